Background: an optimization exercise with open tools, aiming at small area, a short achievable clock period and few clock cycles. Do not read the settings as production practice. RTL that was checked went through simulation tests only; none was proved equivalent to the original. The runs stand in the order in which they began. Some may have run side by side, so a run need not build on the results above it, and the first need not be the original design. Some runs may be left out. An edit can pass the tests and still lose a function that they never use. The RTL of runs 3, 4 and 8 was laid out without a check of its function.

==> flow/design.v <==
package core_pkg;
    typedef enum logic [6-1:0] {
        OP_NOP   = 6'h00,
        OP_ADD   = 6'h01,
        OP_SUB   = 6'h02,
        OP_AND   = 6'h03,
        OP_OR    = 6'h04,
        OP_MOV   = 6'h05,
        OP_ADDI  = 6'h06,
        OP_BEQZ  = 6'h07,
        OP_BNEQZ = 6'h08,
        OP_JALR  = 6'h09,
        OP_DONE  = 6'h0A
    } opcode_e;
    typedef enum logic [1:0] {
        NET_PC    = 2'd0,
        NET_INSTR = 2'd1,
        NET_REG   = 2'd2,
        NET_NONE  = 2'd3
    } net_op_e;
    typedef enum logic {
        IDLE = 1'b0,
        RUN  = 1'b1
    } state_e;
    typedef struct packed {
        opcode_e                 opcode;
        logic [5-1:0]  rd;
        logic [5-1:0]  rs;
    } instr_reg_s;
    typedef struct packed {
        opcode_e                       opcode;
        logic [5-1:0]        rd;
        logic signed [5-1:0] imm;
    } instr_imm_s;
    typedef union packed {
        instr_reg_s r;
        instr_imm_s i;
    } instr_u;
endpackage
`timescale 1ns/100ps
module net_ctrl (
    input  logic                       clk,
    input  logic                       n_reset,
    input  logic                       pkt_valid_i,
    input  logic [10-1:0]  pkt_id_i,
    input  core_pkg::net_op_e          pkt_op_i,
    input  logic [8-1:0]   pkt_addr_i,
    input  logic [32-1:0]    pkt_data_i,
    input  logic                       done_i,
    output logic                       imem_we_o,
    output logic [8-1:0]   imem_waddr_o,
    output core_pkg::instr_u           imem_wdata_o,
    output logic                       net_rf_we_o,
    output logic [5-1:0]     net_rf_waddr_o,
    output logic [32-1:0]    net_rf_wdata_o,
    output logic                       start_o,
    output logic [8-1:0]   start_pc_o,
    output logic                       running_o,
    output logic                       exception_o
);
    core_pkg::state_e state_r;
    logic             pkt_hit;
    logic             idle;
    logic             pc_cmd;
    assign pkt_hit = pkt_valid_i && (pkt_id_i == 10'd1);
    assign idle    = (state_r == core_pkg::IDLE);
    assign pc_cmd  = pkt_hit && (pkt_op_i == core_pkg::NET_PC);
    assign imem_we_o    = pkt_hit && idle && (pkt_op_i == core_pkg::NET_INSTR);
    assign imem_waddr_o = pkt_addr_i;
    assign imem_wdata_o = pkt_data_i[16-1:0];
    assign net_rf_we_o    = pkt_hit && idle && (pkt_op_i == core_pkg::NET_REG)
                            && (pkt_addr_i[8-1:5] == '0);
    assign net_rf_waddr_o = pkt_addr_i[5-1:0];
    assign net_rf_wdata_o = pkt_data_i;
    assign start_o    = pc_cmd && idle;
    assign start_pc_o = pkt_addr_i;
    assign running_o = (state_r == core_pkg::RUN);
    always_ff @(posedge clk)
    begin
        if (!n_reset)
        begin
            state_r     <= core_pkg::IDLE;
            exception_o <= 1'b0;
        end
        else
        begin
            if (start_o)
                state_r <= core_pkg::RUN;
            else if (done_i && running_o)
                state_r <= core_pkg::IDLE;
            if (pc_cmd && running_o)
                exception_o <= 1'b1;
        end
    end
endmodule
`timescale 1ns/100ps
module fetch_unit (
    input  logic                      clk,
    input  logic                      n_reset,
    input  logic                      running_i,
    input  logic                      start_i,
    input  logic [8-1:0]  start_pc_i,
    input  logic                      redirect_i,
    input  logic [8-1:0]  redirect_pc_i,
    input  logic                      imem_we_i,
    input  logic [8-1:0]  imem_waddr_i,
    input  core_pkg::instr_u          imem_wdata_i,
    output logic                      f_valid_o,
    output core_pkg::instr_u          f_instr_o,
    output logic [8-1:0]  f_pc_o
);
    logic [8-1:0] pc_r;
    logic [8-1:0] pc_n;
    logic [16-1:0] imem [0:2**8-1];
    always_comb
    begin
        pc_n = pc_r;
        if (start_i)
            pc_n = start_pc_i;
        else if (redirect_i)
            pc_n = redirect_pc_i;
        else if (running_i)
            pc_n = pc_r + 1'b1;
    end
    always_ff @(posedge clk)
    begin
        if (!n_reset)
            pc_r <= 8'd0;
        else
            pc_r <= pc_n;
    end
    always_ff @(posedge clk)
    begin
        if (imem_we_i)
            imem[imem_waddr_i] <= imem_wdata_i;
        f_instr_o <= imem[pc_r];
        f_pc_o    <= pc_r;
    end
    always_ff @(posedge clk)
    begin
        if (!n_reset)
            f_valid_o <= 1'b0;
        else
            f_valid_o <= running_i && !redirect_i && !start_i;
    end
endmodule
`timescale 1ns/100ps
module decode_stage (
    input  logic                      clk,
    input  logic                      n_reset,
    input  logic                      f_valid_i,
    input  core_pkg::instr_u          f_instr_i,
    input  logic [8-1:0]  f_pc_i,
    input  logic                      flush_i,
    input  logic                      rf_we_i,
    input  logic [5-1:0]    rf_waddr_i,
    input  logic [32-1:0]   rf_wdata_i,
    output logic                      d_valid_o,
    output core_pkg::instr_u          d_instr_o,
    output logic [8-1:0]  d_pc_o,
    output logic [32-1:0]   d_rs_val_o,
    output logic [32-1:0]   d_rd_val_o,
    output logic                      d_writes_rf_o
);
    logic [32-1:0] rf [2**5];
    logic [32-1:0] rs_val;
    logic [32-1:0] rd_val;
    logic                    writes_rf;
    function automatic logic [32-1:0] rf_read(input logic [5-1:0] addr);
        if (addr == {5{1'b0}})
            rf_read = {32{1'b0}};
        else if (rf_we_i && (rf_waddr_i == addr))
            rf_read = rf_wdata_i;
        else
            rf_read = rf[addr];
    endfunction
    always_ff @(posedge clk)
    begin
        if (rf_we_i)
            rf[rf_waddr_i] <= rf_wdata_i;
    end
    always_comb
    begin
        rs_val = rf_read(f_instr_i.r.rs);
        rd_val = rf_read(f_instr_i.r.rd);
    end
    always_comb
    begin
        case (f_instr_i.r.opcode)
            core_pkg::OP_ADD,
            core_pkg::OP_SUB,
            core_pkg::OP_AND,
            core_pkg::OP_OR,
            core_pkg::OP_MOV,
            core_pkg::OP_ADDI,
            core_pkg::OP_JALR:
                writes_rf = 1'b1;
            default:
                writes_rf = 1'b0;
        endcase
    end
    always_ff @(posedge clk)
    begin
        if (!n_reset)
            d_valid_o <= 1'b0;
        else
            d_valid_o <= f_valid_i && !flush_i;
    end
    always_ff @(posedge clk)
    begin
        d_instr_o     <= f_instr_i;
        d_pc_o        <= f_pc_i;
        d_rs_val_o    <= rs_val;
        d_rd_val_o    <= rd_val;
        d_writes_rf_o <= writes_rf;
    end
endmodule
`timescale 1ns/100ps
module execute_stage (
    input  logic                      clk,
    input  logic                      n_reset,
    input  logic                      d_valid_i,
    input  core_pkg::instr_u          d_instr_i,
    input  logic [8-1:0]  d_pc_i,
    input  logic [32-1:0]   d_rs_val_i,
    input  logic [32-1:0]   d_rd_val_i,
    input  logic                      d_writes_rf_i,
    input  logic                      fwd_we_i,
    input  logic [5-1:0]    fwd_addr_i,
    input  logic [32-1:0]   fwd_data_i,
    output logic                      redirect_o,
    output logic [8-1:0]  redirect_pc_o,
    output logic                      x_valid_o,
    output logic                      x_we_o,
    output logic [5-1:0]    x_waddr_o,
    output logic [32-1:0]   x_wdata_o,
    output logic                      x_done_o
);
    core_pkg::opcode_e               op;
    logic [32-1:0]         rs_val;
    logic [32-1:0]         rd_val;
    logic signed [32-1:0]  imm_ext;
    logic [8-1:0]        ret_pc;
    logic [8-1:0]        br_target;
    logic [32-1:0]         alu_res;
    logic                            taken;
    logic                            jump;
    assign op = d_instr_i.r.opcode;
    assign rs_val = (fwd_we_i && (fwd_addr_i != '0) && (fwd_addr_i == d_instr_i.r.rs))
                    ? fwd_data_i : d_rs_val_i;
    assign rd_val = (fwd_we_i && (fwd_addr_i != '0) && (fwd_addr_i == d_instr_i.r.rd))
                    ? fwd_data_i : d_rd_val_i;
    assign imm_ext   = d_instr_i.i.imm;
    assign br_target = d_pc_i + imm_ext[8-1:0];
    assign ret_pc    = d_pc_i + 1'b1;
    always_comb
    begin
        alu_res = rd_val;
        taken   = 1'b0;
        jump    = 1'b0;
        case (op)
            core_pkg::OP_ADD:   alu_res = rd_val + rs_val;
            core_pkg::OP_SUB:   alu_res = rd_val - rs_val;
            core_pkg::OP_AND:   alu_res = rd_val & rs_val;
            core_pkg::OP_OR:    alu_res = rd_val | rs_val;
            core_pkg::OP_MOV:   alu_res = rs_val;
            core_pkg::OP_ADDI:  alu_res = rd_val + imm_ext;
            core_pkg::OP_JALR:
            begin
                alu_res = {{(32-8){1'b0}}, ret_pc};
                jump    = 1'b1;
            end
            core_pkg::OP_BEQZ:  taken = (rd_val == '0);
            core_pkg::OP_BNEQZ: taken = (rd_val != '0);
            default:            alu_res = rd_val;
        endcase
    end
    assign redirect_o    = d_valid_i && (taken || jump);
    assign redirect_pc_o = jump ? rs_val[8-1:0] : br_target;
    always_ff @(posedge clk)
    begin
        if (!n_reset)
        begin
            x_valid_o <= 1'b0;
            x_we_o    <= 1'b0;
            x_done_o  <= 1'b0;
        end
        else
        begin
            x_valid_o <= d_valid_i;
            x_we_o    <= d_valid_i && d_writes_rf_i;
            x_done_o  <= d_valid_i && (op == core_pkg::OP_DONE);
        end
    end
    always_ff @(posedge clk)
    begin
        x_waddr_o <= d_instr_i.r.rd;
        x_wdata_o <= alu_res;
    end
endmodule
`timescale 1ns/100ps
module result_stage (
    input  logic                     clk,
    input  logic                     n_reset,
    input  logic                     x_valid_i,
    input  logic                     x_we_i,
    input  logic [5-1:0]   x_waddr_i,
    input  logic [32-1:0]  x_wdata_i,
    input  logic                     x_done_i,
    input  logic                     net_rf_we_i,
    input  logic [5-1:0]   net_rf_waddr_i,
    input  logic [32-1:0]  net_rf_wdata_i,
    output logic                     rf_we_o,
    output logic [5-1:0]   rf_waddr_o,
    output logic [32-1:0]  rf_wdata_o,
    output logic                     done_o
);
    logic stopped_r;
    logic pipe_we;
    logic net_we;
    always_ff @(posedge clk)
    begin
        if (!n_reset)
            stopped_r <= 1'b0;
        else if (done_o)
            stopped_r <= 1'b1;
        else if (!x_valid_i)
            stopped_r <= 1'b0;
    end
    assign done_o = x_valid_i && x_done_i && !stopped_r;
    assign pipe_we = x_valid_i && x_we_i && !stopped_r && (x_waddr_i != '0);
    assign net_we  = net_rf_we_i && (net_rf_waddr_i != '0);
    assign rf_we_o    = net_we || pipe_we;
    assign rf_waddr_o = net_rf_we_i ? net_rf_waddr_i : x_waddr_i;
    assign rf_wdata_o = net_rf_we_i ? net_rf_wdata_i : x_wdata_i;
endmodule
`timescale 1ns/100ps
module net_core (
    input  logic                      clk,
    input  logic                      n_reset,
    input  logic                      pkt_valid_i,
    input  logic [10-1:0] pkt_id_i,
    input  core_pkg::net_op_e         pkt_op_i,
    input  logic [8-1:0]  pkt_addr_i,
    input  logic [32-1:0]   pkt_data_i,
    output logic                      running_o,
    output logic                      exception_o,
    output logic                      trace_we_o,
    output logic [5-1:0]    trace_addr_o,
    output logic [32-1:0]   trace_data_o
);
    logic                     imem_we;
    logic [8-1:0] imem_waddr;
    core_pkg::instr_u         imem_wdata;
    logic                     net_rf_we;
    logic [5-1:0]   net_rf_waddr;
    logic [32-1:0]  net_rf_wdata;
    logic                     start;
    logic [8-1:0] start_pc;
    logic                     done;
    logic                     f_valid;
    core_pkg::instr_u         f_instr;
    logic [8-1:0] f_pc;
    logic                     d_valid;
    core_pkg::instr_u         d_instr;
    logic [8-1:0] d_pc;
    logic [32-1:0]  d_rs_val;
    logic [32-1:0]  d_rd_val;
    logic                     d_writes_rf;
    logic                     x_valid;
    logic                     x_we;
    logic [5-1:0]   x_waddr;
    logic [32-1:0]  x_wdata;
    logic                     x_done;
    logic                     redirect;
    logic [8-1:0] redirect_pc;
    logic                     kill;
    assign kill = redirect || done;
    net_ctrl u_net_ctrl (
        .clk(clk), .n_reset(n_reset),
        .pkt_valid_i(pkt_valid_i), .pkt_id_i(pkt_id_i), .pkt_op_i(pkt_op_i),
        .pkt_addr_i(pkt_addr_i), .pkt_data_i(pkt_data_i), .done_i(done),
        .imem_we_o(imem_we), .imem_waddr_o(imem_waddr), .imem_wdata_o(imem_wdata),
        .net_rf_we_o(net_rf_we), .net_rf_waddr_o(net_rf_waddr),
        .net_rf_wdata_o(net_rf_wdata), .start_o(start), .start_pc_o(start_pc),
        .running_o(running_o), .exception_o(exception_o)
    );
    fetch_unit u_fetch (
        .clk(clk), .n_reset(n_reset), .running_i(running_o),
        .start_i(start), .start_pc_i(start_pc),
        .redirect_i(kill), .redirect_pc_i(redirect_pc),
        .imem_we_i(imem_we), .imem_waddr_i(imem_waddr), .imem_wdata_i(imem_wdata),
        .f_valid_o(f_valid), .f_instr_o(f_instr), .f_pc_o(f_pc)
    );
    decode_stage u_decode (
        .clk(clk), .n_reset(n_reset),
        .f_valid_i(f_valid), .f_instr_i(f_instr), .f_pc_i(f_pc), .flush_i(kill),
        .rf_we_i(trace_we_o), .rf_waddr_i(trace_addr_o), .rf_wdata_i(trace_data_o),
        .d_valid_o(d_valid), .d_instr_o(d_instr), .d_pc_o(d_pc),
        .d_rs_val_o(d_rs_val), .d_rd_val_o(d_rd_val), .d_writes_rf_o(d_writes_rf)
    );
    execute_stage u_execute (
        .clk(clk), .n_reset(n_reset),
        .d_valid_i(d_valid), .d_instr_i(d_instr), .d_pc_i(d_pc),
        .d_rs_val_i(d_rs_val), .d_rd_val_i(d_rd_val), .d_writes_rf_i(d_writes_rf),
        .fwd_we_i(trace_we_o), .fwd_addr_i(trace_addr_o), .fwd_data_i(trace_data_o),
        .redirect_o(redirect), .redirect_pc_o(redirect_pc),
        .x_valid_o(x_valid), .x_we_o(x_we), .x_waddr_o(x_waddr),
        .x_wdata_o(x_wdata), .x_done_o(x_done)
    );
    result_stage u_result (
        .clk(clk), .n_reset(n_reset),
        .x_valid_i(x_valid), .x_we_i(x_we), .x_waddr_i(x_waddr),
        .x_wdata_i(x_wdata), .x_done_i(x_done),
        .net_rf_we_i(net_rf_we), .net_rf_waddr_i(net_rf_waddr),
        .net_rf_wdata_i(net_rf_wdata),
        .rf_we_o(trace_we_o), .rf_waddr_o(trace_addr_o), .rf_wdata_o(trace_data_o),
        .done_o(done)
    );
endmodule
==> flow/run.sh <==
#!/bin/bash
# synth_recipe.tcl (not shown) runs the flow's synth.tcl, then flattens the netlist and writes it again
# the make line also repeats each setting of config.mk as NAME=value (left out here)
make -C /OpenROAD-flow-scripts/flow DESIGN_CONFIG=/design/flow/config.mk WORK_HOME=/design/flow/orfs CLKGATE_MAP_FILE= SYNTH_SCRIPT=/design/flow/synth_recipe.tcl finish
==> flow/config.mk <==
export PLATFORM = sky130hd
export DESIGN_NAME = net_core
export DESIGN_NICKNAME = net_core
export VERILOG_FILES = /design/flow/design.v
export SDC_FILE = /design/flow/constraint.sdc
export NUM_CORES = 4
export LEC_CHECK = 0
export CAP_MARGIN = 20
export CORE_MARGIN = 2
export CORE_UTILIZATION = 40
export SLEW_MARGIN = 20
==> flow/constraint.sdc <==
create_clock -name core_clock -period 7.2 [get_ports {clk}]
set_input_delay 1.4400 -clock core_clock [delete_from_list [all_inputs] [get_ports {clk}]]
set_output_delay 1.4400 -clock core_clock [all_outputs]
set_load 0.01 [all_outputs]
==> results of run 1 <==
==> worst max-delay path: stages <==
cell and delay (ns):
sky130_fd_sc_hd__clkdlybuf4s50_1 0.50, sky130_fd_sc_hd__buf_4 0.25, sky130_fd_sc_hd__and4b_1 0.31, sky130_fd_sc_hd__buf_4 0.17, sky130_fd_sc_hd__nand2_2 0.06, sky130_fd_sc_hd__buf_4 0.29, sky130_fd_sc_hd__buf_4 0.24, sky130_fd_sc_hd__buf_4 0.31
sky130_fd_sc_hd__mux2i_1 0.54, sky130_fd_sc_hd__inv_1 0.46, sky130_fd_sc_hd__clkdlybuf4s50_1 0.65
==> cells by family after synthesis <==
family          Yosys count
compound gates          413
xor+xnor                 69
fa+ha+maj                42
buf+inv                 612
flops                  5286
mux                    2151
simple gates            821
==> through the flow <==
step / TNS (ns) / worst slack [ns] / area, µm² / cells
floorplan: 0 / 0.391 / 214000 / 9394
detailed placement: -0.318 / -0.210 / 228000 / 16664
global route: 0 / 0.493 / 246000 / 17670
CTS: 0 / 0.606 / 246000 / 17659
finish: 0 / 0.501 / 246000 / 17683
global placement: -1.92 / -0.324 / 228000 / 16664
==> synth_stat cells (all sizes together) (32+ instances only) <==
master / count
edfxtp: 5120
mux2: 52
clkbuf: 385
xor2: 33
o21ai: 102
dfxtp: 166
xnor2: 35
nand3: 47
mux4: 1999
a211oi: 75
a21oi: 93
buf: 185
inv: 42
nand2: 149
nor2: 444
mux2i: 100
ha: 40
nor3: 32
==> routing by layer <==
metal,up-vias,share of wire (%),global-route usage [%]
li1,42179,-,-
met5,-,0.015,0
met2,5254,49,37.1
met1,58487,39,30.3
met3,988,8.2,4.18
met4,14,3.7,7.65
==> final cells by class <==
cell class / count / area share [%]
clock buffers: 715 / 5.99
multi-input cells: 3496 / 22.2
repair buffers: 824 / 3.01
inverters: 42 / 0.0641
well taps: 7020 / 3.57
flip-flops and latches: 5286 / 63.9
diodes: 20 / 0.0203
clock inverters: 280 / 1.25
==> registers in the layout, summed over array words and instances (netlist names), 5 cells and up <==
signal	flops
u_fetch.pc_r	8
u_execute.x_wdata_o	32
u_execute.x_waddr_o	5
u_decode.d_instr_o	16
u_decode.d_pc_o	8
u_fetch.f_pc_o	8
u_decode.d_rd_val_o	32
u_decode.rf	1024
u_decode.d_rs_val_o	32
u_fetch.f_instr_o	16
u_fetch.imem	4096
==> worst paths after layout <==
check / from / end / slack (ns) / depth (start not counted)
hold reg to reg: u_fetch.f_pc_o[0] / u_decode.d_pc_o[0] / 0.32 / 0
setup reg to reg: u_net_ctrl.state_r / u_execute.x_wdata_o[29] / 1.20 / 20
hold / removal: u_fetch.f_pc_o[0] / u_decode.d_pc_o[0] / 0.32 / 0
setup / recovery: pkt_addr_i[5] / trace_data_o[19] / 0.50 / 11
==> flow_summary_export.csv, run 1 <==
group,metric,value,unit
clock_tree,post_cts.repair.setup_buffers,0,
timing,rsz0062_at_grt,"false",
clock_tree,tritoncts_num_sinks,5286,
die,rows,268,
critical_path,worstPathArrival,5.26,ns
routing,detail_route.first_pass.iterations,5,
final_layout,final_core_utilization,46.2,%
die,ios,95,
clock_tree,holdBufCountCts,0,
clock_tree,clock-root-buffer,"sky130_fd_sc_hd__clkbuf_16",
timing,holdWs,0.324,ns
yosys,yosys-mux-area-fraction,21.8,%
yosys,yosys_register_bits,5286,
final_layout,finish.net_count,10300,
yosys,synth_enable_flop_cells,5120,
grt,overflow,0,
die,floorplan.die.height,735,µm
yosys,synthAdderAreaFrac,0.253,%
final_layout,fillCellCount,43227,
clock_tree,clk_pin_slew_worst_paths,0.05,ns
routing,avgRoutedWirePerCell,35.0,µm
timing,maxSlewHeadroom,4.98,%
routing,total_via_count_in_the_routed_design,106922,
grt,grt_pass1_vias,108568,
yosys,top_ff_cell_synth,"sky130_fd_sc_hd__edfxtp_1",
final_layout,mostFrequentLayoutCells,"sky130_fd_sc_hd__edfxtp_1, sky130_fd_sc_hd__mux4_2, sky130_fd_sc_hd__buf_4",
min_path,worstHoldPathType,"reg2reg",
yosys,post_synth_and_or_nand_nor_area_fraction,1.71,%
job,cap_viol_max_count,0,
timing,setup_viol,0,
grt,first_pass_grt_wire_length,860000,µm
timing,peak_freq,149,MHz
yosys,synthXorXnorAreaFrac,0.289,%
yosys,post_synth.cell_area_avg,22.7,µm²
final_layout,final_common_cell,"sky130_fd_sc_hd__edfxtp_1",
critical_path,critPathLaunchType,"input port",
clock_tree,cts-root-to-sink-buffers,4,
die,initial_util,40.1,%
final_layout,share_of_layout_cells_above_drive_strength_1,34.6,%
die,fp.dieArea,540000,µm²
routing,detailed_route_wl,618000,µm
yosys,syn_inst,9394,
timing,clock-skew-final,0.117,ns
timing,timing_worst_slew_pin_value,1.43,ns
critical_path,endpoint_kind,"primary output",
die,chipWidth,735,µm
timing,part_of_the_cycle_the_worst_path_needs,93.0,%
routing,final_antenna_net_count,0,
yosys,yosysTopAreaCellShare,72.0,%
yosys,synth_comb_area_leader,"multiplexers",
routing,drc_errors,0,
grt,track_usage,22.5,%
yosys,ys_seq_area_share,73.6,%
yosys,yosysWarningCount,5,
yosys,async_set_or_reset_flop_fraction_in_the_synthesized_netlist,0,%
clock_tree,tritoncts,"built",
yosys,syn-cell-area,214000,µm²
yosys,synth_top_cell_by_area,"sky130_fd_sc_hd__edfxtp_1",
timing,timing_max_transition_violations_final,0,
yosys,synthDistinctLibCells,81,
yosys,synth-compound-area-share,1.28,%
yosys,synth.top_cells.by_area,"sky130_fd_sc_hd__edfxtp_1, sky130_fd_sc_hd__mux4_2, sky130_fd_sc_hd__dfxtp_1",
placed_design,gp_routability_congestion,0.886,
grt,pin_count_of_the_biggest_net_entering_global_routing,209,
die,placeableCoreArea,532000,µm²
final_layout,seqCellArea,157000,µm²
routing,detailedRoute.firstIterationViolations,13827,
timing,hold_violations,0,
yosys,synth_nets,9491,
timing,fin_crit,6.70,ns
clock_tree,post_cts_resized,0,
placed_design,numPortBuffers,94,
clock_tree,h_tree_depth,6,
critical_path,cp.required,5.76,ns
routing,via_per_inst,6.05,
critical_path,timing.setup.critical_path_class,"in2out",
clock_tree,tritoncts.num_buffers,553,
outcome,run_status,"finished clean",
clock_tree,clock_latency,1.11,ns
critical_path,critPathMaxFanout,18,
placed_design,place_hpwl,374000,µm
final_layout,multiInputGateArea,54600,µm²
final_layout,area.growth.synth_to_final,15.2,%
grt,grt_antenna_before_repair,40,
Testbench counts, summed over its fixed seeds: cycles 91,963.
Power of run 1 is not shown: the default activity estimate is doubtful for this run.
==> run 2, diff against run 1 <==
==> flow/design.v (replaced) <==
package core_pkg;
    typedef enum logic [6-1:0] {
        OP_NOP   = 6'h00,
        OP_ADD   = 6'h01,
        OP_SUB   = 6'h02,
        OP_AND   = 6'h03,
        OP_OR    = 6'h04,
        OP_MOV   = 6'h05,
        OP_ADDI  = 6'h06,
        OP_BEQZ  = 6'h07,
        OP_BNEQZ = 6'h08,
        OP_JALR  = 6'h09,
        OP_DONE  = 6'h0A
    } opcode_e;
    typedef enum logic [1:0] {
        NET_PC    = 2'd0,
        NET_INSTR = 2'd1,
        NET_REG   = 2'd2,
        NET_NONE  = 2'd3
    } net_op_e;
    typedef enum logic {
        IDLE = 1'b0,
        RUN  = 1'b1
    } state_e;
    typedef struct packed {
        opcode_e                 opcode;
        logic [5-1:0]  rd;
        logic [5-1:0]  rs;
    } instr_reg_s;
    typedef struct packed {
        opcode_e                       opcode;
        logic [5-1:0]        rd;
        logic signed [5-1:0] imm;
    } instr_imm_s;
    typedef union packed {
        instr_reg_s r;
        instr_imm_s i;
    } instr_u;
endpackage
`timescale 1ns/100ps
module net_core (
    input  logic                      clk,
    input  logic                      n_reset,
    input  logic                      pkt_valid_i,
    input  logic [10-1:0] pkt_id_i,
    input  logic [1:0]                pkt_op_i,
    input  logic [8-1:0]  pkt_addr_i,
    input  logic [32-1:0]   pkt_data_i,
    output logic                      running_o,
    output logic                      exception_o,
    output logic                      trace_we_o,
    output logic [5-1:0]    trace_addr_o,
    output logic [32-1:0]   trace_data_o
);
    localparam logic [3:0] C_NOP  = 4'd0,  C_ADD  = 4'd1,  C_SUB  = 4'd2,
                           C_AND  = 4'd3,  C_OR   = 4'd4,  C_MOV  = 4'd5,
                           C_ADDI = 4'd6,  C_BEQZ = 4'd7,  C_BNEZ = 4'd8,
                           C_JALR = 4'd9,  C_DONE = 4'd10, C_JR   = 4'd11,
                           C_J    = 4'd12;
    localparam int NB = 4;   
    logic running_r;
    logic pkt_hit;
    logic start;
    logic reg_pkt;
    assign pkt_hit = pkt_valid_i && (pkt_id_i == 10'd1);
    assign start   = pkt_hit && !running_r && (pkt_op_i == 2'd0);
    assign reg_pkt = pkt_hit && !running_r && (pkt_op_i == 2'd2)
                     && (pkt_addr_i[7:5] == 3'd0) && (pkt_addr_i[4:0] != 5'd0);
    assign running_o = running_r;
    always_ff @(posedge clk)
    begin
        if (!n_reset)
            exception_o <= 1'b0;
        else if (pkt_hit && running_r && (pkt_op_i == 2'd0))
            exception_o <= 1'b1;
    end
    function automatic logic [13:0] encode(input logic [15:0] w);
        logic [3:0] c;
        logic       rd0;
        rd0 = (w[9:5] == 5'd0);
        case (w[15:10])
            6'h01:   c = rd0 ? C_NOP : C_ADD;
            6'h02:   c = rd0 ? C_NOP : C_SUB;
            6'h03:   c = rd0 ? C_NOP : C_AND;
            6'h04:   c = rd0 ? C_NOP : C_OR;
            6'h05:   c = rd0 ? C_NOP : C_MOV;
            6'h06:   c = rd0 ? C_NOP : C_ADDI;
            6'h07:   c = rd0 ? C_J   : C_BEQZ;
            6'h08:   c = rd0 ? C_NOP : C_BNEZ;
            6'h09:   c = rd0 ? C_JR  : C_JALR;
            6'h0A:   c = C_DONE;
            default: c = C_NOP;
        endcase
        encode = {c, w[9:0]};
    endfunction
    logic        iw_v;
    logic [7:0]  iw_a;
    logic [13:0] iw_d;
    always_ff @(posedge clk)
    begin
        if (!n_reset)
            iw_v <= 1'b0;
        else
            iw_v <= pkt_hit && !running_r && (pkt_op_i == 2'd1);
        iw_a <= pkt_addr_i;
        iw_d <= encode(pkt_data_i[15:0]);
    end
    logic [13:0] imem [0:255];
    always_ff @(posedge clk)
    begin
        if (iw_v)
            imem[iw_a] <= iw_d;
    end
    logic [7:0]  pc_r;
    logic        fd_valid;
    logic [13:0] fd_ins;
    logic [7:0]  fd_pc;
    logic        fd_fold;
    logic        fd_ftype;       
    logic        de_valid;
    logic        de_wr, de_alu, de_add, de_sub, de_and, de_or, de_mov, de_link;
    logic        de_beqz, de_bnez, de_j, de_jr, de_done, de_imm;
    logic [4:0]  de_rd;
    logic [4:0]  de_rs;
    logic [7:0]  de_pc;
    logic [7:0]  de_tgt;
    logic [7:0]  de_lnk;
    logic [31:0] de_a;
    logic [31:0] de_b;
    logic        de_az;
    logic        de_fold;
    logic        de_ftype;
    logic        w_we;
    logic        w_alu;
    logic [4:0]  w_rd;
    logic [31:0] w_res;
    logic [7:0]  w_pc;
    logic        w_fold;
    logic        w_ftype;
    logic        w_zero;
    logic        redir_w;
    logic [7:0]  w_fall;
    assign w_zero  = (w_res == 32'd0);
    assign redir_w = w_fold && (w_ftype ? !w_zero : w_zero);
    assign w_fall  = w_pc + 8'd2;
    assign trace_we_o   = w_we;
    assign trace_addr_o = w_rd;
    assign trace_data_o = w_res;
    logic        fwd_a, fwd_b;
    logic [31:0] a, b;
    logic        a_zero;
    logic [31:0] addsub;
    logic [31:0] alu_res;
    logic        e_live;
    logic        br_taken;
    logic        redir_e;
    logic [7:0]  e_tgt;
    logic        done_e;
    logic        kill_fd;
    assign fwd_a  = w_we && (w_rd == de_rd);
    assign fwd_b  = w_we && (w_rd == de_rs) && !de_imm;
    assign a      = fwd_a ? w_res : de_a;
    assign b      = fwd_b ? w_res : de_b;
    assign a_zero = fwd_a ? w_zero : de_az;
    assign addsub  = a + (b ^ {32{de_sub}}) + {31'd0, de_sub};
    assign alu_res = ({32{de_add}}  & addsub)
                   | ({32{de_and}}  & (a & b))
                   | ({32{de_or}}   & (a | b))
                   | ({32{de_mov}}  & b)
                   | ({32{de_link}} & {24'd0, de_lnk});
    assign e_live   = de_valid && !redir_w;
    assign br_taken = (de_beqz && a_zero) || (de_bnez && !a_zero) || de_j;
    assign redir_e  = e_live && (br_taken || de_jr);
    assign e_tgt    = de_jr ? b[7:0] : de_tgt;
    assign done_e   = e_live && de_done;
    assign kill_fd  = redir_w || redir_e || done_e;
    always_ff @(posedge clk)
    begin
        if (!n_reset)
        begin
            w_we   <= 1'b0;
            w_fold <= 1'b0;
        end
        else
        begin
            w_we   <= e_live && de_wr;
            w_fold <= e_live && de_fold;
        end
        w_alu   <= de_alu;
        w_rd    <= de_rd;
        w_res   <= alu_res;
        w_pc    <= de_pc;
        w_ftype <= de_ftype;
    end
    always_ff @(posedge clk)
    begin
        if (!n_reset)
            running_r <= 1'b0;
        else if (start)
            running_r <= 1'b1;
        else if (done_e)
            running_r <= 1'b0;
    end
    logic [NB-1:0] bt_v;
    logic [7:0]    bt_tag [NB];
    logic [7:0]    bt_tgt [NB];
    logic [NB-1:0] bt_eq;
    logic [1:0]    bt_rr;
    logic          bt_hit;
    logic [7:0]    bt_hit_tgt;
    logic          bt_hit_type;
    logic          bt_alloc;
    always_comb
    begin
        bt_hit      = 1'b0;
        bt_hit_tgt  = 8'd0;
        bt_hit_type = 1'b0;
        for (int i = 0; i < NB; i++)
        begin
            if (bt_v[i] && (bt_tag[i] == pc_r))
            begin
                bt_hit      = 1'b1;
                bt_hit_tgt  = bt_hit_tgt | bt_tgt[i];
                bt_hit_type = bt_hit_type | bt_eq[i];
            end
        end
    end
    assign bt_alloc = e_live && (de_beqz || de_bnez) && br_taken
                      && w_we && w_alu && (w_pc + 8'd1 == de_pc) && (w_rd == de_rd);
    always_ff @(posedge clk)
    begin
        if (!n_reset || iw_v)
            bt_v <= '0;
        else if (bt_alloc)
            bt_v[bt_rr] <= 1'b1;
        if (!n_reset)
            bt_rr <= '0;
        else if (bt_alloc)
            bt_rr <= bt_rr + 1'b1;
        if (bt_alloc)
        begin
            bt_tag[bt_rr] <= w_pc;
            bt_tgt[bt_rr] <= de_tgt;
            bt_eq[bt_rr]  <= de_beqz;
        end
    end
    always_ff @(posedge clk)
    begin
        if (!n_reset)
            pc_r <= 8'd0;
        else if (!running_r)
            pc_r <= pkt_addr_i;
        else if (redir_w)
            pc_r <= w_fall;
        else if (redir_e)
            pc_r <= e_tgt;
        else if (bt_hit)
            pc_r <= bt_hit_tgt;
        else
            pc_r <= pc_r + 8'd1;
    end
    always_ff @(posedge clk)
    begin
        if (!n_reset)
            fd_valid <= 1'b0;
        else
            fd_valid <= running_r && !kill_fd;
        fd_ins   <= imem[pc_r];
        fd_pc    <= pc_r;
        fd_fold  <= bt_hit;
        fd_ftype <= bt_hit_type;
    end
    logic [1023:0] rf;           
    logic [3:0]  d_op;
    logic [4:0]  d_rd, d_rs;
    logic [31:0] d_rdv, d_rsv;
    assign d_op = fd_ins[13:10];
    assign d_rd = fd_ins[9:5];
    assign d_rs = fd_ins[4:0];
    assign rf[31:0] = 32'd0;
    for (genvar i = 1; i < 32; i++)
    begin : g_rf
        always_ff @(posedge clk)
        begin
            if (w_we && (w_rd == i))
                rf[32*i +: 32] <= w_res;
        end
    end
    function automatic logic [31:0] rf_read(input logic [4:0] ad);
        if (w_we && (w_rd == ad))
            rf_read = w_res;
        else
            rf_read = rf[32*ad +: 32];
    endfunction
    assign d_rdv = rf_read(d_rd);
    assign d_rsv = rf_read(d_rs);
    always_ff @(posedge clk)
    begin
        if (!n_reset)
            de_valid <= 1'b0;
        else
            de_valid <= (fd_valid && !kill_fd) || reg_pkt;
        if (!running_r)
        begin
            de_wr   <= 1'b1;
            de_alu  <= 1'b0;
            de_add  <= 1'b0;
            de_sub  <= 1'b0;
            de_and  <= 1'b0;
            de_or   <= 1'b0;
            de_mov  <= 1'b1;
            de_link <= 1'b0;
            de_beqz <= 1'b0;
            de_bnez <= 1'b0;
            de_j    <= 1'b0;
            de_jr   <= 1'b0;
            de_done <= 1'b0;
            de_imm  <= 1'b1;
            de_rd   <= pkt_addr_i[4:0];
            de_b    <= pkt_data_i;
            de_fold <= 1'b0;
        end
        else
        begin
            de_wr   <= (d_op >= C_ADD && d_op <= C_ADDI) || d_op == C_JALR;
            de_alu  <= (d_op >= C_ADD && d_op <= C_ADDI);
            de_add  <= d_op == C_ADD || d_op == C_SUB || d_op == C_ADDI;
            de_sub  <= d_op == C_SUB;
            de_and  <= d_op == C_AND;
            de_or   <= d_op == C_OR;
            de_mov  <= d_op == C_MOV;
            de_link <= d_op == C_JALR;
            de_beqz <= d_op == C_BEQZ;
            de_bnez <= d_op == C_BNEZ;
            de_j    <= d_op == C_J;
            de_jr   <= d_op == C_JALR || d_op == C_JR;
            de_done <= d_op == C_DONE;
            de_imm  <= d_op == C_ADDI;
            de_rd   <= d_rd;
            de_b    <= (d_op == C_ADDI) ? {{27{d_rs[4]}}, d_rs} : d_rsv;
            de_fold <= fd_fold;
        end
        de_rs    <= d_rs;
        de_pc    <= fd_pc;
        de_tgt   <= fd_pc + {{3{d_rs[4]}}, d_rs};
        de_lnk   <= fd_pc + 8'd1;
        de_a     <= d_rdv;
        de_az    <= (d_rdv == 32'd0);
        de_ftype <= fd_ftype;
    end
endmodule
==> flow_summary_export.csv, run 2 <==
group,metric,value,unit
critical_path,reg2regPathDepth,16,
clock_tree,post_cts_resized,0,
critical_path,critPathLaunchType,"register",
yosys,post-synth-top-count-cell,"sky130_fd_sc_hd__edfxtp_1",
timing,fin_setup_tns,0,ns
min_path,whs_path_depth,0,
final_layout,fillCellCount,40210,
routing,drc_errors,0,
clock_tree,clock-root-buffer,"sky130_fd_sc_hd__clkbuf_16",
clock_tree,clk_pin_slew_worst_paths,0.06,ns
final_layout,area.growth.synth_to_final,13.7,%
timing,timing_worst_slew_pin_value,1.32,ns
min_path,hold_path_end,"w_ftype",
yosys,top_ff_cell_synth,"sky130_fd_sc_hd__edfxtp_1",
clock_tree,holdBufCountCts,0,
die,ios,95,
routing,detailed_route_wl,549000,µm
die,initial_util,40.1,%
grt,track_usage,21.7,%
clock_tree,tritoncts_num_sinks,4873,
timing,part_of_the_cycle_the_worst_path_needs,75.0,%
yosys,yosysTopAreaCellShare,70.9,%
critical_path,worstPathArrival,6.28,ns
yosys,synth_top_cell_by_area,"sky130_fd_sc_hd__edfxtp_1",
yosys,ys_seq_area_share,73.3,%
die,fp.dieArea,497000,µm²
timing,rsz0062_at_grt,"false",
placed_design,numPortBuffers,94,
min_path,worstHoldPathType,"reg2reg",
yosys,post_synth.cell_area_avg,22.1,µm²
yosys,syn-cell-area,197000,µm²
timing,timing_max_transition_violations_final,0,
die,rows,257,
timing,fin_crit,5.40,ns
critical_path,timing.setup.critical_path_class,"reg2reg",
placed_design,gp_routability_congestion,0.824,
final_layout,reg.largest.list,"imem: 3584 flops, rf: 992 flops",
critical_path,worstReg2RegEnd,"w_res[30]",
grt,pin_count_of_the_biggest_net_entering_global_routing,230,
timing,hold_violations,0,
final_layout,regMostFlops,"imem",
yosys,synth_nets,8985,
critical_path,critPathMaxFanout,34,
critical_path,critical_path.top_delay_family,"compound AO/OA/AOI/OAI gates",
min_path,hp-start,"de_ftype",
clock_tree,tritoncts.num_buffers,468,
routing,detailedRoute.firstIterationViolations,13175,
clock_tree,post_cts.repair.setup_buffers,0,
critical_path,endpoint_kind,"register",
die,chipWidth,705,µm
critical_path,cp.required,8.08,ns
yosys,syn_inst,8880,
grt,overflow,0,
routing,detail_route.first_pass.iterations,5,
timing,setup_viol,0,
critical_path,cp_cell_sequence,"xor2_1, nor4_1, nand2_2, buf_4, mux2i_1, xnor2_1, ha_1, nand3_1, a21oi_1, o21a_1, o2111ai_1, a2111oi_0, o221ai_1, o21ai_0, nand4b_1, o311ai_0",
routing,avgRoutedWirePerCell,33.8,µm
yosys,async_set_or_reset_flop_fraction_in_the_synthesized_netlist,0,%
critical_path,regToRegSetupSlack,1.80,ns
yosys,synth_enable_flop_cells,4644,
die,placeableCoreArea,490000,µm²
yosys,post_synth_most_frequent_cells,"sky130_fd_sc_hd__edfxtp_1, sky130_fd_sc_hd__mux4_2, sky130_fd_sc_hd__nor2_1",
clock_tree,h_tree_depth,5,
final_layout,largest_reg_flops,3584,
critical_path,cp_num_buf_inv,1,
critical_path,worst_r2r_src,"w_rd[2]",
critical_path,delay_of_the_slowest_critical_path_stage,0.81,ns
clock_tree,tritoncts,"built",
timing,peak_freq,185,MHz
timing,clock-skew-final,0.0824,ns
routing,via_per_inst,6.03,
timing,maxSlewHeadroom,11.7,%
routing,final_antenna_net_count,0,
yosys,synthDistinctLibCells,71,
clock_tree,cts-root-to-sink-buffers,4,
grt,grt_antenna_before_repair,26,
grt,first_pass_grt_wire_length,769000,µm
yosys,yosys_register_bits,4873,
yosys,synth.top_cells.by_area,"sky130_fd_sc_hd__edfxtp_1, sky130_fd_sc_hd__mux4_2, sky130_fd_sc_hd__dfxtp_1",
grt,grt_pass1_vias,98256,
routing,total_via_count_in_the_routed_design,97782,
placed_design,place_hpwl,321000,µm
critical_path,slowest_stage,"sky130_fd_sc_hd__a2111oi_0",
outcome,run_status,"finished clean",
final_layout,mostFrequentLayoutCells,"sky130_fd_sc_hd__edfxtp_1, sky130_fd_sc_hd__mux4_2, sky130_fd_sc_hd__clkbuf_16",
final_layout,final_common_cell,"sky130_fd_sc_hd__edfxtp_1",
die,floorplan.die.height,705,µm
final_layout,finish.net_count,9425,
final_layout,share_of_layout_cells_above_drive_strength_1,32.1,%
job,cap_viol_max_count,0,
clock_tree,clock_latency,1.05,ns
yosys,yosysWarningCount,1,
[run 2: changes by cell type in the layout (fill, tap and decap cells not counted), moves of 38 or more]
cell,before,now
sky130_fd_sc_hd__edfxtp_1,5120,4644
sky130_fd_sc_hd__buf_4,657,360
sky130_fd_sc_hd__mux4_2,1999,1764
sky130_fd_sc_hd__nor2_1,378,275
sky130_fd_sc_hd__clkbuf_16,560,478
sky130_fd_sc_hd__a21oi_1,92,171
sky130_fd_sc_hd__xnor2_1,35,112
sky130_fd_sc_hd__mux2i_1,99,168
sky130_fd_sc_hd__a211oi_1,75,8
sky130_fd_sc_hd__clkbuf_1,141,78
sky130_fd_sc_hd__dfxtp_1,148,193
sky130_fd_sc_hd__inv_1,42,82
sky130_fd_sc_hd__nor2_2,35,73
[run 2: kinds of logic after synthesis]
logic type,synth area share (%)
flops,73.3
mux,21.3
simple gates,1.70
buf+inv,1.27
compound gates,1.45
xor+xnor,0.642
fa+ha+maj,0.326
[run 2: layout make-up]
class                   instances  area [µm²]  area share [%]
inverters                      84         315           0.141
flip-flops and latches       4873      144000            64.5
diodes                         19        47.5          0.0213
multi-input cells            3384       50700            22.7
well taps                    6475        8100            3.63
repair buffers                509        4690            2.10
clock inverters               295        2940            1.31
clock buffers                 578       12500            5.62
[run 2: how the worst max path moves through the flow]
stage	cells past startpoint	startpoint	slack, ns	end
3_5_place_dp	16	w_rd[2]	1.81	w_res[30]
4_1_cts	16	w_rd[2]	1.77	w_res[30]
3_3_place_gp	16	w_rd[2]	1.69	w_res[24]
5_1_grt	16	w_rd[2]	1.25	w_res[30]
2_1_floorplan	18	w_rd[0]	2.31	w_res[25]
6_report	16	w_rd[2]	1.80	w_res[30]
[run 2: worst register-to-register path: cells and delay by family (launching register included)]
| kind | cells | cell delay (ns) |
|---|---|---|
| AO/OA/AOI/OAI | 7 | 2.46 |
| AND/OR/NAND/NOR | 4 | 0.85 |
| flip-flops | 1 | 0.57 |
| multiplexers | 1 | 0.42 |
| adder cells (fa/ha/maj) | 1 | 0.39 |
| buffers and inverters | 1 | 0.35 |
| XOR/XNOR | 2 | 0.26 |
[run 2: metrics by stage]
| stage | worst slack (ns) | instance area, µm² | hold WS [ns] | util, % | instances |
|---|---|---|---|---|---|
| floorplan | 2.31 | 197000 | 0.310 | - | 8880 |
| global placement | 1.69 | 208000 | 0.311 | 42.4 | 15311 |
| detailed placement | 1.81 | 208000 | 0.313 | 42.4 | 15317 |
| CTS | 1.77 | 223000 | 0.334 | 45.6 | 16190 |
| global route | 1.25 | 223000 | 0.339 | 45.6 | 16199 |
| finish | 1.80 | 223000 | 0.330 | 45.6 | 16217 |
[run 2: metal layers]
metal	wire length, µm	track usage [%]	part of all wire [%]	up-vias
met3	43700	3.32	8.0	851
met4	17700	6.65	3.2	4
met1	218000	30.2	40	53494
li1	-	-	-	38769
met5	34	0	0.0062	-
met2	269000	35.5	49	4664
Testbench counts for the RTL of run 2, summed over its fixed seeds: cycles 74,754.
Power of run 2 is not shown: the default activity estimate is doubtful for this run.
==> run 3, diff against run 2 <==
--- a/flow/design.v
+++ b/flow/design.v
@@ -106,10 +106,23 @@
         iw_d <= encode(pkt_data_i[15:0]);
     end
     logic [13:0] imem [0:255];
-    always_ff @(posedge clk)
+    logic [255:0] im_sel;
+    logic [13:0]  im_rd;
+    for (genvar i = 0; i < 256; i++)
+    begin : g_im
+        always_ff @(posedge clk)
+        begin
+            if (iw_v && (iw_a == i))
+                imem[i] <= iw_d;
+        end
+    end
+    always_comb
     begin
-        if (iw_v)
-            imem[iw_a] <= iw_d;
+        for (int i = 0; i < 256; i++)
+            im_sel[i] = (pc_r == i);
+        im_rd = 14'd0;
+        for (int i = 0; i < 256; i++)
+            im_rd = im_rd | ({14{im_sel[i]}} & imem[i]);
     end
     logic [7:0]  pc_r;
     logic        fd_valid;
@@ -119,7 +132,7 @@
     logic        fd_ftype;       
     logic        de_valid;
     logic        de_wr, de_alu, de_add, de_sub, de_and, de_or, de_mov, de_link;
-    logic        de_beqz, de_bnez, de_j, de_jr, de_done, de_imm;
+    logic        de_beqz, de_bnez, de_j, de_jr, de_imm;
     logic [4:0]  de_rd;
     logic [4:0]  de_rs;
     logic [7:0]  de_pc;
@@ -130,19 +143,15 @@
     logic        de_az;
     logic        de_fold;
     logic        de_ftype;
+    logic        de_fwa;
+    logic        de_fwb;
     logic        w_we;
     logic        w_alu;
     logic [4:0]  w_rd;
     logic [31:0] w_res;
     logic [7:0]  w_pc;
-    logic        w_fold;
-    logic        w_ftype;
     logic        w_zero;
-    logic        redir_w;
-    logic [7:0]  w_fall;
     assign w_zero  = (w_res == 32'd0);
-    assign redir_w = w_fold && (w_ftype ? !w_zero : w_zero);
-    assign w_fall  = w_pc + 8'd2;
     assign trace_we_o   = w_we;
     assign trace_addr_o = w_rd;
     assign trace_data_o = w_res;
@@ -155,10 +164,16 @@
     logic        br_taken;
     logic        redir_e;
     logic [7:0]  e_tgt;
-    logic        done_e;
+    logic        res_zero;
+    logic        fold_miss;
+    logic        done_d;
     logic        kill_fd;
-    assign fwd_a  = w_we && (w_rd == de_rd);
-    assign fwd_b  = w_we && (w_rd == de_rs) && !de_imm;
+    function automatic logic sum_zero(input logic [31:0] x, input logic [31:0] y,
+                                      input logic cin);
+        sum_zero = ((x ^ y) == {x[30:0] | y[30:0], cin});
+    endfunction
+    assign fwd_a  = de_fwa;
+    assign fwd_b  = de_fwb;
     assign a      = fwd_a ? w_res : de_a;
     assign b      = fwd_b ? w_res : de_b;
     assign a_zero = fwd_a ? w_zero : de_az;
@@ -168,29 +183,27 @@
                    | ({32{de_or}}   & (a | b))
                    | ({32{de_mov}}  & b)
                    | ({32{de_link}} & {24'd0, de_lnk});
-    assign e_live   = de_valid && !redir_w;
+    assign res_zero = (de_add && sum_zero(a, b ^ {32{de_sub}}, de_sub))
+                    || (de_and && ((a & b) == 32'd0))
+                    || (de_or  && ((a | b) == 32'd0))
+                    || (de_mov && (b == 32'd0));
+    assign fold_miss = de_fold && (de_ftype ? !res_zero : res_zero);
+    assign e_live   = de_valid;
     assign br_taken = (de_beqz && a_zero) || (de_bnez && !a_zero) || de_j;
-    assign redir_e  = e_live && (br_taken || de_jr);
+    assign redir_e  = e_live && (br_taken || de_jr || fold_miss);
     assign e_tgt    = de_jr ? b[7:0] : de_tgt;
-    assign done_e   = e_live && de_done;
-    assign kill_fd  = redir_w || redir_e || done_e;
+    assign done_d   = fd_valid && (fd_ins[13:10] == C_DONE) && !redir_e;
+    assign kill_fd  = redir_e || done_d;
     always_ff @(posedge clk)
     begin
         if (!n_reset)
-        begin
             w_we   <= 1'b0;
-            w_fold <= 1'b0;
-        end
         else
-        begin
             w_we   <= e_live && de_wr;
-            w_fold <= e_live && de_fold;
-        end
         w_alu   <= de_alu;
         w_rd    <= de_rd;
         w_res   <= alu_res;
         w_pc    <= de_pc;
-        w_ftype <= de_ftype;
     end
     always_ff @(posedge clk)
     begin
@@ -198,7 +211,7 @@
             running_r <= 1'b0;
         else if (start)
             running_r <= 1'b1;
-        else if (done_e)
+        else if (done_d)
             running_r <= 1'b0;
     end
     logic [NB-1:0] bt_v;
@@ -250,8 +263,6 @@
             pc_r <= 8'd0;
         else if (!running_r)
             pc_r <= pkt_addr_i;
-        else if (redir_w)
-            pc_r <= w_fall;
         else if (redir_e)
             pc_r <= e_tgt;
         else if (bt_hit)
@@ -265,7 +276,7 @@
             fd_valid <= 1'b0;
         else
             fd_valid <= running_r && !kill_fd;
-        fd_ins   <= imem[pc_r];
+        fd_ins   <= im_rd;
         fd_pc    <= pc_r;
         fd_fold  <= bt_hit;
         fd_ftype <= bt_hit_type;
@@ -287,10 +298,14 @@
         end
     end
     function automatic logic [31:0] rf_read(input logic [4:0] ad);
+        logic [31:0] v;
+        v = 32'd0;
+        for (int i = 1; i < 32; i++)
+            v = v | ({32{ad == i}} & rf[32*i +: 32]);
         if (w_we && (w_rd == ad))
             rf_read = w_res;
         else
-            rf_read = rf[32*ad +: 32];
+            rf_read = v;
     endfunction
     assign d_rdv = rf_read(d_rd);
     assign d_rsv = rf_read(d_rs);
@@ -314,11 +329,12 @@
             de_bnez <= 1'b0;
             de_j    <= 1'b0;
             de_jr   <= 1'b0;
-            de_done <= 1'b0;
             de_imm  <= 1'b1;
             de_rd   <= pkt_addr_i[4:0];
             de_b    <= pkt_data_i;
             de_fold <= 1'b0;
+            de_fwa  <= 1'b0;
+            de_fwb  <= 1'b0;
         end
         else
         begin
@@ -334,15 +350,16 @@
             de_bnez <= d_op == C_BNEZ;
             de_j    <= d_op == C_J;
             de_jr   <= d_op == C_JALR || d_op == C_JR;
-            de_done <= d_op == C_DONE;
             de_imm  <= d_op == C_ADDI;
             de_rd   <= d_rd;
             de_b    <= (d_op == C_ADDI) ? {{27{d_rs[4]}}, d_rs} : d_rsv;
             de_fold <= fd_fold;
+            de_fwa  <= de_valid && de_wr && (de_rd == d_rd);
+            de_fwb  <= de_valid && de_wr && (de_rd == d_rs) && (d_op != C_ADDI);
         end
         de_rs    <= d_rs;
         de_pc    <= fd_pc;
-        de_tgt   <= fd_pc + {{3{d_rs[4]}}, d_rs};
+        de_tgt   <= fd_pc + (fd_fold ? 8'd2 : {{3{d_rs[4]}}, d_rs});
         de_lnk   <= fd_pc + 8'd1;
         de_a     <= d_rdv;
         de_az    <= (d_rdv == 32'd0);
--- a/flow/config.mk
+++ b/flow/config.mk
@@ -8,4 +8,5 @@
 export CAP_MARGIN = 20
 export CORE_MARGIN = 2
 export CORE_UTILIZATION = 40
+export SETUP_SLACK_MARGIN = 4.5
 export SLEW_MARGIN = 20
==> flow_summary_export.csv, run 3 <==
group,metric,value,unit
die,initial_util,40.1,%
die,rows,251,
yosys,post_synth_most_frequent_cells,"sky130_fd_sc_hd__edfxtp_1, sky130_fd_sc_hd__a22oi_1, sky130_fd_sc_hd__nor2_1",
clock_tree,h_tree_depth,6,
yosys,yosys_register_bits,4866,
grt,first_pass_grt_wire_length,1920000,µm
die,ios,95,
outcome,run_status,"did not finish",
clock_tree,tritoncts.num_buffers,532,
clock_tree,tritoncts_num_sinks,4866,
yosys,post_synth.cell_area_avg,16.1,µm²
clock_tree,holdBufCountCts,0,
die,chipWidth,688,µm
yosys,yosysTopAreaCellShare,74.6,%
yosys,synth_enable_flop_cells,4644,
grt,overflow,3,
grt,track_usage,64.9,%
placed_design,place_hpwl,994000,µm
yosys,top_ff_cell_synth,"sky130_fd_sc_hd__edfxtp_1",
yosys,async_set_or_reset_flop_fraction_in_the_synthesized_netlist,0,%
yosys,synth_top_cell_by_area,"sky130_fd_sc_hd__edfxtp_1",
yosys,synth.top_cells.by_area,"sky130_fd_sc_hd__edfxtp_1, sky130_fd_sc_hd__a22oi_1, sky130_fd_sc_hd__dfxtp_1",
die,floorplan.die.height,688,µm
outcome,outcome.stop_stage,"global routing (5_1_grt)",
placed_design,numPortBuffers,94,
placed_design,gp_routability_congestion,1.32,
yosys,ys_seq_area_share,77.0,%
grt,pin_count_of_the_biggest_net_entering_global_routing,156,
outcome,stop_error,"[ERROR GRT-0116] Global routing finished with congestion. Check the congestion regions in the DRC Viewer.",
yosys,synth_nets,11763,
yosys,syn_inst,11627,
yosys,synthDistinctLibCells,91,
clock_tree,cts-root-to-sink-buffers,4,
clock_tree,clock-root-buffer,"sky130_fd_sc_hd__clkbuf_16",
yosys,syn-cell-area,187000,µm²
grt,grt_pass1_vias,156244,
yosys,yosysWarningCount,2,
yosys,post-synth-top-count-cell,"sky130_fd_sc_hd__edfxtp_1",
## run 3: cell types whose count changed after synthesis, sizes merged, moves of 215 or more
cell | before | now
nor2 | 390 | 841
nand3 | 38 | 253
clkbuf | 316 | 545
a22oi | 16 | 1984
nand4 | 21 | 301
a221oi | 10 | 275
nand2 | 178 | 457
mux4 | 1764 | 1
a22o | 2 | 308
## run 3: per-stage QoR
stage / util (%) / cell area, µm² / TNS [ns] / instances / setup slack (ns)
3_5_place_dp: 44.3 / 206000 / 0 / 18431 / 0.872
3_3_place_gp: 44.0 / 205000 / -1.31 / 18362 / -0.664
2_1_floorplan: - / 188000 / 0 / 11627 / 3.53
4_1_cts: 52.0 / 242000 / 0 / 20319 / 2.81
## run 3: timing repair
| action | in CTS |
|---|---|
| resized for setup | 2093 |
| cloned | 67 |
| pin swaps | 584 |
| setup endpoints to repair | 4548 |
| setup buffers | 871 |
## run 3: cells by family after synthesis
kind of cell | synth area share [%]
DFF | 77.0
AOI/OAI and AO/OA | 13.4
and+or+nand+nor | 6.02
buffers and inverters | 1.70
xor gates and xnor gates | 0.813
muxes | 0.583
adders and majority gates | 0.556
## run 3: worst min-delay path by stage
stage | end | from | cells after the start
3_3_place_gp | de_ftype | fd_ftype | 0
3_5_place_dp | de_ftype | fd_ftype | 0
4_1_cts | w_alu | de_alu | 0
2_1_floorplan | de_ftype | fd_ftype | 0
## run 3: layer usage
| layer | overflow | GRT usage [%] |
|---|---|---|
| met5 | 1 | 37.4 |
| met4 | 2 | 62.5 |
| met3 | 0 | 55.6 |
| met2 | 0 | 76.5 |
| met1 | 0 | 64.4 |
==> run 4, diff against run 3 <==
--- a/flow/design.v
+++ b/flow/design.v
@@ -119,17 +119,24 @@
     always_comb
     begin
         for (int i = 0; i < 256; i++)
-            im_sel[i] = (pc_r == i);
+            im_sel[i] = pc_hi[i / 16] && pc_lo[i % 16];
         im_rd = 14'd0;
         for (int i = 0; i < 256; i++)
             im_rd = im_rd | ({14{im_sel[i]}} & imem[i]);
     end
     logic [7:0]  pc_r;
+    logic [7:0]  pc_n;
+    logic [15:0] pc_hi;          
+    logic [15:0] pc_lo;          
     logic        fd_valid;
     logic [13:0] fd_ins;
     logic [7:0]  fd_pc;
     logic        fd_fold;
     logic        fd_ftype;       
+    logic        fd_pnt;         
+    logic [1:0]  fd_bidx;
+    logic [3:0]  fd_bcnt;
+    logic [7:0]  fd_btgt;
     logic        de_valid;
     logic        de_wr, de_alu, de_add, de_sub, de_and, de_or, de_mov, de_link;
     logic        de_beqz, de_bnez, de_j, de_jr, de_imm;
@@ -140,22 +147,23 @@
     logic [7:0]  de_lnk;
     logic [31:0] de_a;
     logic [31:0] de_b;
-    logic        de_az;
     logic        de_fold;
     logic        de_ftype;
-    logic        de_fwa;
-    logic        de_fwb;
+    logic        de_pnt;
+    logic [1:0]  de_bidx;
+    logic [3:0]  de_bcnt;
+    logic        m_a;
+    logic        m_b;
+    logic [31:0] fw_a;           
+    logic [31:0] fw_b;           
     logic        w_we;
     logic        w_alu;
     logic [4:0]  w_rd;
     logic [31:0] w_res;
     logic [7:0]  w_pc;
-    logic        w_zero;
-    assign w_zero  = (w_res == 32'd0);
     assign trace_we_o   = w_we;
     assign trace_addr_o = w_rd;
     assign trace_data_o = w_res;
-    logic        fwd_a, fwd_b;
     logic [31:0] a, b;
     logic        a_zero;
     logic [31:0] addsub;
@@ -172,11 +180,9 @@
                                       input logic cin);
         sum_zero = ((x ^ y) == {x[30:0] | y[30:0], cin});
     endfunction
-    assign fwd_a  = de_fwa;
-    assign fwd_b  = de_fwb;
-    assign a      = fwd_a ? w_res : de_a;
-    assign b      = fwd_b ? w_res : de_b;
-    assign a_zero = fwd_a ? w_zero : de_az;
+    assign a      = de_a | fw_a;
+    assign b      = de_b | fw_b;
+    assign a_zero = (a == 32'd0);
     assign addsub  = a + (b ^ {32{de_sub}}) + {31'd0, de_sub};
     assign alu_res = ({32{de_add}}  & addsub)
                    | ({32{de_and}}  & (a & b))
@@ -187,7 +193,7 @@
                     || (de_and && ((a & b) == 32'd0))
                     || (de_or  && ((a | b) == 32'd0))
                     || (de_mov && (b == 32'd0));
-    assign fold_miss = de_fold && (de_ftype ? !res_zero : res_zero);
+    assign fold_miss = de_fold && ((de_ftype ? res_zero : !res_zero) == de_pnt);
     assign e_live   = de_valid;
     assign br_taken = (de_beqz && a_zero) || (de_bnez && !a_zero) || de_j;
     assign redir_e  = e_live && (br_taken || de_jr || fold_miss);
@@ -203,6 +209,8 @@
         w_alu   <= de_alu;
         w_rd    <= de_rd;
         w_res   <= alu_res;
+        fw_a    <= alu_res & {32{m_a}};
+        fw_b    <= alu_res & {32{m_b}};
         w_pc    <= de_pc;
     end
     always_ff @(posedge clk)
@@ -218,28 +226,50 @@
     logic [7:0]    bt_tag [NB];
     logic [7:0]    bt_tgt [NB];
     logic [NB-1:0] bt_eq;
+    logic [3:0]    bt_trip [NB];   
+    logic [3:0]    bt_cnt [NB];    
     logic [1:0]    bt_rr;
+    logic [NB-1:0] bt_hv;
+    logic [NB-1:0] bt_last;
     logic          bt_hit;
     logic [7:0]    bt_hit_tgt;
     logic          bt_hit_type;
+    logic          bt_pnt;
+    logic [1:0]    bt_hit_idx;
+    logic [3:0]    bt_hit_cnt;
     logic          bt_alloc;
+    logic          bt_upd_f;
+    logic          bt_upd_e;
+    function automatic logic [3:0] sat_inc(input logic [3:0] c);
+        sat_inc = (c == 4'hF) ? c : c + 4'd1;
+    endfunction
     always_comb
     begin
         bt_hit      = 1'b0;
         bt_hit_tgt  = 8'd0;
         bt_hit_type = 1'b0;
+        bt_pnt      = 1'b0;
+        bt_hit_idx  = 2'd0;
+        bt_hit_cnt  = 4'd0;
         for (int i = 0; i < NB; i++)
         begin
-            if (bt_v[i] && (bt_tag[i] == pc_r))
+            bt_hv[i]   = bt_v[i] && (bt_tag[i] == pc_r);
+            bt_last[i] = (bt_trip[i] != 4'd0) && (bt_cnt[i] == bt_trip[i]);
+            if (bt_hv[i])
             begin
                 bt_hit      = 1'b1;
                 bt_hit_tgt  = bt_hit_tgt | bt_tgt[i];
                 bt_hit_type = bt_hit_type | bt_eq[i];
+                bt_pnt      = bt_pnt | bt_last[i];
+                bt_hit_idx  = bt_hit_idx | 2'(i);
+                bt_hit_cnt  = bt_hit_cnt | bt_cnt[i];
             end
         end
     end
     assign bt_alloc = e_live && (de_beqz || de_bnez) && br_taken
                       && w_we && w_alu && (w_pc + 8'd1 == de_pc) && (w_rd == de_rd);
+    assign bt_upd_f = running_r && !kill_fd;
+    assign bt_upd_e = e_live && fold_miss;
     always_ff @(posedge clk)
     begin
         if (!n_reset || iw_v)
@@ -250,25 +280,52 @@
             bt_rr <= '0;
         else if (bt_alloc)
             bt_rr <= bt_rr + 1'b1;
-        if (bt_alloc)
+        for (int i = 0; i < NB; i++)
         begin
-            bt_tag[bt_rr] <= w_pc;
-            bt_tgt[bt_rr] <= de_tgt;
-            bt_eq[bt_rr]  <= de_beqz;
+            if (bt_alloc && (bt_rr == i))
+            begin
+                bt_tag[i]  <= w_pc;
+                bt_tgt[i]  <= de_tgt;
+                bt_eq[i]   <= de_beqz;
+                bt_trip[i] <= 4'd0;
+                bt_cnt[i]  <= 4'd1;
+            end
+            else if (bt_upd_e && (de_bidx == i))
+            begin
+                if (!de_pnt)
+                begin
+                    bt_trip[i] <= (de_bcnt == 4'hF) ? 4'd0 : de_bcnt;
+                    bt_cnt[i]  <= 4'd0;
+                end
+                else
+                begin
+                    bt_trip[i] <= 4'd0;
+                    bt_cnt[i]  <= sat_inc(de_bcnt);
+                end
+            end
+            else if (bt_upd_f && bt_hv[i])
+                bt_cnt[i] <= bt_last[i] ? 4'd0 : sat_inc(bt_cnt[i]);
         end
     end
-    always_ff @(posedge clk)
+    always_comb
     begin
-        if (!n_reset)
-            pc_r <= 8'd0;
-        else if (!running_r)
-            pc_r <= pkt_addr_i;
+        if (!running_r)
+            pc_n = pkt_addr_i;
         else if (redir_e)
-            pc_r <= e_tgt;
+            pc_n = e_tgt;
         else if (bt_hit)
-            pc_r <= bt_hit_tgt;
+            pc_n = bt_pnt ? pc_r + 8'd2 : bt_hit_tgt;
         else
-            pc_r <= pc_r + 8'd1;
+            pc_n = pc_r + 8'd1;
+    end
+    always_ff @(posedge clk)
+    begin
+        pc_r <= pc_n;
+        for (int i = 0; i < 16; i++)
+        begin
+            pc_hi[i] <= (pc_n[7:4] == i);
+            pc_lo[i] <= (pc_n[3:0] == i);
+        end
     end
     always_ff @(posedge clk)
     begin
@@ -280,6 +337,10 @@
         fd_pc    <= pc_r;
         fd_fold  <= bt_hit;
         fd_ftype <= bt_hit_type;
+        fd_pnt   <= bt_pnt;
+        fd_bidx  <= bt_hit_idx;
+        fd_bcnt  <= bt_hit_cnt;
+        fd_btgt  <= bt_hit_tgt;
     end
     logic [1023:0] rf;           
     logic [3:0]  d_op;
@@ -308,6 +369,8 @@
             rf_read = v;
     endfunction
     assign d_rdv = rf_read(d_rd);
+    assign m_a = running_r && de_valid && de_wr && (de_rd == d_rd);
+    assign m_b = running_r && de_valid && de_wr && (de_rd == d_rs) && (d_op != C_ADDI);
     assign d_rsv = rf_read(d_rs);
     always_ff @(posedge clk)
     begin
@@ -333,8 +396,6 @@
             de_rd   <= pkt_addr_i[4:0];
             de_b    <= pkt_data_i;
             de_fold <= 1'b0;
-            de_fwa  <= 1'b0;
-            de_fwb  <= 1'b0;
         end
         else
         begin
@@ -352,17 +413,18 @@
             de_jr   <= d_op == C_JALR || d_op == C_JR;
             de_imm  <= d_op == C_ADDI;
             de_rd   <= d_rd;
-            de_b    <= (d_op == C_ADDI) ? {{27{d_rs[4]}}, d_rs} : d_rsv;
+            de_b    <= (d_op == C_ADDI) ? {{27{d_rs[4]}}, d_rs} : (m_b ? 32'd0 : d_rsv);
             de_fold <= fd_fold;
-            de_fwa  <= de_valid && de_wr && (de_rd == d_rd);
-            de_fwb  <= de_valid && de_wr && (de_rd == d_rs) && (d_op != C_ADDI);
         end
         de_rs    <= d_rs;
         de_pc    <= fd_pc;
-        de_tgt   <= fd_pc + (fd_fold ? 8'd2 : {{3{d_rs[4]}}, d_rs});
+        de_tgt   <= fd_fold ? (fd_pnt ? fd_btgt : fd_pc + 8'd2)
+                            : fd_pc + {{3{d_rs[4]}}, d_rs};
         de_lnk   <= fd_pc + 8'd1;
-        de_a     <= d_rdv;
-        de_az    <= (d_rdv == 32'd0);
+        de_a     <= m_a ? 32'd0 : d_rdv;
         de_ftype <= fd_ftype;
+        de_pnt   <= fd_pnt;
+        de_bidx  <= fd_bidx;
+        de_bcnt  <= fd_bcnt;
     end
 endmodule
--- a/flow/config.mk
+++ b/flow/config.mk
@@ -7,6 +7,7 @@
 export LEC_CHECK = 0
 export CAP_MARGIN = 20
 export CORE_MARGIN = 2
-export CORE_UTILIZATION = 40
-export SETUP_SLACK_MARGIN = 4.5
+export CORE_UTILIZATION = 55
+export PLACE_DENSITY = 0.65
+export SETUP_SLACK_MARGIN = 3.5
 export SLEW_MARGIN = 20
==> flow_summary_export.csv, run 4 <==
group,metric,value,unit
outcome,stop_error,"[ERROR GRT-0116] Global routing finished with congestion. Check the congestion regions in the DRC Viewer.",
grt,first_pass_grt_wire_length,1720000,µm
yosys,post_synth_and_or_nand_nor_area_fraction,5.33,%
placed_design,gp_routability_congestion,1.34,
yosys,synthAdderAreaFrac,0.578,%
yosys,synth-compound-area-share,14.1,%
yosys,top_ff_cell_synth,"sky130_fd_sc_hd__edfxtp_1",
clock_tree,tritoncts_num_sinks,5013,
yosys,yosys-mux-area-fraction,0.173,%
clock_tree,tritoncts.num_buffers,483,
yosys,synthDistinctLibCells,86,
yosys,async_set_or_reset_flop_fraction_in_the_synthesized_netlist,0,%
yosys,synthXorXnorAreaFrac,0.898,%
die,floorplan.die.height,593,µm
grt,overflow,23,
yosys,yosysTopAreaCellShare,73.1,%
yosys,ys_seq_area_share,76.9,%
die,initial_util,55.2,%
clock_tree,holdBufCountCts,0,
yosys,post_synth.cell_area_avg,16.5,µm²
yosys,synth_nets,11710,
grt,pin_count_of_the_biggest_net_entering_global_routing,169,
die,ios,95,
yosys,synth_comb_area_leader,"compound AO/OA/AOI/OAI gates",
yosys,yosysWarningCount,6,
yosys,post-synth-top-count-cell,"sky130_fd_sc_hd__edfxtp_1",
die,rows,216,
yosys,synth.top_cells.by_area,"sky130_fd_sc_hd__edfxtp_1, sky130_fd_sc_hd__a221oi_1, sky130_fd_sc_hd__a22o_1",
yosys,yosys_register_bits,5013,
grt,grt_pass1_vias,157055,
outcome,run_status,"did not finish",
placed_design,place_hpwl,821000,µm
placed_design,numPortBuffers,94,
die,chipWidth,593,µm
yosys,synth_top_cell_by_area,"sky130_fd_sc_hd__edfxtp_1",
clock_tree,h_tree_depth,5,
yosys,post_synth_most_frequent_cells,"sky130_fd_sc_hd__edfxtp_1, sky130_fd_sc_hd__a221oi_1, sky130_fd_sc_hd__a22o_1",
outcome,outcome.stop_stage,"global routing (5_1_grt)",
yosys,syn_inst,11568,
yosys,syn-cell-area,191000,µm²
grt,track_usage,76.7,%
clock_tree,clock-root-buffer,"sky130_fd_sc_hd__clkbuf_16",
clock_tree,cts-root-to-sink-buffers,4,
yosys,synth_enable_flop_cells,4644,
run 4: repair_timing:
item / CTS
pin swaps: 89
setup endpoints to repair: 274
setup buffers: 77
gates cloned: 3
resized for setup: 514
run 4: cell families after synthesis:
logic type               after synthesis
multiplexers                          32
buffers and inverters               1011
adder cells (fa/ha/maj)               87
flip-flops                          5013
AO/OA/AOI/OAI                       3266
XOR/XNOR                             194
AND/OR/NAND/NOR                     1965
run 4: per-stage QoR:
step                      area, µm²  worst slack [ns]  hold WS, ns  cells
after global placement       204000              1.15        0.318  16347
after detailed placement     205000              1.46        0.314  16374
after floorplan              191000              3.51        0.310  11568
after CTS                    224000              3.29        0.327  17362
run 4: routing by layer:
metal  GRT overflow  track usage, %
met1              0            76.9
met2             12            87.7
met3              1            68.3
met4             10            72.3
met5              0            48.7
run 4: worst min-delay path by stage:
stage / start / end / slack (ns) / depth (start not counted)
4_1_cts: fd_bidx[0] / de_bidx[0] / 0.33 / 0
3_3_place_gp: fd_bcnt[1] / de_bcnt[1] / 0.32 / 0
2_1_floorplan: fd_bcnt[0] / de_bcnt[0] / 0.31 / 0
3_5_place_dp: fd_bidx[0] / de_bidx[0] / 0.31 / 0
==> run 5, diff against run 4 <==
--- a/flow/design.v
+++ b/flow/design.v
@@ -106,28 +106,13 @@
         iw_d <= encode(pkt_data_i[15:0]);
     end
     logic [13:0] imem [0:255];
-    logic [255:0] im_sel;
-    logic [13:0]  im_rd;
-    for (genvar i = 0; i < 256; i++)
-    begin : g_im
-        always_ff @(posedge clk)
-        begin
-            if (iw_v && (iw_a == i))
-                imem[i] <= iw_d;
-        end
-    end
-    always_comb
+    always_ff @(posedge clk)
     begin
-        for (int i = 0; i < 256; i++)
-            im_sel[i] = pc_hi[i / 16] && pc_lo[i % 16];
-        im_rd = 14'd0;
-        for (int i = 0; i < 256; i++)
-            im_rd = im_rd | ({14{im_sel[i]}} & imem[i]);
+        if (iw_v)
+            imem[iw_a] <= iw_d;
     end
     logic [7:0]  pc_r;
     logic [7:0]  pc_n;
-    logic [15:0] pc_hi;          
-    logic [15:0] pc_lo;          
     logic        fd_valid;
     logic [13:0] fd_ins;
     logic [7:0]  fd_pc;
@@ -140,6 +125,7 @@
     logic        de_valid;
     logic        de_wr, de_alu, de_add, de_sub, de_and, de_or, de_mov, de_link;
     logic        de_beqz, de_bnez, de_j, de_jr, de_imm;
+    logic        de_ptk;         
     logic [4:0]  de_rd;
     logic [4:0]  de_rs;
     logic [7:0]  de_pc;
@@ -176,6 +162,9 @@
     logic        fold_miss;
     logic        done_d;
     logic        kill_fd;
+    logic        d_ptk;
+    logic        redir_d;
+    logic [7:0]  d_tgt;
     function automatic logic sum_zero(input logic [31:0] x, input logic [31:0] y,
                                       input logic cin);
         sum_zero = ((x ^ y) == {x[30:0] | y[30:0], cin});
@@ -183,23 +172,27 @@
     assign a      = de_a | fw_a;
     assign b      = de_b | fw_b;
     assign a_zero = (a == 32'd0);
-    assign addsub  = a + (b ^ {32{de_sub}}) + {31'd0, de_sub};
+    assign addsub  = a + b + {31'd0, de_sub};
     assign alu_res = ({32{de_add}}  & addsub)
                    | ({32{de_and}}  & (a & b))
                    | ({32{de_or}}   & (a | b))
                    | ({32{de_mov}}  & b)
                    | ({32{de_link}} & {24'd0, de_lnk});
-    assign res_zero = (de_add && sum_zero(a, b ^ {32{de_sub}}, de_sub))
+    assign res_zero = (de_add && sum_zero(a, b, de_sub))
                     || (de_and && ((a & b) == 32'd0))
                     || (de_or  && ((a | b) == 32'd0))
                     || (de_mov && (b == 32'd0));
     assign fold_miss = de_fold && ((de_ftype ? res_zero : !res_zero) == de_pnt);
     assign e_live   = de_valid;
     assign br_taken = (de_beqz && a_zero) || (de_bnez && !a_zero) || de_j;
-    assign redir_e  = e_live && (br_taken || de_jr || fold_miss);
-    assign e_tgt    = de_jr ? b[7:0] : de_tgt;
+    assign redir_e  = e_live && ((br_taken != de_ptk) || de_jr || fold_miss);
+    assign e_tgt    = de_jr ? b[7:0] : (de_ptk ? de_lnk : de_tgt);
     assign done_d   = fd_valid && (fd_ins[13:10] == C_DONE) && !redir_e;
     assign kill_fd  = redir_e || done_d;
+    assign d_ptk    = (fd_ins[13:10] == C_J)
+                      || (((fd_ins[13:10] == C_BEQZ) || (fd_ins[13:10] == C_BNEZ)) && fd_ins[4]);
+    assign redir_d  = fd_valid && d_ptk && !redir_e;
+    assign d_tgt    = fd_pc + {{3{fd_ins[4]}}, fd_ins[4:0]};
     always_ff @(posedge clk)
     begin
         if (!n_reset)
@@ -210,7 +203,7 @@
         w_rd    <= de_rd;
         w_res   <= alu_res;
         fw_a    <= alu_res & {32{m_a}};
-        fw_b    <= alu_res & {32{m_b}};
+        fw_b    <= (alu_res ^ {32{d_op == C_SUB}}) & {32{m_b}};
         w_pc    <= de_pc;
     end
     always_ff @(posedge clk)
@@ -268,7 +261,7 @@
     end
     assign bt_alloc = e_live && (de_beqz || de_bnez) && br_taken
                       && w_we && w_alu && (w_pc + 8'd1 == de_pc) && (w_rd == de_rd);
-    assign bt_upd_f = running_r && !kill_fd;
+    assign bt_upd_f = running_r && !kill_fd && !redir_d;
     assign bt_upd_e = e_live && fold_miss;
     always_ff @(posedge clk)
     begin
@@ -307,33 +300,30 @@
                 bt_cnt[i] <= bt_last[i] ? 4'd0 : sat_inc(bt_cnt[i]);
         end
     end
+    logic [7:0]  pc_o;
     always_comb
     begin
         if (!running_r)
-            pc_n = pkt_addr_i;
-        else if (redir_e)
-            pc_n = e_tgt;
+            pc_o = pkt_addr_i;
+        else if (redir_d)
+            pc_o = d_tgt;
         else if (bt_hit)
-            pc_n = bt_pnt ? pc_r + 8'd2 : bt_hit_tgt;
+            pc_o = bt_pnt ? pc_r + 8'd2 : bt_hit_tgt;
         else
-            pc_n = pc_r + 8'd1;
+            pc_o = pc_r + 8'd1;
     end
+    assign pc_n = redir_e ? e_tgt : pc_o;
     always_ff @(posedge clk)
     begin
         pc_r <= pc_n;
-        for (int i = 0; i < 16; i++)
-        begin
-            pc_hi[i] <= (pc_n[7:4] == i);
-            pc_lo[i] <= (pc_n[3:0] == i);
-        end
     end
     always_ff @(posedge clk)
     begin
         if (!n_reset)
             fd_valid <= 1'b0;
         else
-            fd_valid <= running_r && !kill_fd;
-        fd_ins   <= im_rd;
+            fd_valid <= running_r && !kill_fd && !redir_d;
+        fd_ins   <= imem[pc_r];
         fd_pc    <= pc_r;
         fd_fold  <= bt_hit;
         fd_ftype <= bt_hit_type;
@@ -359,14 +349,10 @@
         end
     end
     function automatic logic [31:0] rf_read(input logic [4:0] ad);
-        logic [31:0] v;
-        v = 32'd0;
-        for (int i = 1; i < 32; i++)
-            v = v | ({32{ad == i}} & rf[32*i +: 32]);
         if (w_we && (w_rd == ad))
             rf_read = w_res;
         else
-            rf_read = v;
+            rf_read = rf[32*ad +: 32];
     endfunction
     assign d_rdv = rf_read(d_rd);
     assign m_a = running_r && de_valid && de_wr && (de_rd == d_rd);
@@ -391,6 +377,7 @@
             de_beqz <= 1'b0;
             de_bnez <= 1'b0;
             de_j    <= 1'b0;
+            de_ptk  <= 1'b0;
             de_jr   <= 1'b0;
             de_imm  <= 1'b1;
             de_rd   <= pkt_addr_i[4:0];
@@ -410,16 +397,18 @@
             de_beqz <= d_op == C_BEQZ;
             de_bnez <= d_op == C_BNEZ;
             de_j    <= d_op == C_J;
+            de_ptk  <= d_ptk;
             de_jr   <= d_op == C_JALR || d_op == C_JR;
             de_imm  <= d_op == C_ADDI;
             de_rd   <= d_rd;
-            de_b    <= (d_op == C_ADDI) ? {{27{d_rs[4]}}, d_rs} : (m_b ? 32'd0 : d_rsv);
+            de_b    <= (d_op == C_ADDI) ? {{27{d_rs[4]}}, d_rs}
+                     : m_b ? 32'd0 : (d_rsv ^ {32{d_op == C_SUB}});
             de_fold <= fd_fold;
         end
         de_rs    <= d_rs;
         de_pc    <= fd_pc;
         de_tgt   <= fd_fold ? (fd_pnt ? fd_btgt : fd_pc + 8'd2)
-                            : fd_pc + {{3{d_rs[4]}}, d_rs};
+                            : d_tgt;
         de_lnk   <= fd_pc + 8'd1;
         de_a     <= m_a ? 32'd0 : d_rdv;
         de_ftype <= fd_ftype;
--- a/flow/config.mk
+++ b/flow/config.mk
@@ -7,7 +7,6 @@
 export LEC_CHECK = 0
 export CAP_MARGIN = 20
 export CORE_MARGIN = 2
-export CORE_UTILIZATION = 55
-export PLACE_DENSITY = 0.65
-export SETUP_SLACK_MARGIN = 3.5
+export CORE_UTILIZATION = 40
+export SETUP_SLACK_MARGIN = 2.5
 export SLEW_MARGIN = 20
==> flow_summary_export.csv, run 5 <==
group,metric,value,unit
final_layout,fillCellCount,42037,
final_layout,largest_reg_flops,3584,
timing,timing_worst_slew_pin_value,1.32,ns
yosys,synth_enable_flop_cells,4645,
yosys,syn-cell-area,203000,µm²
critical_path,slowest_stage,"sky130_fd_sc_hd__or3_1",
clock_tree,tritoncts.num_buffers,529,
routing,total_via_count_in_the_routed_design,107763,
critical_path,delay_of_the_slowest_critical_path_stage,0.52,ns
yosys,post_synth_most_frequent_cells,"sky130_fd_sc_hd__edfxtp_1, sky130_fd_sc_hd__mux4_2, sky130_fd_sc_hd__nor2_1",
critical_path,regToRegSetupSlack,2.58,ns
grt,grt_pass1_vias,107622,
yosys,synth_comb_area_leader,"multiplexers",
grt,pin_count_of_the_biggest_net_entering_global_routing,208,
yosys,syn_inst,10218,
yosys,synth.top_cells.by_area,"sky130_fd_sc_hd__edfxtp_1, sky130_fd_sc_hd__mux4_2, sky130_fd_sc_hd__dfxtp_1",
timing,fin_crit,4.62,ns
die,floorplan.die.height,716,µm
final_layout,share_of_layout_cells_above_drive_strength_1,26.8,%
timing,setup_viol,0,
timing,hold_violations,0,
critical_path,endpoint_kind,"register",
routing,via_per_inst,6.04,
yosys,yosysWarningCount,5,
critical_path,critPathLaunchType,"register",
routing,detailedRoute.firstIterationViolations,13899,
die,rows,261,
critical_path,critical_path.top_delay_family,"simple AND/OR/NAND/NOR gates",
outcome,run_status,"finished clean",
yosys,synthAdderAreaFrac,0.567,%
routing,detail_route.first_pass.iterations,6,
routing,drc_errors,0,
yosys,synth_nets,10363,
clock_tree,clock_latency,1.08,ns
yosys,yosys-mux-area-fraction,19.3,%
yosys,post_synth_and_or_nand_nor_area_fraction,2.89,%
clock_tree,clock-root-buffer,"sky130_fd_sc_hd__clkbuf_16",
timing,clock-skew-final,0.129,ns
timing,post-route-worst-setup-slack,2.58,ns
timing,rsz0062_at_grt,"false",
timing,fin_setup_tns,0,ns
critical_path,worstPathArrival,5.59,ns
yosys,async_set_or_reset_flop_fraction_in_the_synthesized_netlist,0,%
grt,first_pass_grt_wire_length,820000,µm
yosys,top_ff_cell_synth,"sky130_fd_sc_hd__edfxtp_1",
die,ios,95,
grt,track_usage,22.3,%
critical_path,timing.setup.critical_path_class,"reg2reg",
timing,timing_max_transition_violations_final,0,
die,initial_util,40.2,%
die,chipWidth,716,µm
critical_path,cp_num_buf_inv,0,
clock_tree,h_tree_depth,6,
yosys,post-synth-top-count-cell,"sky130_fd_sc_hd__edfxtp_1",
yosys,synth_top_cell_by_area,"sky130_fd_sc_hd__edfxtp_1",
placed_design,place_hpwl,341000,µm
clock_tree,tritoncts,"built",
critical_path,critPathMaxFanout,15,
final_layout,area.growth.synth_to_final,14.1,%
clock_tree,cts-root-to-sink-buffers,4,
critical_path,cp_cell_sequence,"or2_2, fa_1, nand2b_1, nor4_1, nand4_1, nor4_2, nor4b_1, a221o_2, or3_1, or4b_1, a311oi_1",
yosys,synthDistinctLibCells,73,
yosys,yosysTopAreaCellShare,68.8,%
clock_tree,clk_pin_slew_worst_paths,0.06,ns
placed_design,gp_routability_congestion,0.890,
yosys,synth-compound-area-share,2.73,%
grt,overflow,0,
clock_tree,holdBufCountCts,0,
final_layout,final_common_cell,"sky130_fd_sc_hd__edfxtp_1",
routing,avgRoutedWirePerCell,32.7,µm
clock_tree,tritoncts_num_sinks,4982,
die,placeableCoreArea,505000,µm²
timing,peak_freq,217,MHz
yosys,post_synth.cell_area_avg,19.8,µm²
yosys,synthXorXnorAreaFrac,0.868,%
yosys,ys_seq_area_share,72.1,%
routing,detailed_route_wl,584000,µm
final_layout,mostFrequentLayoutCells,"sky130_fd_sc_hd__edfxtp_1, sky130_fd_sc_hd__mux4_2, sky130_fd_sc_hd__clkbuf_16",
yosys,yosys_register_bits,4982,
final_layout,reg.largest.list,"imem: 3584 flops, rf: 992 flops",
final_layout,finish.net_count,10847,
grt,grt_antenna_before_repair,42,
placed_design,numPortBuffers,94,
timing,part_of_the_cycle_the_worst_path_needs,64.1,%
job,cap_viol_max_count,0,
critical_path,cp.required,8.18,ns
final_layout,regMostFlops,"imem",
min_path,worstHoldPathType,"reg2reg",
timing,maxSlewHeadroom,11.3,%
placed_design,preCtsSetupSlack,2.21,ns
die,fp.dieArea,513000,µm²
routing,final_antenna_net_count,0,
[run 5: cell count changes after synthesis, sizes merged, moves of 114 or more]
cell / before / now
mux4: 0 / 1519
a221oi: 1100 / 14
a22o: 1093 / 34
a22oi: 545 / 32
mux2i: 24 / 445
clkbuf: 802 / 389
nand4: 378 / 43
and2: 273 / 24
o21ai: 90 / 312
buf: 72 / 247
nand2: 138 / 292
nand3: 211 / 97
[run 5: per-layer routing]
| metal | up-vias | global-route usage (%) | part of all wire, % |
|---|---|---|---|
| met5 | - | 0 | 0.014 |
| met4 | 12 | 6.85 | 3.4 |
| met3 | 977 | 4.42 | 9.3 |
| met2 | 5570 | 35.7 | 47 |
| li1 | 43276 | - | - |
| met1 | 57928 | 31.2 | 40 |
[run 5: layout make-up]
cell class	count	area [µm²]	area share, %
Antenna cell	16	40.0	0.0173
Inverter	118	444	0.192
Tap cell	6706	8390	3.63
Clock buffer	668	14200	6.13
Sequential cell	4982	146000	63.3
Timing Repair Buffer	588	5180	2.24
Multi-Input combinational cell	4483	54000	23.3
Clock inverter	291	2700	1.17
[run 5: cell families after synthesis]
family | Yosys count
buffers and inverters | 754
and+or+nand+nor | 1286
adders and majority gates | 90
DFF | 4982
muxes | 2010
xor gates and xnor gates | 201
AOI/OAI and AO/OA | 895
[run 5: path summary, 6_finish.rpt]
path,startpoint,end,depth (start not counted)
worst max-delay path,fw_b[0],bt_cnt[0][2],11
worst min-delay path,fd_ftype,de_ftype,0
worst max register to register,fw_b[0],bt_cnt[0][2],11
worst min register to register,fd_ftype,de_ftype,0
[run 5: metrics by stage]
| stage | hold slack, ns | utilization, % | cell area, µm² | instances |
|---|---|---|---|---|
| finish | 0.326 | 45.8 | 231000 | 17852 |
| CTS | 0.325 | 45.8 | 231000 | 17832 |
| global route | 0.328 | 45.8 | 231000 | 17840 |
| global placement | 0.312 | 42.4 | 214000 | 16870 |
| detailed placement | 0.312 | 42.4 | 214000 | 16871 |
| floorplan | 0.310 | - | 203000 | 10218 |
[run 5: repair_timing]
item	4_1_cts	5_1_grt
setup buffers	2	0
gates resized for setup	1	1
setup endpoints to repair	12	3
cloned	0	1
[run 5: worst reg2reg max path, stage by stage, from the launching register on]
cell	delay (ns)
sky130_fd_sc_hd__dfxtp_1	0.32
sky130_fd_sc_hd__or2_2	0.35
sky130_fd_sc_hd__fa_1	0.48
sky130_fd_sc_hd__nand2b_1	0.15
sky130_fd_sc_hd__nor4_1	0.50
sky130_fd_sc_hd__nand4_1	0.22
sky130_fd_sc_hd__nor4_2	0.40
sky130_fd_sc_hd__nor4b_1	0.22
sky130_fd_sc_hd__a221o_2	0.51
sky130_fd_sc_hd__or3_1	0.53
sky130_fd_sc_hd__or4b_1	0.51
sky130_fd_sc_hd__a311oi_1	0.32
Testbench counts for the RTL of run 5, summed over its fixed seeds: cycles 70,945.
Power of run 5 is not shown: the default activity estimate is doubtful for this run.
==> run 6, diff against run 5 <==
--- a/flow/config.mk
+++ b/flow/config.mk
@@ -8,5 +8,5 @@
 export CAP_MARGIN = 20
 export CORE_MARGIN = 2
 export CORE_UTILIZATION = 40
-export SETUP_SLACK_MARGIN = 2.5
+export SETUP_SLACK_MARGIN = 3.5
 export SLEW_MARGIN = 20
==> flow_summary_export.csv, run 6 <==
group,metric,value,unit
grt,grt_antenna_before_repair,42,
critical_path,reg2regPathDepth,12,
critical_path,worst_r2r_src,"fw_b[5]",
final_layout,reg.largest.list,"imem: 3584 flops, rf: 992 flops",
yosys,ys_seq_area_share,72.1,%
outcome,run_status,"finished clean",
critical_path,critical_path.top_delay_family,"simple AND/OR/NAND/NOR gates",
die,chipWidth,716,µm
die,ios,95,
placed_design,numPortBuffers,94,
clock_tree,holdBufCountCts,0,
yosys,synth_enable_flop_cells,4645,
die,floorplan.die.height,716,µm
die,rows,261,
grt,first_pass_grt_wire_length,835000,µm
clock_tree,clk_pin_slew_worst_paths,0.06,ns
timing,clock-skew-final,0.117,ns
clock_tree,clock-root-buffer,"sky130_fd_sc_hd__clkbuf_16",
routing,avgRoutedWirePerCell,33.5,µm
critical_path,cp_cell_sequence,"or2_4, ha_4, xnor2_4, nor4_4, nand4_1, nor4_4, nor4b_2, a221o_1, buf_12, or3_4, or4b_4, a311oi_2",
critical_path,worstReg2RegEnd,"bt_cnt[0][2]",
routing,via_per_inst,6.06,
yosys,synth.top_cells.by_area,"sky130_fd_sc_hd__edfxtp_1, sky130_fd_sc_hd__mux4_2, sky130_fd_sc_hd__dfxtp_1",
yosys,synthDistinctLibCells,73,
yosys,post_synth.cell_area_avg,19.8,µm²
timing,timing_max_transition_violations_final,0,
grt,grt_pass1_vias,108307,
timing,setup_viol,0,
critical_path,worstSetupEndpoint,"bt_cnt[0][2]",
critical_path,slowest_stage,"sky130_fd_sc_hd__or4b_4",
critical_path,timing.setup.critical_path_class,"reg2reg",
critical_path,critPathLaunchType,"register",
critical_path,cp.required,8.19,ns
yosys,yosysTopAreaCellShare,68.8,%
die,initial_util,40.2,%
die,placeableCoreArea,505000,µm²
timing,part_of_the_cycle_the_worst_path_needs,53.3,%
grt,pin_count_of_the_biggest_net_entering_global_routing,211,
grt,overflow,0,
clock_tree,tritoncts_num_sinks,4982,
timing,hold_violations,0,
job,cap_viol_max_count,0,
critical_path,regToRegSetupSlack,3.36,ns
critical_path,delay_of_the_slowest_critical_path_stage,0.50,ns
yosys,post-synth-top-count-cell,"sky130_fd_sc_hd__edfxtp_1",
yosys,yosysWarningCount,5,
yosys,syn-cell-area,203000,µm²
yosys,top_ff_cell_synth,"sky130_fd_sc_hd__edfxtp_1",
yosys,yosys_register_bits,4982,
clock_tree,clock_latency,1.08,ns
final_layout,finish.net_count,10917,
yosys,synth_top_cell_by_area,"sky130_fd_sc_hd__edfxtp_1",
routing,detail_route.first_pass.iterations,9,
timing,fin_crit,3.84,ns
yosys,async_set_or_reset_flop_fraction_in_the_synthesized_netlist,0,%
clock_tree,h_tree_depth,6,
final_layout,area.growth.synth_to_final,15.6,%
final_layout,regMostFlops,"imem",
timing,rsz0062_at_grt,"true",
critical_path,critical_path_cell_count,12,
timing,fin_setup_tns,0,ns
final_layout,largest_reg_flops,3584,
final_layout,mostFrequentLayoutCells,"sky130_fd_sc_hd__edfxtp_1, sky130_fd_sc_hd__mux4_2, sky130_fd_sc_hd__clkbuf_16",
final_layout,final_common_cell,"sky130_fd_sc_hd__edfxtp_1",
critical_path,critPathMaxFanout,5,
yosys,post_synth_most_frequent_cells,"sky130_fd_sc_hd__edfxtp_1, sky130_fd_sc_hd__mux4_2, sky130_fd_sc_hd__nor2_1",
yosys,syn_inst,10218,
timing,maxSlewHeadroom,17.0,%
min_path,worstHoldPathType,"reg2reg",
clock_tree,cts-root-to-sink-buffers,4,
die,fp.dieArea,513000,µm²
critical_path,endpoint_kind,"register",
critical_path,crit_top_cell,"sky130_fd_sc_hd__nor4_4",
timing,timing_worst_slew_pin_value,1.24,ns
routing,detailed_route_wl,599000,µm
yosys,synth_nets,10363,
critical_path,cp_num_buf_inv,1,
placed_design,place_hpwl,338000,µm
clock_tree,tritoncts.num_buffers,527,
routing,final_antenna_net_count,0,
timing,peak_freq,261,MHz
routing,drc_errors,0,
routing,detailedRoute.firstIterationViolations,15215,
grt,track_usage,22.9,%
critical_path,crit_start,"fw_b[5]",
critical_path,worstPathArrival,4.83,ns
final_layout,share_of_layout_cells_above_drive_strength_1,28.6,%
placed_design,gp_routability_congestion,0.882,
clock_tree,tritoncts,"built",
routing,total_via_count_in_the_routed_design,108628,
run 6: cells by family after synthesis:
logic type      share of synthesized area (%)
mux                                      19.3
buf+inv                                  1.48
compound gates                           2.73
simple gates                             2.89
xor+xnor                                0.868
flops                                    72.1
fa+ha+maj                               0.567
run 6: worst reg2reg max path: cells and delay by family (launching register included):
kind,cells,cell delay [ns]
buf+inv,1,0.15
fa+ha+maj,1,0.32
flops,1,0.31
simple gates,7,2.22
compound gates,2,0.63
xor+xnor,1,0.12
run 6: final cells by class:
cell class	instances	area, µm²
inverters	118	448
clock inverters	257	2360
diodes	18	45.0
well taps	6706	8390
repair buffers	659	7210
multi-input cells	4484	55000
clock buffers	690	14400
flip-flops and latches	4982	146000
fillers	41689	271000
run 6: worst min-delay path by stage:
stage / from / depth (start not counted) / slack, ns / to
after floorplan: fd_bcnt[0] / 0 / 0.31 / de_bcnt[0]
after global placement: fd_bidx[0] / 0 / 0.31 / de_bidx[0]
after detailed placement: fd_ftype / 0 / 0.31 / de_ftype
after CTS: fd_bcnt[2] / 0 / 0.33 / de_bcnt[2]
after global routing: fd_bidx[1] / 0 / 0.34 / de_bidx[1]
final: fd_bcnt[2] / 0 / 0.33 / de_bcnt[2]
run 6: metrics by stage:
step                hold slack, ns  setup slack (ns)  util (%)  area (µm²)  std cells
detailed placement           0.313              2.34      42.4      214000      16858
global route                 0.337              3.28      46.4      234000      17903
floorplan                    0.310              3.65         -      203000      10218
CTS                          0.328              3.37      46.2      233000      17873
finish                       0.327              3.36      46.4      234000      17914
global placement             0.314              2.43      42.4      214000      16856
run 6: layer usage:
layer	GRT usage, %	vias up	part of all wire [%]
li1	-	43440	-
met1	31.9	58530	40
met2	36.2	5655	47
met3	4.64	983	9.4
met4	7.10	20	3.4
met5	0.236	-	0.049
run 6: repair_timing:
item / in CTS / in global routing
setup buffers: 41 / 14
resized for setup: 350 / 97
endpoints found under the setup margin: 357 / 87
gates cloned: 27 / 8
pin swaps: 33 / 29
Power of run 6 is not shown: the default activity estimate is doubtful for this run.
==> run 7, diff against run 6 <==
--- a/flow/config.mk
+++ b/flow/config.mk
@@ -7,6 +7,8 @@
 export LEC_CHECK = 0
 export CAP_MARGIN = 20
 export CORE_MARGIN = 2
-export CORE_UTILIZATION = 40
+export CORE_UTILIZATION = 48
+export CTS_CLUSTER_DIAMETER = 60
+export CTS_CLUSTER_SIZE = 20
 export SETUP_SLACK_MARGIN = 3.5
 export SLEW_MARGIN = 20
==> flow_summary_export.csv, run 7 <==
group,metric,value,unit
outcome,run_status,"finished clean",
yosys,syn_inst,10218,
die,placeableCoreArea,420000,µm²
final_layout,layout.cells.non_filler,16706,
critical_path,cp.required,8.04,ns
clock_tree,tritoncts,"built",
timing,peak_freq,264,MHz
yosys,post_synth.cell_area_avg,19.8,µm²
placed_design,place_hpwl,344000,µm
die,fp.dieArea,428000,µm²
grt,grt_use_met3,4.53,%
clock_tree,clock-root-buffer,"sky130_fd_sc_hd__clkbuf_16",
grt,pin_count_of_the_biggest_net_entering_global_routing,217,
final_layout,final_cell_area,231000,µm²
yosys,async_set_or_reset_flop_fraction_in_the_synthesized_netlist,0,%
routing,via_per_inst,6.47,
yosys,top_ff_cell_synth,"sky130_fd_sc_hd__edfxtp_1",
grt,grt_pass1_vias,106816,
final_layout,mostFrequentLayoutCells,"sky130_fd_sc_hd__edfxtp_1, sky130_fd_sc_hd__mux4_2, sky130_fd_sc_hd__buf_4",
die,chipWidth,654,µm
die,initial_util,48.2,%
final_layout,largest_reg_flops,3584,
placed_design,placed_cells,15812,
clock_tree,h_tree_depth,5,
yosys,post-synth-top-count-cell,"sky130_fd_sc_hd__edfxtp_1",
clock_tree,tritoncts_num_sinks,4982,
min_path,hp-start,"fd_bcnt[2]",
critical_path,crit_start,"fd_ins[1]",
yosys,synth.top_cells.by_area,"sky130_fd_sc_hd__edfxtp_1, sky130_fd_sc_hd__mux4_2, sky130_fd_sc_hd__dfxtp_1",
grt,grt-busiest-layer,"met2",
die,ios,95,
timing,part_of_the_cycle_the_worst_path_needs,52.6,%
routing,detailed_route_wl,596000,µm
routing,avgRoutedWirePerCell,35.7,µm
final_layout,area.growth.synth_to_final,14.0,%
timing,fin_crit,3.79,ns
critical_path,endpoint_kind,"register",
final_layout,final_common_cell,"sky130_fd_sc_hd__edfxtp_1",
critical_path,worstPathArrival,4.62,ns
timing,clock-skew-final,0.0645,ns
timing,fin_setup_tns,0,ns
final_layout,share_of_layout_cells_above_drive_strength_1,30.0,%
job,cap_viol_max_count,0,
yosys,yosysWarningCount,5,
routing,drc_errors,0,
final_layout,reg.largest.list,"imem: 3584 flops, rf: 992 flops",
grt,grt_antenna_before_repair,26,
grt,track_usage,27.6,%
yosys,synth_nets,10363,
routing,detail_route.first_pass.iterations,6,
critical_path,regToRegSetupSlack,3.41,ns
critical_path,critPathMaxFanout,47,
routing,detailedRoute.firstIterationViolations,14674,
critical_path,worst_r2r_src,"fd_ins[1]",
grt,first_pass_grt_wire_length,831000,µm
clock_tree,cts-root-to-sink-buffers,4,
timing,rsz0062_at_grt,"true",
grt,grtUsageMet2,43.7,%
yosys,post_synth_most_frequent_cells,"sky130_fd_sc_hd__edfxtp_1, sky130_fd_sc_hd__mux4_2, sky130_fd_sc_hd__nor2_1",
final_layout,regMostFlops,"imem",
die,floorplan.die.height,654,µm
yosys,ys_seq_area_share,72.1,%
min_path,worstHoldPathType,"reg2reg",
yosys,synth_top_cell_by_area,"sky130_fd_sc_hd__edfxtp_1",
yosys,synthDistinctLibCells,73,
timing,timing_worst_slew_pin_value,1.17,ns
grt,use_met1,39.1,%
timing,hold_violations,0,
placed_design,numPortBuffers,94,
die,rows,238,
timing,timing_max_transition_violations_final,0,
yosys,yosys_register_bits,4982,
yosys,syn-cell-area,203000,µm²
yosys,yosysTopAreaCellShare,68.8,%
clock_tree,tritoncts.num_buffers,411,
critical_path,timing.setup.critical_path_class,"reg2reg",
critical_path,critPathLaunchType,"register",
placed_design,gp_routability_congestion,0.882,
timing,maxSlewHeadroom,21.5,%
grt,overflow,0,
routing,total_via_count_in_the_routed_design,108031,
clock_tree,clock_latency,1.03,ns
placed_design,place_area,213000,µm²
final_layout,finish.net_count,10841,
timing,setup_viol,0,
routing,final_antenna_net_count,0,
yosys,synth_enable_flop_cells,4645,
clock_tree,clk_pin_slew_worst_paths,0.08,ns
run 7: repair_timing:
item / CTS / global route
hold buffers: 0 / 0
setup buffers: 44 / 33
gates resized for setup: 367 / 166
cloned: 25 / 4
endpoints found under the setup margin: 489 / 281
pin swaps: 30 / 34
run 7: worst max-delay path: stages, from the launching register on:
cell and delay [ns]:
sky130_fd_sc_hd__dfxtp_4 0.69, sky130_fd_sc_hd__buf_4 0.72, sky130_fd_sc_hd__mux4_2 0.42, sky130_fd_sc_hd__mux4_2 0.51, sky130_fd_sc_hd__mux2i_1 0.18, sky130_fd_sc_hd__o21ai_0 0.35
sky130_fd_sc_hd__xnor2_1 0.25, sky130_fd_sc_hd__a21oi_1 0.41
run 7: routing by layer:
layer | vias up | part of all wire [%]
li1 | 43278 | -
met1 | 58274 | 40
met2 | 5489 | 47
met3 | 982 | 8.8
met4 | 8 | 4.1
met5 | - | 0.0070
run 7: cell type report:
cell class / instances / area (µm²)
Clock buffer: 441 / 10600
Sequential cell: 4982 / 146000
Clock inverter: 326 / 3710
Fill cell: 32037 / 189000
Inverter: 118 / 445
Antenna cell: 16 / 40.0
Tap cell: 5640 / 7060
Timing Repair Buffer: 699 / 7430
Multi-Input combinational cell: 4484 / 55500
run 7: cells by family after synthesis:
kind of cell | Yosys count | share of synthesized area [%]
muxes | 2010 | 19.3
DFF | 4982 | 72.1
buffers and inverters | 754 | 1.48
adders and majority gates | 90 | 0.567
and+or+nand+nor | 1286 | 2.89
AOI/OAI and AO/OA | 895 | 2.73
xor gates and xnor gates | 201 | 0.868
run 7: per-stage QoR:
stage	setup WS, ns	hold slack, ns	utilization (%)
after floorplan	3.65	0.310	-
after global placement	1.46	0.313	50.6
after detailed placement	2.53	0.313	50.7
after CTS	3.38	0.330	54.7
after global routing	3.30	0.333	55.0
final	3.41	0.331	55.0
run 7: worst paths after layout:
kind,endpoint,depth (start not counted)
max,de_b[4],7
min,de_bcnt[2],0
max reg2reg,de_b[4],7
min reg2reg,de_bcnt[2],0
Power of run 7 is not shown: the default activity estimate is doubtful for this run.
==> run 8, diff against run 7 <==
--- a/flow/design.v
+++ b/flow/design.v
@@ -106,13 +106,28 @@
         iw_d <= encode(pkt_data_i[15:0]);
     end
     logic [13:0] imem [0:255];
-    always_ff @(posedge clk)
+    logic [255:0] im_sel;
+    logic [13:0]  im_rd;
+    for (genvar i = 0; i < 256; i++)
+    begin : g_im
+        always_ff @(posedge clk)
+        begin
+            if (iw_v && (iw_a == i))
+                imem[i] <= iw_d;
+        end
+    end
+    always_comb
     begin
-        if (iw_v)
-            imem[iw_a] <= iw_d;
+        for (int i = 0; i < 256; i++)
+            im_sel[i] = pc_hi[i / 16] && pc_lo[i % 16];
+        im_rd = 14'd0;
+        for (int i = 0; i < 256; i++)
+            im_rd = im_rd | ({14{im_sel[i]}} & imem[i]);
     end
     logic [7:0]  pc_r;
     logic [7:0]  pc_n;
+    logic [15:0] pc_hi;          
+    logic [15:0] pc_lo;          
     logic        fd_valid;
     logic [13:0] fd_ins;
     logic [7:0]  fd_pc;
@@ -143,13 +158,15 @@
     logic [31:0] fw_a;           
     logic [31:0] fw_b;           
     logic        w_we;
+    logic [31:1] w_wen;          
+    logic [31:0] t_data;         
     logic        w_alu;
     logic [4:0]  w_rd;
     logic [31:0] w_res;
     logic [7:0]  w_pc;
     assign trace_we_o   = w_we;
     assign trace_addr_o = w_rd;
-    assign trace_data_o = w_res;
+    assign trace_data_o = t_data;
     logic [31:0] a, b;
     logic        a_zero;
     logic [31:0] addsub;
@@ -196,9 +213,18 @@
     always_ff @(posedge clk)
     begin
         if (!n_reset)
+        begin
             w_we   <= 1'b0;
+            w_wen  <= '0;
+        end
         else
+        begin
             w_we   <= e_live && de_wr;
+            for (int i = 1; i < 32; i++)
+                w_wen[i] <= e_live && de_wr && (de_rd == i);
+        end
+        if (e_live && de_wr)
+            t_data <= alu_res;
         w_alu   <= de_alu;
         w_rd    <= de_rd;
         w_res   <= alu_res;
@@ -316,6 +342,11 @@
     always_ff @(posedge clk)
     begin
         pc_r <= pc_n;
+        for (int i = 0; i < 16; i++)
+        begin
+            pc_hi[i] <= redir_e ? (e_tgt[7:4] == i) : (pc_o[7:4] == i);
+            pc_lo[i] <= redir_e ? (e_tgt[3:0] == i) : (pc_o[3:0] == i);
+        end
     end
     always_ff @(posedge clk)
     begin
@@ -323,7 +354,7 @@
             fd_valid <= 1'b0;
         else
             fd_valid <= running_r && !kill_fd && !redir_d;
-        fd_ins   <= imem[pc_r];
+        fd_ins   <= im_rd;
         fd_pc    <= pc_r;
         fd_fold  <= bt_hit;
         fd_ftype <= bt_hit_type;
@@ -344,7 +375,7 @@
     begin : g_rf
         always_ff @(posedge clk)
         begin
-            if (w_we && (w_rd == i))
+            if (w_wen[i])
                 rf[32*i +: 32] <= w_res;
         end
     end
--- a/flow/config.mk
+++ b/flow/config.mk
@@ -7,8 +7,6 @@
 export LEC_CHECK = 0
 export CAP_MARGIN = 20
 export CORE_MARGIN = 2
-export CORE_UTILIZATION = 48
-export CTS_CLUSTER_DIAMETER = 60
-export CTS_CLUSTER_SIZE = 20
-export SETUP_SLACK_MARGIN = 3.5
+export CORE_UTILIZATION = 40
+export SETUP_SLACK_MARGIN = 3.6
 export SLEW_MARGIN = 20
==> flow_summary_export.csv, run 8 <==
group,metric,value,unit
outcome,stop_error,"[ERROR GRT-0232] Routing congestion too high. Check the congestion heatmap in the GUI.",
die,chipWidth,708,µm
die,initial_util,40.2,%
clock_tree,clock-root-buffer,"sky130_fd_sc_hd__clkbuf_16",
clock_tree,cts-root-to-sink-buffers,4,
clock_tree,tritoncts_num_sinks,5077,
die,rows,258,
yosys,post_synth_most_frequent_cells,"sky130_fd_sc_hd__edfxtp_1, sky130_fd_sc_hd__a22o_1, sky130_fd_sc_hd__a221oi_1",
yosys,post-synth-top-count-cell,"sky130_fd_sc_hd__edfxtp_1",
clock_tree,h_tree_depth,6,
yosys,synth.top_cells.by_area,"sky130_fd_sc_hd__edfxtp_1, sky130_fd_sc_hd__mux4_2, sky130_fd_sc_hd__dfxtp_1",
yosys,async_set_or_reset_flop_fraction_in_the_synthesized_netlist,0,%
outcome,run_status,"did not finish",
placed_design,numPortBuffers,94,
yosys,syn_inst,11169,
yosys,top_ff_cell_synth,"sky130_fd_sc_hd__edfxtp_1",
yosys,ys_seq_area_share,74.9,%
clock_tree,holdBufCountCts,0,
yosys,synth_enable_flop_cells,4676,
yosys,synthDistinctLibCells,92,
placed_design,gp_routability_congestion,1.27,
die,ios,95,
placed_design,place_hpwl,828000,µm
die,floorplan.die.height,708,µm
yosys,yosysWarningCount,6,
grt,overflow,2,
yosys,syn-cell-area,198000,µm²
yosys,yosysTopAreaCellShare,70.8,%
outcome,outcome.stop_stage,"global routing (5_1_grt)",
yosys,synth_top_cell_by_area,"sky130_fd_sc_hd__edfxtp_1",
yosys,yosys_register_bits,5077,
clock_tree,tritoncts.num_buffers,554,
yosys,synth_nets,11315,
grt,pin_count_of_the_biggest_net_entering_global_routing,157,
grt,track_usage,50.9,%
yosys,post_synth.cell_area_avg,17.8,µm²
run 8: repair_timing:
action | in CTS
setup buffers | 91
pin swaps | 129
resized for setup | 540
setup endpoints to repair | 383
gates cloned | 11
run 8: through the flow:
stage	util (%)	instances	setup slack, ns	hold slack (ns)	instance area, µm²
CTS	47.6	18963	3.18	0.327	235000
detailed placement	43.2	17854	1.98	0.313	213000
global placement	43.1	17817	1.33	0.310	213000
floorplan	-	11169	3.63	0.310	198000
run 8: worst min-delay path by stage:
| stage | from | endpoint | slack (ns) | cells after the start |
|---|---|---|---|---|
| after CTS | fd_bidx[1] | de_bidx[1] | 0.33 | 0 |
| after detailed placement | fd_bcnt[0] | de_bcnt[0] | 0.31 | 0 |
| after global placement | fd_bcnt[3] | de_bcnt[3] | 0.31 | 0 |
| after floorplan | fd_bcnt[0] | de_bcnt[0] | 0.31 | 0 |
run 8: logic make-up after synthesis:
kind of cell,Yosys count,share of synthesized area [%]
buffers and inverters,949,1.83
muxes,747,7.46
AOI/OAI and AO/OA,2294,9.56
adders and majority gates,91,0.586
and+or+nand+nor,1800,4.76
xor gates and xnor gates,211,0.932
DFF,5077,74.9
run 8: layer usage:
layer / overflow / GRT usage (%)
met4: 0 / 38.5
met1: 1 / 56.4
met2: 1 / 61.0
met3: 0 / 40.3
met5: 0 / 28.3
==> run 9, diff against run 8 <==
--- a/flow/design.v
+++ b/flow/design.v
@@ -106,28 +106,13 @@
         iw_d <= encode(pkt_data_i[15:0]);
     end
     logic [13:0] imem [0:255];
-    logic [255:0] im_sel;
-    logic [13:0]  im_rd;
-    for (genvar i = 0; i < 256; i++)
-    begin : g_im
-        always_ff @(posedge clk)
-        begin
-            if (iw_v && (iw_a == i))
-                imem[i] <= iw_d;
-        end
-    end
-    always_comb
+    always_ff @(posedge clk)
     begin
-        for (int i = 0; i < 256; i++)
-            im_sel[i] = pc_hi[i / 16] && pc_lo[i % 16];
-        im_rd = 14'd0;
-        for (int i = 0; i < 256; i++)
-            im_rd = im_rd | ({14{im_sel[i]}} & imem[i]);
+        if (iw_v)
+            imem[iw_a] <= iw_d;
     end
     logic [7:0]  pc_r;
     logic [7:0]  pc_n;
-    logic [15:0] pc_hi;          
-    logic [15:0] pc_lo;          
     logic        fd_valid;
     logic [13:0] fd_ins;
     logic [7:0]  fd_pc;
@@ -342,11 +327,6 @@
     always_ff @(posedge clk)
     begin
         pc_r <= pc_n;
-        for (int i = 0; i < 16; i++)
-        begin
-            pc_hi[i] <= redir_e ? (e_tgt[7:4] == i) : (pc_o[7:4] == i);
-            pc_lo[i] <= redir_e ? (e_tgt[3:0] == i) : (pc_o[3:0] == i);
-        end
     end
     always_ff @(posedge clk)
     begin
@@ -354,7 +334,7 @@
             fd_valid <= 1'b0;
         else
             fd_valid <= running_r && !kill_fd && !redir_d;
-        fd_ins   <= im_rd;
+        fd_ins   <= imem[pc_r];
         fd_pc    <= pc_r;
         fd_fold  <= bt_hit;
         fd_ftype <= bt_hit_type;
--- a/flow/config.mk
+++ b/flow/config.mk
@@ -8,5 +8,5 @@
 export CAP_MARGIN = 20
 export CORE_MARGIN = 2
 export CORE_UTILIZATION = 40
-export SETUP_SLACK_MARGIN = 3.6
+export SETUP_SLACK_MARGIN = 3.8
 export SLEW_MARGIN = 20
==> flow_summary_export.csv, run 9 <==
group,metric,value,unit
yosys,yosys-mux-area-fraction,19.1,%
min_path,worstHoldPathType,"reg2reg",
routing,detail_route.first_pass.iterations,6,
clock_tree,clock_latency,1.08,ns
yosys,yosysWarningCount,5,
yosys,synthDistinctLibCells,85,
die,chipWidth,720,µm
timing,fin_setup_tns,0,ns
routing,detailedRoute.firstIterationViolations,15462,
yosys,ys_seq_area_share,72.1,%
final_layout,finish.net_count,11237,
yosys,synth.top_cells.by_area,"sky130_fd_sc_hd__edfxtp_1, sky130_fd_sc_hd__mux4_2, sky130_fd_sc_hd__dfxtp_1",
placed_design,place_hpwl,342000,µm
yosys,post-synth-top-count-cell,"sky130_fd_sc_hd__edfxtp_1",
critical_path,critPathLaunchType,"register",
yosys,synth_nets,10460,
yosys,async_set_or_reset_flop_fraction_in_the_synthesized_netlist,0,%
die,floorplan.die.height,720,µm
critical_path,worstReg2RegEnd,"fd_ins[0]",
critical_path,endpoint_kind,"register",
final_layout,regMostFlops,"imem",
yosys,synthAdderAreaFrac,0.560,%
yosys,synthXorXnorAreaFrac,0.906,%
outcome,run_status,"finished clean",
min_path,hold_path_end,"de_bcnt[2]",
clock_tree,clk_pin_slew_worst_paths,0.06,ns
placed_design,numPortBuffers,94,
grt,first_pass_grt_wire_length,856000,µm
timing,clock-skew-final,0.108,ns
critical_path,worst_r2r_src,"pc_r[0]",
grt,grt_pass1_vias,109734,
die,rows,262,
final_layout,reg.largest.list,"imem: 3584 flops, rf: 992 flops",
clock_tree,h_tree_depth,6,
timing,part_of_the_cycle_the_worst_path_needs,51.5,%
timing,maxSlewHeadroom,21.3,%
critical_path,critPathMaxFanout,21,
yosys,syn_inst,10315,
placed_design,gp_routability_congestion,0.868,
critical_path,cp.required,8.14,ns
timing,fin_crit,3.70,ns
clock_tree,tritoncts,"built",
grt,overflow,0,
grt,grt_antenna_before_repair,41,
die,fp.dieArea,518000,µm²
routing,total_via_count_in_the_routed_design,110959,
final_layout,area.growth.synth_to_final,17.2,%
final_layout,final_common_cell,"sky130_fd_sc_hd__edfxtp_1",
yosys,synth_top_cell_by_area,"sky130_fd_sc_hd__edfxtp_1",
clock_tree,tritoncts.num_buffers,529,
die,ios,95,
yosys,post_synth_most_frequent_cells,"sky130_fd_sc_hd__edfxtp_1, sky130_fd_sc_hd__mux4_2, sky130_fd_sc_hd__nor2_1",
routing,detailed_route_wl,617000,µm
timing,rsz0062_at_grt,"true",
grt,track_usage,23.1,%
clock_tree,holdBufCountCts,0,
timing,timing_max_transition_violations_final,0,
clock_tree,tritoncts_num_sinks,5045,
timing,timing_worst_slew_pin_value,1.18,ns
routing,drc_errors,0,
yosys,synth-compound-area-share,2.76,%
critical_path,regToRegSetupSlack,3.50,ns
yosys,post_synth.cell_area_avg,19.9,µm²
yosys,post_synth_and_or_nand_nor_area_fraction,2.86,%
yosys,synth_comb_area_leader,"multiplexers",
grt,pin_count_of_the_biggest_net_entering_global_routing,185,
timing,hold_violations,0,
min_path,whs_path_depth,0,
critical_path,reg2regPathDepth,11,
yosys,top_ff_cell_synth,"sky130_fd_sc_hd__edfxtp_1",
die,placeableCoreArea,510000,µm²
yosys,yosys_register_bits,5045,
timing,peak_freq,270,MHz
min_path,hp-start,"fd_bcnt[2]",
timing,setup_viol,0,
routing,via_per_inst,6.07,
final_layout,share_of_layout_cells_above_drive_strength_1,31.2,%
critical_path,slowest_stage,"sky130_fd_sc_hd__mux4_2",
job,cap_viol_max_count,0,
critical_path,crit_top_cell,"sky130_fd_sc_hd__o21ai_0",
critical_path,cp_cell_sequence,"buf_12, buf_4, buf_12, buf_16, buf_6, mux4_2, mux2i_1, o21ai_0, o21ai_0, o21ai_0, mux4_2",
yosys,yosysTopAreaCellShare,68.5,%
yosys,synth_enable_flop_cells,4677,
final_layout,mostFrequentLayoutCells,"sky130_fd_sc_hd__edfxtp_1, sky130_fd_sc_hd__mux4_2, sky130_fd_sc_hd__clkbuf_16",
critical_path,crit_start,"pc_r[0]",
yosys,syn-cell-area,205000,µm²
critical_path,delay_of_the_slowest_critical_path_stage,0.56,ns
routing,avgRoutedWirePerCell,33.8,µm
critical_path,worstPathArrival,4.64,ns
clock_tree,clock-root-buffer,"sky130_fd_sc_hd__clkbuf_16",
clock_tree,cts-root-to-sink-buffers,4,
routing,final_antenna_net_count,0,
final_layout,largest_reg_flops,3584,
critical_path,timing.setup.critical_path_class,"reg2reg",
die,initial_util,40.2,%
run 9: per-stage QoR:
stage	utilization [%]	area, µm²	hold slack, ns	setup WS [ns]	std cells
floorplan	-	205000	0.310	3.82	10315
global placement	42.3	216000	0.313	2.46	16958
detailed placement	42.3	216000	0.312	2.42	16960
CTS	46.7	238000	0.326	3.51	18117
global route	47.1	240000	0.336	3.43	18253
finish	47.1	240000	0.326	3.50	18269
run 9: repair_timing:
action                                  4_1_cts  5_1_grt
setup buffers                               138      113
gates resized for setup                     485      232
endpoints found under the setup margin      554      276
pin swaps                                    60       61
cloned                                       70       10
run 9: cell type report:
cell class	instances	area (µm²)
Fill cell	41602	269000
Sequential cell	5045	148000
Multi-Input combinational cell	4507	56100
Clock buffer	676	14300
Timing Repair Buffer	878	10200
Tap cell	6732	8420
Clock inverter	273	2790
Inverter	131	505
Antenna cell	27	67.6
run 9: kinds of logic after synthesis:
group                    Yosys count
AO/OA/AOI/OAI                    896
XOR/XNOR                         212
adder cells (fa/ha/maj)           90
buffers and inverters            768
flip-flops                      5045
multiplexers                    2022
AND/OR/NAND/NOR                 1282
run 9: worst max-delay path by stage:
| stage | endpoint | slack, ns | depth (start not counted) |
|---|---|---|---|
| global route | fd_ins[3] | 3.43 | 11 |
| detailed placement | fd_ins[10] | 2.42 | 10 |
| finish | fd_ins[0] | 3.50 | 11 |
| CTS | fd_ins[10] | 3.51 | 13 |
| floorplan | fw_b[18] | 3.82 | 12 |
| global placement | fd_ins[10] | 2.46 | 10 |
run 9: critical path: cells and delay by family, from the launching register on:
family          cells  cell delay (ns)
compound gates      3             0.81
flops               1             0.37
mux                 3             1.45
buf+inv             5             0.91
run 9: layer usage:
layer  vias to the layer above  global-route usage [%]  routed length [µm]
li1                      44201                       -                   -
met3                       984                    4.48               58500
met4                         8                    7.39               21700
met2                      5960                    36.9              292000
met5                         -                       0                  47
met1                     59806                    32.2              244000
Testbench counts for the RTL of run 9, summed over its fixed seeds: cycles 70,945.
Power of run 9 is not shown: the default activity estimate is doubtful for this run.
==> run 10, diff against run 9 <==
--- a/flow/config.mk
+++ b/flow/config.mk
@@ -7,6 +7,8 @@
 export LEC_CHECK = 0
 export CAP_MARGIN = 20
 export CORE_MARGIN = 2
-export CORE_UTILIZATION = 40
+export CORE_UTILIZATION = 48
+export CTS_CLUSTER_DIAMETER = 60
+export CTS_CLUSTER_SIZE = 20
 export SETUP_SLACK_MARGIN = 3.8
 export SLEW_MARGIN = 20
==> flow_summary_export.csv, run 10 <==
group,metric,value,unit
critical_path,crit_top_cell,"sky130_fd_sc_hd__mux4_2",
yosys,yosysWarningCount,5,
routing,detail_route.first_pass.iterations,6,
final_layout,reg.largest.list,"imem: 3584 flops, rf: 992 flops",
timing,timing_max_transition_violations_final,0,
die,floorplan.die.height,658,µm
timing,rsz0062_at_grt,"true",
die,fp.dieArea,432000,µm²
grt,track_usage,28.4,%
yosys,ys_seq_area_share,72.1,%
clock_tree,tritoncts.num_buffers,398,
min_path,whs_path_depth,0,
outcome,run_status,"finished clean",
min_path,hold_path_end,"de_bidx[1]",
final_layout,share_of_layout_cells_above_drive_strength_1,32.2,%
clock_tree,holdBufCountCts,0,
final_layout,fillCellCount,32204,
routing,detailroute.wirelength.met2,302000,µm
yosys,synth_enable_flop_cells,4677,
final_layout,mostFrequentLayoutCells,"sky130_fd_sc_hd__edfxtp_1, sky130_fd_sc_hd__mux4_2, sky130_fd_sc_hd__buf_4",
routing,avgRoutedWirePerCell,36.6,µm
die,ios,95,
placed_design,gp_routability_congestion,0.908,
min_path,worstHoldPathType,"reg2reg",
critical_path,cp_cell_sequence,"buf_12, buf_12, buf_12, buf_16, buf_16, mux4_2, mux4_2, mux4_2, mux4_2",
yosys,yosysTopAreaCellShare,68.5,%
routing,met3_wirelength,51300,µm
grt,first_pass_grt_wire_length,862000,µm
final_layout,finish.net_count,11116,
final_layout,layout.cells.non_filler,17009,
min_path,hp-start,"fd_bidx[1]",
yosys,async_set_or_reset_flop_fraction_in_the_synthesized_netlist,0,%
timing,setup_viol,0,
routing,detailed_route_wl,622000,µm
critical_path,critPathLaunchType,"register",
routing,via_per_inst,6.46,
critical_path,worst_r2r_src,"pc_r[0]",
clock_tree,h_tree_depth,5,
placed_design,placed_cells,15919,
timing,fin_setup_tns,0,ns
final_layout,largest_reg_flops,3584,
routing,wirelength_met1,244000,µm
grt,grt_antenna_before_repair,22,
clock_tree,tritoncts_num_sinks,5045,
critical_path,timing.setup.critical_path_class,"reg2reg",
placed_design,numPortBuffers,94,
routing,highest_metal_used,"met5",
die,placeableCoreArea,426000,µm²
routing,drc_errors,0,
yosys,post_synth_most_frequent_cells,"sky130_fd_sc_hd__edfxtp_1, sky130_fd_sc_hd__mux4_2, sky130_fd_sc_hd__nor2_1",
critical_path,worstReg2RegEnd,"fd_ins[1]",
clock_tree,clock_latency,1.01,ns
final_layout,regMostFlops,"imem",
die,rows,240,
placed_design,place_area,215000,µm²
routing,detailedRoute.firstIterationViolations,14204,
timing,clock-skew-final,0.0481,ns
timing,fin_crit,3.58,ns
timing,maxSlewHeadroom,18.5,%
clock_tree,cts-root-to-sink-buffers,4,
critical_path,cp.required,8.06,ns
grt,pin_count_of_the_biggest_net_entering_global_routing,209,
grt,overflow,0,
routing,total_via_count_in_the_routed_design,109913,
routing,final_antenna_net_count,0,
critical_path,slowest_stage,"sky130_fd_sc_hd__mux4_2",
critical_path,critical_path.top_delay_family,"multiplexers",
clock_tree,tritoncts,"built",
yosys,synth.top_cells.by_area,"sky130_fd_sc_hd__edfxtp_1, sky130_fd_sc_hd__mux4_2, sky130_fd_sc_hd__dfxtp_1",
clock_tree,clk_pin_slew_worst_paths,0.08,ns
yosys,syn_inst,10315,
yosys,yosys_register_bits,5045,
placed_design,place_hpwl,348000,µm
critical_path,regToRegSetupSlack,3.62,ns
final_layout,area.growth.synth_to_final,15.3,%
yosys,synth_top_cell_by_area,"sky130_fd_sc_hd__edfxtp_1",
final_layout,final_cell_area,236000,µm²
yosys,synth_nets,10460,
yosys,syn-cell-area,205000,µm²
timing,timing_worst_slew_pin_value,1.21,ns
critical_path,reg2regPathDepth,9,
die,chipWidth,658,µm
yosys,synthDistinctLibCells,85,
critical_path,critPathMaxFanout,7,
job,cap_viol_max_count,0,
critical_path,worstPathArrival,4.44,ns
grt,grt_pass1_vias,109100,
yosys,top_ff_cell_synth,"sky130_fd_sc_hd__edfxtp_1",
timing,part_of_the_cycle_the_worst_path_needs,49.7,%
critical_path,cp_num_buf_inv,5,
clock_tree,clock-root-buffer,"sky130_fd_sc_hd__clkbuf_16",
final_layout,final_common_cell,"sky130_fd_sc_hd__edfxtp_1",
die,initial_util,48.1,%
yosys,post-synth-top-count-cell,"sky130_fd_sc_hd__edfxtp_1",
critical_path,delay_of_the_slowest_critical_path_stage,0.63,ns
critical_path,endpoint_kind,"register",
timing,peak_freq,279,MHz
timing,hold_violations,0,
yosys,post_synth.cell_area_avg,19.9,µm²
==> run 10: cell count changes in the layout (fill, tap and decap cells not counted), moves of 21 or more <==
cell,previous run,this run
sky130_fd_sc_hd__clkinv_1,100,19
sky130_fd_sc_hd__clkbuf_1,114,18
sky130_fd_sc_hd__clkbuf_16,552,413
sky130_fd_sc_hd__o21ai_0,257,231
sky130_fd_sc_hd__clkinv_8,14,38
sky130_fd_sc_hd__clkinv_4,7,42
sky130_fd_sc_hd__clkinv_2,72,24
sky130_fd_sc_hd__inv_8,2,45
sky130_fd_sc_hd__nor2_1,488,452
sky130_fd_sc_hd__clkinvlp_4,13,34
sky130_fd_sc_hd__inv_6,14,69
sky130_fd_sc_hd__nor2_2,26,53
==> run 10: layout make-up <==
class,instances,area [µm²],share of cell area (%)
diodes,16,40.0,0.0169
clock inverters,306,3570,1.51
well taps,5687,7120,3.01
flip-flops and latches,5045,148000,62.6
multi-input cells,4508,56500,23.9
clock buffers,429,10300,4.35
repair buffers,887,10400,4.38
inverters,131,512,0.216
==> run 10: worst max path at each step <==
stage | start | end | slack [ns] | depth (start not counted)
final | pc_r[0] | fd_ins[1] | 3.62 | 9
after CTS | iw_a[5] | imem[232][6] | 3.49 | 4
after detailed placement | pc_r[0] | fd_ins[3] | 2.43 | 10
after floorplan | fw_b[0] | fw_b[18] | 3.82 | 12
after global routing | pc_r[0] | fd_ins[1] | 3.59 | 9
after global placement | pc_r[0] | fd_ins[8] | 2.07 | 9
==> run 10: stage by stage <==
step	utilization, %	hold slack, ns	setup WS, ns
after floorplan	-	0.310	3.82
after global placement	50.3	0.312	2.07
after detailed placement	50.3	0.313	2.43
after CTS	54.8	0.331	3.49
after global routing	55.4	0.341	3.59
final	55.4	0.332	3.62
==> run 10: routing by layer <==
metal  global-route usage, %  vias to the layer above
met3                    4.11                      953
li1                        -                    43947
met4                    10.1                       16
met1                    39.8                    59533
met5                       0                        -
met2                    45.9                     5464
==> run 10: timing repair <==
item	CTS	global route
setup buffers	141	117
gates cloned	67	8
setup endpoints to repair	676	607
resized for setup	523	306
pin swaps	53	75
==> run 10: cell families after synthesis <==
kind of cell | share of synthesized area (%)
XOR/XNOR | 0.906
flip-flops | 72.1
buffers and inverters | 1.67
adder cells (fa/ha/maj) | 0.560
multiplexers | 19.1
AO/OA/AOI/OAI | 2.76
AND/OR/NAND/NOR | 2.86
Power of run 10 is not shown: the default activity estimate is doubtful for this run.
==> run 11, diff against run 10 <==
--- a/flow/config.mk
+++ b/flow/config.mk
@@ -7,8 +7,9 @@
 export LEC_CHECK = 0
 export CAP_MARGIN = 20
 export CORE_MARGIN = 2
-export CORE_UTILIZATION = 48
+export CORE_UTILIZATION = 53
 export CTS_CLUSTER_DIAMETER = 60
 export CTS_CLUSTER_SIZE = 20
-export SETUP_SLACK_MARGIN = 3.8
+export PLACE_DENSITY = 0.65
+export SETUP_SLACK_MARGIN = 4.0
 export SLEW_MARGIN = 20
==> flow_summary_export.csv, run 11 <==
group,metric,value,unit
die,fp.dieArea,392000,µm²
clock_tree,tritoncts.num_buffers,383,
final_layout,final_cell_area,237000,µm²
routing,detail_route.first_pass.iterations,6,
grt,grt_antenna_before_repair,28,
timing,fin_setup_tns,0,ns
yosys,post_synth_most_frequent_cells,"sky130_fd_sc_hd__edfxtp_1, sky130_fd_sc_hd__mux4_2, sky130_fd_sc_hd__nor2_1",
outcome,run_status,"finished clean",
yosys,async_set_or_reset_flop_fraction_in_the_synthesized_netlist,0,%
final_layout,mostFrequentLayoutCells,"sky130_fd_sc_hd__edfxtp_1, sky130_fd_sc_hd__mux4_2, sky130_fd_sc_hd__buf_4",
die,chipWidth,626,µm
final_layout,largest_reg_flops,3584,
final_layout,regMostFlops,"imem",
clock_tree,clock_latency,1.03,ns
yosys,post-synth-top-count-cell,"sky130_fd_sc_hd__edfxtp_1",
clock_tree,clock-root-buffer,"sky130_fd_sc_hd__clkbuf_16",
timing,clock-skew-final,0.0733,ns
routing,total_via_count_in_the_routed_design,110628,
timing,setup_viol,0,
critical_path,critPathLaunchType,"register",
yosys,yosys_register_bits,5045,
grt,track_usage,30.9,%
clock_tree,holdBufCountCts,0,
placed_design,numPortBuffers,94,
routing,detailed_route_wl,614000,µm
timing,post-route-worst-setup-slack,3.61,ns
die,floorplan.die.height,626,µm
critical_path,timing.setup.critical_path_class,"reg2reg",
grt,grt-busiest-layer,"met2",
yosys,synthDistinctLibCells,85,
yosys,yosysTopAreaCellShare,68.5,%
timing,fin_crit,3.59,ns
final_layout,share_of_layout_cells_above_drive_strength_1,33.4,%
yosys,syn_inst,10315,
grt,use_met1,43.2,%
final_layout,fillCellCount,26793,
timing,peak_freq,279,MHz
clock_tree,tritoncts_num_sinks,5045,
grt,grtUsageMet2,49.2,%
yosys,synth.top_cells.by_area,"sky130_fd_sc_hd__edfxtp_1, sky130_fd_sc_hd__mux4_2, sky130_fd_sc_hd__dfxtp_1",
routing,via_per_inst,6.68,
clock_tree,clk_pin_slew_worst_paths,0.08,ns
yosys,top_ff_cell_synth,"sky130_fd_sc_hd__edfxtp_1",
die,initial_util,53.2,%
placed_design,place_hpwl,336000,µm
yosys,ys_seq_area_share,72.1,%
yosys,yosysWarningCount,5,
timing,maxSlewHeadroom,21.0,%
timing,hold_violations,0,
routing,avgRoutedWirePerCell,37.0,µm
grt,pin_count_of_the_biggest_net_entering_global_routing,201,
grt,overflow,0,
die,ios,95,
yosys,syn-cell-area,205000,µm²
grt,grt_pass1_vias,108517,
die,rows,228,
timing,rsz0062_at_grt,"true",
timing,timing_max_transition_violations_final,0,
clock_tree,h_tree_depth,5,
placed_design,preCtsSetupSlack,2.26,ns
final_layout,final_common_cell,"sky130_fd_sc_hd__edfxtp_1",
job,cap_viol_max_count,0,
routing,detailedRoute.firstIterationViolations,16365,
routing,drc_errors,0,
timing,holdWs,0.330,ns
yosys,post_synth.cell_area_avg,19.9,µm²
final_layout,area.growth.synth_to_final,15.6,%
yosys,synth_nets,10460,
placed_design,place_area,214000,µm²
clock_tree,tritoncts,"built",
grt,first_pass_grt_wire_length,847000,µm
die,placeableCoreArea,385000,µm²
clock_tree,cts-root-to-sink-buffers,4,
critical_path,worstPathArrival,4.41,ns
timing,part_of_the_cycle_the_worst_path_needs,49.8,%
critical_path,delay_of_the_slowest_critical_path_stage,0.61,ns
final_layout,finish.net_count,11227,
yosys,synth_enable_flop_cells,4677,
critical_path,cp_cell_sequence,"buf_12, buf_16, buf_16, buf_12, buf_16, mux4_2, mux4_2, mux4_2, mux2_4, nand2_2, o21ai_0",
final_layout,reg.largest.list,"imem: 3584 flops, rf: 992 flops",
critical_path,critPathMaxFanout,7,
critical_path,endpoint_kind,"register",
grt,grt_use_met3,5.35,%
min_path,worstHoldPathType,"reg2reg",
placed_design,gp_routability_congestion,0.899,
critical_path,slowest_stage,"sky130_fd_sc_hd__mux4_2",
timing,timing_worst_slew_pin_value,1.19,ns
routing,final_antenna_net_count,0,
critical_path,cp.required,8.03,ns
yosys,synth_top_cell_by_area,"sky130_fd_sc_hd__edfxtp_1",
run 11: cell count changes in the layout (fill, tap and decap cells not counted), sizes merged, moves of 2 or more:
cell / delta
diode: -2
bufinv: -3
bufbuf: +6
dlygate4sd2: +7
clkdlybuf4s15: +5
clkdlybuf4s50: -14
clkinvlp: -4
and2: +7
inv: +10
clkbuf: -3
buf: +108
clkinv: -42
run 11: logic make-up after synthesis:
| group | share of synthesized area (%) |
|---|---|
| compound gates | 2.76 |
| xor+xnor | 0.906 |
| fa+ha+maj | 0.560 |
| buf+inv | 1.67 |
| flops | 72.1 |
| mux | 19.1 |
| simple gates | 2.86 |
run 11: critical path, delay by kind of cell (launching register included):
family / cells / cell delay [ns]
and+or+nand+nor: 1 / 0.13
AOI/OAI and AO/OA: 1 / 0.15
muxes: 4 / 1.97
DFF: 1 / 0.38
buffers and inverters: 5 / 0.78
run 11: stage by stage:
step / cells / util (%)
after CTS: 16349 / 60.6
after global routing: 16559 / 61.5
after global placement: 15382 / 55.5
after detailed placement: 15383 / 55.5
final: 16572 / 61.5
after floorplan: 10315 / -
run 11: layout make-up:
cell class	instances	area, µm²	share of cell area, %
Inverter	131	509	0.215
Sequential cell	5045	148000	62.4
Clock buffer	419	9940	4.19
Multi-Input combinational cell	4515	57200	24.1
Antenna cell	14	35.0	0.0148
Tap cell	5175	6470	2.73
Clock inverter	267	3140	1.33
Timing Repair Buffer	1006	11700	4.94
run 11: repair_timing:
| action | in CTS | in global routing |
|---|---|---|
| cloned | 65 | 22 |
| endpoints found under the setup margin | 1527 | 485 |
| hold endpoints to repair | 0 | 0 |
| pin swaps | 95 | 148 |
| gates resized for setup | 657 | 383 |
| setup buffers | 215 | 186 |
run 11: layer usage:
| metal | wire length (µm) | part of all wire (%) |
|---|---|---|
| met4 | 28500 | 4.6 |
| met1 | 232000 | 38 |
| met3 | 58500 | 9.5 |
| met2 | 294000 | 48 |
| met5 | 95 | 0.015 |
run 11: final timing paths:
kind / startpoint / cells after the start / slack (ns) / to
setup / recovery: pc_r[0] / 11 / 3.61 / fd_ins[12]
hold / removal: fd_bcnt[3] / 0 / 0.33 / de_bcnt[3]
setup reg to reg: pc_r[0] / 11 / 3.61 / fd_ins[12]
hold reg to reg: fd_bcnt[3] / 0 / 0.33 / de_bcnt[3]
Power of run 11 is not shown: the default activity estimate is doubtful for this run.

==> static timing again, ports no longer ideal <==
The results above use ideal ports. As a check the final layouts listed here were re-extracted and re-timed, cells and wires unchanged.
Step 1 assumes that a clkbuf_16 drives the clock port and a buf_2 every other input.
Step 2 times the ports against the registers' clock, not the clock port: input delays grow and output delays shrink by t, the midpoint of the rising clock arrivals with the driver on.
a / b / c = ideal ports / drivers / drivers and shift; a / b = the first two.
run | shift t [ns] | setup slack, ns | worst hold slack (ns) | worst register clock-pin slew, ns
run 1 | 1.165 | 0.501 / 0.350 / -0.452 | 0.324 / 0.324 / 0.324 | 0.07 / 0.07
run 2 | 1.107 | 1.799 / 1.799 / 1.799 | 0.330 / 0.330 / 0.330 | 0.07 / 0.07
run 5 | 1.133 | 2.585 / 2.585 / 2.585 | 0.326 / 0.326 / 0.326 | 0.07 / 0.07
run 6 | 1.140 | 3.364 / 3.364 / 3.364 | 0.327 / 0.327 / 0.327 | 0.07 / 0.07
run 7 | 1.107 | 3.413 / 3.413 / 2.947 | 0.331 / 0.331 / 0.331 | 0.08 / 0.08
run 9 | 1.154 | 3.495 / 3.495 / 3.047 | 0.326 / 0.326 / 0.326 | 0.07 / 0.07
run 10 | 1.109 | 3.619 / 3.619 / 3.372 | 0.332 / 0.332 / 0.332 | 0.09 / 0.09
run 11 | 1.100 | 3.612 / 3.612 / 3.044 | 0.330 / 0.330 / 0.330 | 0.09 / 0.09
With both steps, setup timing fails in run 1, where it was met with ideal ports. For run 1, which loses most, drivers alone change the setup slack by -0.151 ns; drivers and shift together by -0.953 ns.
